This is an optimization exercise on Yosys and OpenROAD, whose aim is small area, not a production implementation. Function was checked by simulation only, so behaviour that the tests miss may differ from the original. Order is by start time. A run may have started before the one above it ended, and the first run may already hold edits. Some runs may be left out. An edit can pass the tests and still lose a function that they never use. No activity file was given, so power comes from the tool's default toggle rates.

`flow/design.v`:
```
`default_nettype none
module padding #(
  parameter int INPUT_SIZE  = 14,
  parameter int OUTPUT_SIZE = INPUT_SIZE + 2,
  parameter int INPUT_BITS  = INPUT_SIZE * INPUT_SIZE * 4,
  parameter int OUTPUT_BITS = OUTPUT_SIZE * OUTPUT_SIZE * 4
) (
  input  logic                   clk,
  input  logic                   rst,
  input  logic                   start,
  input  logic [INPUT_BITS-1:0]  input_matrix,
  output logic [OUTPUT_BITS-1:0] output_matrix,
  output logic                   done
);
  localparam int c_ROW_BITS = INPUT_SIZE * 4;
  logic                  r_busy;    
  logic                  r_done;
  logic [INPUT_BITS-1:0] r_data;    
  logic w_load;
  logic w_keep;
  logic w_load1;
  assign w_load = start & ~r_busy & ~r_done;
  always_ff @(posedge clk or negedge rst) begin
    if (!rst) begin
      r_busy <= 1'b0;
      r_done <= 1'b0;
    end else begin
      r_busy <= w_load;
      r_done <= r_busy | (r_done & start);
    end
  end
  assign w_load1 = w_load & rst;
  assign w_keep  = rst & ~w_load;
  for (genvar i = 0; i < INPUT_BITS; i++) begin : g_bit
    padding_bit u_bit (
      .clk  (clk),
      .load (w_load1),
      .keep (w_keep),
      .d    (input_matrix[i]),
      .q    (r_data[i])
    );
  end
  always_comb begin
    output_matrix = '0;
    for (int r = 0; r < INPUT_SIZE; r++)
      output_matrix[((r + 1) * OUTPUT_SIZE + 1) * 4 +: c_ROW_BITS] =
        r_data[r * c_ROW_BITS +: c_ROW_BITS];
  end
  assign done = r_done;
endmodule
module padding_bit (
  input  logic clk,
  input  logic load,
  input  logic keep,
  input  logic d,
  output logic q
);
  always_ff @(posedge clk) begin
    q <= (load & d) | (keep & q);
  end
endmodule
`default_nettype wire
```
`flow/run.sh`:
```
#!/bin/bash
# synth_recipe.tcl (not shown) runs the flow's synth.tcl, then flattens the netlist and writes it again
# the make line also repeats each setting of config.mk as NAME=value (left out here)
make -C /OpenROAD-flow-scripts/flow DESIGN_CONFIG=/design/flow/config.mk WORK_HOME=/design/flow/orfs CLKGATE_MAP_FILE= SYNTH_SCRIPT=/design/flow/synth_recipe.tcl finish
```
`flow/config.mk`:
```
export PLATFORM = sky130hd
export DESIGN_NAME = padding
export DESIGN_NICKNAME = padding
export VERILOG_FILES = /design/flow/design.v
export SDC_FILE = /design/flow/constraint.sdc
export NUM_CORES = 4
export LEC_CHECK = 0
export CAP_MARGIN = 20
export CORE_AREA = 5 5 615 615
export DIE_AREA = 0 0 620 620
export PLACE_DENSITY = 0.4
export SLEW_MARGIN = 20
export SYNTH_HIERARCHICAL = 1
export SYNTH_MINIMUM_KEEP_SIZE = 0
```
`flow/constraint.sdc`:
```
create_clock -name core_clock -period 5.0 [get_ports {clk}]
set_input_delay 1.0000 -clock core_clock [delete_from_list [all_inputs] [get_ports {clk}]]
set_output_delay 1.0000 -clock core_clock [all_outputs]
set_load 0.01 [all_outputs]
```
==> results of run 1 <==
==> per-module statistics from Yosys (local to each module, per instance) <==
module	area (um2)	copies in the design	flops+latches
padding_bit	28.8	784	1
padding	1900	1	2
==> cell families (layout without fill, tap and decap cells) <==
| logic type | after synthesis | after routing | share of synthesized area (%) |
|---|---|---|---|
| flops | 786 | 786 | 64.4 |
| compound gates | 785 | 785 | 28.1 |
| buf+inv | 240 | 1816 | 7.37 |
| simple gates | 3 | 3 | 0.128 |
| other cells | 1 | 275 | 0.0153 |
==> metal layers <==
| metal | track usage (%) | vias to the layer above |
|---|---|---|
| met4 | 3.32 | 214 |
| li1 | - | 10300 |
| met5 | 0 | - |
| met3 | 9.37 | 674 |
| met2 | 23.3 | 1647 |
| met1 | 12.6 | 11400 |
==> synthesized netlist by cell type <==
cell type and instances:
buf_4 240, dfrtp_1 2, nor3b_4 1, a22o_1 784
dfxtp_1 784, and2_1 1, conb_1 1, a21o_2 1
nor2b_1 1
==> layout by cell type, fill, tap and decap left out, types with 17 or more instances in the layout <==
master           instances
clkbuf_16              115
clkinv_2                23
diode_2                 35
clkbuf_8                22
clkdlybuf4s50_1       1571
a22o_1                 784
buf_12                  17
dfxtp_1                784
buf_4                   20
conb_1                 240
==> registers in the layout, summed over array words and instances, names as in the netlist <==
signal,cells
r_busy,1
r_done,1
g_bit.u_bit.q,784
==> layout make-up <==
cell class                 instances  share of cell area [%]
antenna                           35                   0.175
clock buffer                     149                    6.45
clock inverter                    59                    1.38
multi-input combinational       1028                    15.6
sequential                       786                    31.5
tap                             4972                    12.4
timing repair buffer            1608                    32.4
==> worst max-delay path by stage <==
stage                                from                          to  slack (ps)  cells after the start
6_report       g_bit[487].u_bit.q$_DFF_P_          output_matrix[619]        1900                      1
5_1_grt        g_bit[430].u_bit.q$_DFF_P_          output_matrix[554]        1680                      1
4_1_cts        g_bit[325].u_bit.q$_DFF_P_          output_matrix[433]        1630                      1
3_5_place_dp                          rst  g_bit[131].u_bit.q$_DFF_P_        1500                      4
3_3_place_gp                          rst  g_bit[735].u_bit.q$_DFF_P_        1550                      4
2_1_floorplan                       start    g_bit[0].u_bit.q$_DFF_P_       -5100                      3
==> where the power goes <==
group,total [mW],leakage (nW),switching [mW],internal (mW)
registers,7.27,6.44,0.385,6.88
logic,4.00,9.51,2.00,2.01
clock network,8.60,1.93,3.49,5.12
==> stage by stage <==
| step | setup TNS, ps | hold WS [ps] | total power, mW | area (um2) | cells |
|---|---|---|---|---|---|
| 2_1_floorplan | -4001530 | 477 | 8.74 | 25400 | 2054 |
| 3_3_place_gp | 0 | 451 | 11.5 | 46000 | 8394 |
| 3_5_place_dp | 0 | 452 | 11.5 | 46000 | 8394 |
| 4_1_cts | 0 | 264 | 20.5 | 49900 | 8602 |
| 5_1_grt | 0 | 307 | 20.8 | 49900 | 8610 |
| 6_report | 0 | 376 | 19.9 | 50000 | 8637 |
==> reports/qor.csv, run 1 <==
stage,metric,value,unit
route,vias per inst,2.81,
worst_setup_path,FF-to-FF End,g_bit[628].u_bit.q$_DFF_P_,
timing,Final setup viols,0,
worst_setup_path,critical path peak fanout,2,
floorplanning,Initial Utilization,6.59,%
timing,Final Max Slew Viols,0,
global_routing,GRT overflow,0,
floorplanning,floorplan row count,224,
route,via count,24300,
global_routing,initial antenna violation count,374,
route,metal2 WL,133,mm
floorplanning,I/O pins,1812,
worst_setup_path,reg2reg start,r_done$_DFF_PN0_,
place,Port Buffer Count,1571,
power_and_ir_drop,pwr dens,397,nW/um2
finish,Layout area overhead,104,%
floorplanning,die height,620,um
synthesis,"Seq/Total Area, Yosys",64.4,%
outcome,outcome,finished clean,
timing,setup ws final,1900,ps
clock_tree,htree depth,3,
worst_setup_path,R2R depth,4,
synthesis,Yosys reg bits,786,
flow_run,max cap viols,0,
synthesis,mean post-synth cell area,13.5,um2
worst_setup_path,WP buf/inv,1,
worst_setup_path,critical path arrival,2100,ps
worst_setup_path,r2r setup slk,2720,ps
timing,crit path time final,3100,ps
global_routing,Tot GR Track Use,13.3,%
worst_setup_path,"Largest stage delay, worst path",880,ps
timing,relative slew slack,31.6,%
worst_setup_path,Crit Path Class,reg -> out,
synthesis,synth top area cells,"dfxtp_1, a22o_1, buf_4, dfrtp_1, nor3b_4",
route,WL met1,86.5,mm
worst_setup_path,crit end category,output pin,
clock_tree,clk latency of the worst-skew pair,870,ps
route,WL per Instance,31.4,um
floorplanning,Core Footprint,371000,um2
route,final wirelength,271,mm
worst_setup_path,"delay-heaviest family, CP",buffers and inverters,
clock_tree,clock buffer depth,4,
route,detailed-route DRC error count,0,
timing,crit share post-route,62.1,%
timing,Worst Tran Pin Value,1030,ps
worst_setup_path,"Critical Path, Cell by Cell",clkdlybuf4s50_1,
clock_tree,clock sinks,786,
finish,nets,4325,
timing,worst clock skew,63.6,ps
clock_tree,CTS Root Cell,clkbuf_16,
route,Post-DRT Antenna Nets,0,
synthesis,Post-Synthesis Cells,1815,
synthesis,share of the synthesized area in the top cell type,64.2,%
synthesis,synthesized cell area,24500,um2
route,initial DRC count,1319,
clock_tree,CTS tree,built,
finish,Filler cells,41700,
global_routing,global-route wire length before repair,321,mm
finish,area of the multi-input gates,7820,um2
finish,Final Util,13.5,%
finish,register area,15700,um2
clock_tree,Clock transition at path regs,60,ps
route,Top Metal Used,met5,
worst_hold_path,HP Class,in -> async,
synthesis,warnings from Yosys,8,
place,placed wire-length estimate,238,mm
power_and_ir_drop,worst vdd ir,0.279,mV
place,RD Place Congestion,0.840,
place,Setup WS pre-CTS,1500,ps
route,DRT Pass-1 Iters,5,
global_routing,largest net degree at the start of global routing,145,
finish,fraction of layout cells with a size suffix above 1,6.53,%
floorplanning,Die X,620,um
timing,final hold violations,0,
worst_setup_path,crit start category,flip-flop,
clock_tree,CTS Hold Bufs,0,
global_routing,vias in the first global route,23200,
power_and_ir_drop,Leak Pwr,17.9,nW
synthesis,Synth area leader,dfxtp_1,
route,WL met3,42.5,mm
clock_tree,CTS buffer count,114,
worst_setup_path,Required @ worst endpoint,4000,ps
clock_tree,# Post-CTS Setup Buffers,0,
synthesis,Unique masters post-synth,9,
timing,RSZ-0062 raised after global routing,no,
timing,max frequency,322,MHz
floorplanning,die area,384000,um2
clock_tree,Resized Gates After CTS,0,
worst_setup_path,slowest CP cell,clkdlybuf4s50_1,
==> run 2: changes to the inputs <==
==> flow/flow/run.sh (new file) <==
#!/bin/bash
# Standard ORFS layout, with the port buffers inserted as the smallest
# plain buffer (buf_1) instead of the resizer's default pick.
set -euo pipefail
export BUFFER_PORTS_ARGS="-buffer_cell sky130_fd_sc_hd__buf_1"
bash standard.sh > standard_make.log 2>&1
==> flow/standard.sh (new file) <==
#!/bin/bash
# synth_recipe.tcl (not shown) runs the flow's synth.tcl, then flattens the netlist and writes it again
# the make line also repeats each setting of config.mk as NAME=value (left out here)
make -C /OpenROAD-flow-scripts/flow DESIGN_CONFIG=/design/flow/config.mk WORK_HOME=/design/flow/orfs CLKGATE_MAP_FILE= SYNTH_SCRIPT=/design/flow/synth_recipe.tcl "${@:-finish}"
removed: flow/run.sh
==> reports/qor.csv, run 2 <==
stage,metric,value,unit,change
route,vias per inst,2.86,,was 2.81
worst_setup_path,"delay-heaviest family, CP",flip-flops,,was buffers and inverters
finish,Top reg by flops,g_bit.u_bit.q,,unchanged
place,Setup WS pre-CTS,1900,ps,was 1500 ps
clock_tree,CTS buffer count,111,,was 114
timing,Final setup viols,0,,unchanged
synthesis,post-synthesis simple-gate area fraction,0.128,%,unchanged
route,initial DRC count,1491,,was 1319
global_routing,initial antenna violation count,397,,was 374
synthesis,Unique masters post-synth,9,,unchanged
worst_setup_path,critical path arrival,1770,ps,was 2100 ps
finish,top flop regs,"g_bit.u_bit.q: 784 flops, r_busy: 1 flops, r_done: 1 flops",,unchanged
synthesis,warnings from Yosys,8,,unchanged
global_routing,largest net degree at the start of global routing,176,,was 145
synthesis,largest family of logic cells by synthesized area,compound AO/OA/AOI/OAI gates,,unchanged
finish,max reg flops,784,,unchanged
flow_run,max cap viols,0,,unchanged
clock_tree,htree depth,3,,unchanged
global_routing,GRT overflow,0,,unchanged
synthesis,post-synthesis async set-or-reset flop share,0.254,%,unchanged
clock_tree,# Post-CTS Setup Buffers,0,,unchanged
global_routing,Tot GR Track Use,13.0,%,was 13.3%
worst_setup_path,crit start category,flip-flop,,unchanged
route,Post-DRT Antenna Nets,0,,unchanged
finish,"commonest cells after routing, fill and taps aside","buf_1, a22o_1, dfxtp_1, conb_1, clkbuf_16",,"was clkdlybuf4s50_1, a22o_1, dfxtp_1, conb_1, clkbuf_16"
route,WL per Instance,30.8,um,was 31.4 um
route,detailed-route DRC error count,0,,unchanged
floorplanning,die height,620,um,unchanged
power_and_ir_drop,worst vdd ir,0.266,mV,was 0.279 mV
finish,"most common cell after layout, fill and taps aside",buf_1,,was clkdlybuf4s50_1
finish,Filler cells,42900,,was 41700
global_routing,global-route wire length before repair,313,mm,was 321 mm
timing,relative slew slack,32.7,%,was 31.6%
clock_tree,clock sinks,786,,unchanged
synthesis,Synth area leader,dfxtp_1,,unchanged
power_and_ir_drop,Power Total,18.8,mW,was 19.9 mW
synthesis,Yosys reg bits,786,,unchanged
timing,crit path time final,2770,ps,was 3100 ps
clock_tree,CTS tree,built,,unchanged
timing,RSZ-0062 raised after global routing,no,,unchanged
synthesis,most instantiated cells after synthesis,"a22o_1, dfxtp_1, buf_4",,unchanged
worst_setup_path,WP buf/inv,1,,unchanged
place,Port Buffer Count,1571,,unchanged
place,RD Place Congestion,0.888,,was 0.840
clock_tree,clk latency of the worst-skew pair,880,ps,was 870 ps
worst_setup_path,"Largest stage delay, worst path",490,ps,was 880 ps
place,placed wire-length estimate,237,mm,was 238 mm
floorplanning,floorplan row count,224,,unchanged
finish,nets,4320,,was 4325
timing,worst clock skew,60.0,ps,was 63.6 ps
synthesis,post-synthesis mux area share,0,%,unchanged
worst_setup_path,Crit Path Class,reg -> out,,unchanged
clock_tree,CTS Root Cell,clkbuf_16,,unchanged
worst_setup_path,critical path peak fanout,2,,unchanged
timing,Final Max Slew Viols,0,,unchanged
synthesis,share of the synthesized area in the top cell type,64.2,%,unchanged
timing,Worst Tran Pin Value,1010,ps,was 1030 ps
outcome,outcome,finished clean,,unchanged
timing,final hold violations,0,,unchanged
worst_setup_path,slowest CP cell,dfxtp_1,,was clkdlybuf4s50_1
clock_tree,Clock transition at path regs,80,ps,was 60 ps
route,final wirelength,266,mm,was 271 mm
floorplanning,Core Footprint,371000,um2,unchanged
floorplanning,I/O pins,1812,,unchanged
finish,fraction of layout cells with a size suffix above 1,6.41,%,was 6.53%
worst_hold_path,HP Class,in -> reg,,was in -> async
worst_setup_path,Required @ worst endpoint,4000,ps,about the same
power_and_ir_drop,Leak Pwr,13.9,nW,was 17.9 nW
synthesis,most common flop cell mapped by yosys,dfxtp_1,,unchanged
timing,crit share post-route,55.4,%,was 62.1%
timing,max frequency,361,MHz,was 322 MHz
worst_setup_path,"Critical Path, Cell by Cell",buf_1,,was clkdlybuf4s50_1
synthesis,synth top area cells,"dfxtp_1, a22o_1, buf_4, dfrtp_1, nor3b_4",,unchanged
synthesis,"Seq/Total Area, Yosys",64.4,%,unchanged
timing,setup ws final,2230,ps,was 1900 ps
route,via count,24700,,was 24300
floorplanning,Die X,620,um,unchanged
route,DRT Pass-1 Iters,5,,unchanged
synthesis,synthesized cell area,24500,um2,unchanged
clock_tree,clock buffer depth,4,,unchanged
synthesis,Post-Synthesis Cells,1815,,unchanged
finish,Layout area overhead,64.1,%,was 104%
synthesis,mean post-synth cell area,13.5,um2,unchanged
synthesis,xor and xnor area share after synthesis,0,%,unchanged
synthesis,"EDFF count, synth",0,,unchanged
floorplanning,Initial Utilization,6.59,%,unchanged
worst_setup_path,crit end category,output pin,,unchanged
floorplanning,die area,384000,um2,unchanged
timing,Post-Route Setup TNS,0,ps,unchanged
power_and_ir_drop,pwr dens,467,nW/um2,was 397 nW/um2
synthesis,compound-cell area share of the yosys netlist,28.1,%,unchanged
global_routing,vias in the first global route,23400,,was 23200
synthesis,Adder-Cell Fraction of Synth Area,0,%,unchanged
## run 2: final timing paths
check / start / to / slack (ps) / cells past startpoint
setup / recovery: g_bit[411].u_bit.q$_DFF_P_ / output_matrix[535] / 2230 / 1
hold / removal: input_matrix[146] / g_bit[146].u_bit.q$_DFF_P_ / 330 / 2
setup reg to reg: r_done$_DFF_PN0_ / g_bit[384].u_bit.q$_DFF_P_ / 2650 / 4
hold reg to reg: g_bit[312].u_bit.q$_DFF_P_ / g_bit[312].u_bit.q$_DFF_P_ / 470 / 1
max in group asynchronous: rst / r_busy$_DFF_PN0_ / 4260 / 2
min in group asynchronous: rst / r_done$_DFF_PN0_ / 560 / 2
## run 2: cell type report
type,instances,area [um2],area share (%)
clock buffer,132,2990,7.44
timing repair buffer,1606,6310,15.7
sequential,786,15700,39.2
antenna,42,105,0.262
multi-input combinational,1028,7820,19.5
tap,4972,6220,15.5
clock inverter,70,956,2.38
## run 2: logic make-up after synthesis
group	Yosys count
buffers and inverters	240
AOI/OAI and AO/OA	785
DFF	786
and+or+nand+nor	3
other	1
## run 2: per-stage QoR
stage	instance area (um2)	hold slack [ps]	cells	util [%]
2_1_floorplan	25400	477	2054	-
3_3_place_gp	36100	450	8391	9.72
3_5_place_dp	36100	451	8391	9.72
4_1_cts	40000	195	8594	10.8
5_1_grt	40100	247	8609	10.8
6_report	40100	329	8636	10.8
## run 2: timing repair
action,4_1_cts,5_1_grt
resized for setup,0,0
endpoints found under the hold margin,2,0
hold buffers,1,0
## run 2: per-module statistics from Yosys (local to each module, per instance)
| module | cells inside | cell area (um2) |
|---|---|---|
| padding | 247 | 1900 |
| padding_bit | 2 | 28.8 |
## run 2: layer usage
layer	up-vias	global-route usage, %	wire length [um]
li1	10300	-	-
met1	11600	12.0	83100
met2	1817	22.2	128000
met3	770	9.75	43600
met4	258	4.00	10000
met5	-	0	1730
## run 2: power by group
part / internal, mW / total [mW] / switching (mW)
Clock: 5.19 / 8.67 / 3.48
Sequential: 6.88 / 7.25 / 0.370
Combinational: 0.862 / 2.84 / 1.98
Total: 12.9 / 18.8 / 5.83
==> run 3: changes to the inputs <==
==> flow/flow/run.sh (replaced) <==
#!/bin/bash
# Standard ORFS layout, with the port buffers inserted as the smallest
# plain buffer (buf_1) instead of the resizer's default pick, and a clock
# tree built from fewer, smaller buffers with larger sink clusters.
set -euo pipefail
export BUFFER_PORTS_ARGS="-buffer_cell sky130_fd_sc_hd__buf_1"
export CTS_ARGS="-sink_clustering_enable -repair_clock_nets -dont_use_dummy_load -sink_clustering_size 20"
bash standard.sh > standard_make.log 2>&1
==> reports/qor.csv, run 3 <==
stage,metric,value,unit,change
synthesis,"Seq/Total Area, Yosys",64.4,%,unchanged
finish,"most common cell after layout, fill and taps aside",buf_1,,unchanged
timing,Post-Route Setup TNS,0,ps,unchanged
synthesis,most instantiated cells after synthesis,"a22o_1, dfxtp_1, buf_4",,unchanged
place,placed instance area,36100,um2,unchanged
timing,final hold violations,0,,unchanged
finish,Top reg by flops,g_bit.u_bit.q,,unchanged
worst_hold_path,Hold Startpoint,input_matrix[14],,was input_matrix[146]
timing,Final Max Slew Viols,0,,unchanged
route,initial DRC count,1484,,was 1491
worst_setup_path,"Largest stage delay, worst path",560,ps,was 490 ps
timing,RSZ-0062 raised after global routing,no,,unchanged
floorplanning,floorplan row count,224,,unchanged
finish,Layout area overhead,59.3,%,was 64.1%
timing,Final setup viols,0,,unchanged
synthesis,Synth area leader,dfxtp_1,,unchanged
synthesis,post-synthesis async set-or-reset flop share,0.254,%,unchanged
synthesis,mean post-synth cell area,13.5,um2,unchanged
global_routing,global-route wire length before repair,312,mm,was 313 mm
worst_setup_path,crit start category,flip-flop,,unchanged
worst_setup_path,Required @ worst endpoint,4000,ps,about the same
clock_tree,htree depth,3,,unchanged
finish,fraction of layout cells with a size suffix above 1,4.22,%,was 6.41%
worst_setup_path,"delay-heaviest family, CP",buffers and inverters,,was flip-flops
place,Setup WS pre-CTS,1900,ps,unchanged
worst_setup_path,Crit Path Class,reg -> out,,unchanged
worst_hold_path,WHS Endpoint,g_bit[14].u_bit.q$_DFF_P_,,was g_bit[146].u_bit.q$_DFF_P_
worst_setup_path,crit end category,output pin,,unchanged
finish,Finished Cell Area,39000,um2,was 40100 um2
clock_tree,CTS tree,built,,unchanged
timing,Worst Tran Pin Value,1020,ps,was 1010 ps
worst_hold_path,HP Class,in -> reg,,unchanged
clock_tree,Clock transition at path regs,60,ps,was 80 ps
worst_hold_path,hold path depth,2,,unchanged
route,DRT Pass-1 Iters,5,,unchanged
route,WL per Instance,31.1,um,was 30.8 um
finish,max reg flops,784,,unchanged
route,vias per inst,2.87,,was 2.86
finish,Filler cells,42900,,about the same
clock_tree,clk latency of the worst-skew pair,820,ps,was 880 ps
worst_setup_path,r2r setup slk,2690,ps,was 2650 ps
route,detailed-route DRC error count,0,,unchanged
clock_tree,CTS Root Cell,clkbuf_16,,unchanged
worst_setup_path,worst setup path startpoint,g_bit[325].u_bit.q$_DFF_P_,,was g_bit[411].u_bit.q$_DFF_P_
timing,crit share post-route,55.6,%,was 55.4%
timing,hold_ws,331,ps,was 329 ps
worst_setup_path,"Critical Path, Cell by Cell",buf_1,,unchanged
timing,worst clock skew,76.3,ps,was 60.0 ps
floorplanning,die area,384000,um2,unchanged
finish,Non-Filler Instances,8541,,was 8636
outcome,outcome,finished clean,,unchanged
synthesis,share of the synthesized area in the top cell type,64.2,%,unchanged
timing,setup ws final,2220,ps,was 2230 ps
worst_setup_path,WP buf/inv,1,,unchanged
floorplanning,die height,620,um,unchanged
floorplanning,Initial Utilization,6.59,%,unchanged
floorplanning,I/O pins,1812,,unchanged
synthesis,warnings from Yosys,8,,unchanged
power_and_ir_drop,Leak Pwr,13.3,nW,was 13.9 nW
synthesis,Yosys reg bits,786,,unchanged
worst_setup_path,FF-to-FF End,g_bit[508].u_bit.q$_DFF_P_,,was g_bit[384].u_bit.q$_DFF_P_
synthesis,"EDFF count, synth",0,,unchanged
synthesis,synthesized cell area,24500,um2,unchanged
route,via count,24500,,was 24700
clock_tree,clock sinks,786,,unchanged
finish,"commonest cells after routing, fill and taps aside","buf_1, a22o_1, dfxtp_1, conb_1, clkbuf_16",,unchanged
finish,nets,4320,,unchanged
place,RD Place Congestion,0.888,,unchanged
place,placed wire-length estimate,237,mm,unchanged
worst_setup_path,critical path peak fanout,2,,unchanged
place,cell count after placement,8391,,unchanged
floorplanning,Core Footprint,371000,um2,unchanged
global_routing,initial antenna violation count,401,,was 397
place,Port Buffer Count,1571,,unchanged
finish,Final Util,10.5,%,was 10.8%
route,Post-DRT Antenna Nets,0,,unchanged
finish,top flop regs,"g_bit.u_bit.q: 784 flops, r_busy: 1 flops, r_done: 1 flops",,unchanged
synthesis,Post-Synthesis Cells,1815,,unchanged
synthesis,most common flop cell mapped by yosys,dfxtp_1,,unchanged
global_routing,vias in the first global route,23200,,was 23400
global_routing,Tot GR Track Use,13.0,%,about the same
global_routing,GRT overflow,0,,unchanged
clock_tree,clock buffer depth,4,,unchanged
timing,relative slew slack,32.1,%,was 32.7%
power_and_ir_drop,pwr dens,434,nW/um2,was 467 nW/um2
synthesis,synth top area cells,"dfxtp_1, a22o_1, buf_4, dfrtp_1, nor3b_4",,unchanged
clock_tree,# Post-CTS Setup Buffers,0,,unchanged
power_and_ir_drop,worst vdd ir,0.263,mV,was 0.266 mV
clock_tree,CTS buffer count,111,,unchanged
worst_setup_path,reg2reg start,r_done$_DFF_PN0_,,unchanged
timing,crit path time final,2780,ps,was 2770 ps
global_routing,largest net degree at the start of global routing,176,,unchanged
flow_run,max cap viols,0,,unchanged
floorplanning,Die X,620,um,unchanged
power_and_ir_drop,Power Total,16.9,mW,was 18.8 mW
worst_setup_path,R2R depth,4,,unchanged
worst_setup_path,slowest CP cell,buf_1,,was dfxtp_1
route,final wirelength,266,mm,about the same
timing,max frequency,359,MHz,was 361 MHz
synthesis,Unique masters post-synth,9,,unchanged
worst_setup_path,critical path arrival,1780,ps,was 1770 ps
## run 3: cell count changes in the layout (fill, tap and decap cells not counted), sizes merged
cell,previous run,this run
clkinv,25,0
inv,14,0
bufinv,17,0
diode,42,38
clkbuf,132,111
clkinvlp,14,0
## run 3: logic make-up after synthesis
kind of cell / count (synthesis) / synth area share [%]
other: 1 / 0.0153
and+or+nand+nor: 3 / 0.128
AOI/OAI and AO/OA: 785 / 28.1
buffers and inverters: 240 / 7.37
DFF: 786 / 64.4
## run 3: timing repair
| action | in CTS | in global routing |
|---|---|---|
| gates resized for setup | 0 | 0 |
| setup endpoints to repair | 0 | 0 |
| hold endpoints to repair | 2 | 0 |
| hold buffers | 1 | 0 |
## run 3: how the worst max path moves through the flow
stage / to / slack, ps / cells after the start
after floorplan: g_bit[0].u_bit.q$_DFF_P_ / -5100 / 3
after global placement: g_bit[778].u_bit.q$_DFF_P_ / 1930 / 6
after detailed placement: g_bit[104].u_bit.q$_DFF_P_ / 1900 / 5
after CTS: output_matrix[433] / 1930 / 1
after global routing: output_matrix[433] / 2000 / 1
final: output_matrix[433] / 2220 / 1
## run 3: Yosys stat by module, one instance, submodules excluded
| module | flip-flops and latches | cells |
|---|---|---|
| padding | 2 | 247 |
| padding_bit | 1 | 2 |
## run 3: final cells by class
| type | count | area (um2) | share of cell area (%) |
|---|---|---|---|
| tap | 4972 | 6220 | 16.0 |
| clock buffer | 111 | 2780 | 7.13 |
| antenna | 38 | 95.1 | 0.244 |
| timing repair buffer | 1606 | 6310 | 16.2 |
| multi-input combinational | 1028 | 7820 | 20.1 |
| sequential | 786 | 15700 | 40.4 |
## run 3: worst register-to-register path, stage by stage, from the launching register on
cell and delay [ps]:
dfrtp_1 420, nor3b_4 290, and2_4 500, buf_12 550
a22o_1 520
## run 3: layer usage
layer	vias to the layer above	GRT usage [%]	wire length, um
li1	10200	-	-
met1	11400	11.9	81600
met2	1839	22.4	128000
met3	780	9.87	44800
met4	266	3.54	9460
met5	-	0	1790
## run 3: power by group
| group | switching, mW | internal (mW) |
|---|---|---|
| clock network | 2.97 | 3.84 |
| registers | 0.370 | 6.89 |
| logic | 1.98 | 0.862 |
| total | 5.31 | 11.6 |
==> run 4: changes to the inputs <==
==> flow/flow/run.sh (replaced) <==
#!/bin/bash
# Standard ORFS layout, with the port buffers inserted as the smallest
# plain buffer (buf_1) instead of the resizer's default pick, and a clock
# tree built from fewer buffers with larger sink clusters.
set -euo pipefail
export BUFFER_PORTS_ARGS="-buffer_cell sky130_fd_sc_hd__buf_1"
export CTS_ARGS="-sink_clustering_enable -repair_clock_nets -dont_use_dummy_load -sink_clustering_size 24 -sink_clustering_max_diameter 100 -buf_list {sky130_fd_sc_hd__clkbuf_16}"
bash standard.sh > standard_make.log 2>&1
==> reports/qor.csv, run 4 <==
stage,metric,value,unit,change
finish,"most common cell after layout, fill and taps aside",buf_1,,unchanged
worst_setup_path,critical path arrival,1780,ps,about the same
global_routing,GRT overflow,0,,unchanged
synthesis,mean post-synth cell area,13.5,um2,unchanged
timing,RSZ-0062 raised after global routing,no,,unchanged
finish,Layout area overhead,55.9,%,was 59.3%
route,final wirelength,264,mm,was 266 mm
clock_tree,clock sinks,786,,unchanged
finish,Top reg by flops,g_bit.u_bit.q,,unchanged
route,detailed-route DRC error count,0,,unchanged
synthesis,post-synthesis async set-or-reset flop share,0.254,%,unchanged
timing,Final setup viols,0,,unchanged
route,initial DRC count,1529,,was 1484
timing,relative slew slack,30.1,%,was 32.1%
synthesis,largest family of logic cells by synthesized area,compound AO/OA/AOI/OAI gates,,unchanged
worst_setup_path,"delay-heaviest family, CP",buffers and inverters,,unchanged
finish,max reg flops,784,,unchanged
timing,final hold violations,0,,unchanged
synthesis,synthesized cell area,24500,um2,unchanged
power_and_ir_drop,Power Total,15.5,mW,was 16.9 mW
route,vias per inst,2.86,,was 2.87
floorplanning,die height,620,um,unchanged
route,DRT Pass-1 Iters,5,,unchanged
route,WL per Instance,31.0,um,was 31.1 um
worst_setup_path,critical path depth in cells,1,,unchanged
synthesis,"Seq/Total Area, Yosys",64.4,%,unchanged
timing,Final Max Slew Viols,0,,unchanged
synthesis,synth top area cells,"dfxtp_1, a22o_1, buf_4, dfrtp_1, nor3b_4",,unchanged
timing,crit share post-route,55.5,%,was 55.6%
route,via count,24300,,was 24500
worst_setup_path,slowest CP cell,buf_1,,unchanged
worst_setup_path,Crit Path Class,reg -> out,,unchanged
place,placed wire-length estimate,237,mm,unchanged
clock_tree,Resized Gates After CTS,0,,unchanged
clock_tree,clock buffer depth,4,,unchanged
synthesis,xor and xnor area share after synthesis,0,%,unchanged
synthesis,Adder-Cell Fraction of Synth Area,0,%,unchanged
synthesis,Unique masters post-synth,9,,unchanged
global_routing,initial antenna violation count,392,,was 401
power_and_ir_drop,combinational power share,18.4,%,was 16.8%
clock_tree,clk latency of the worst-skew pair,830,ps,was 820 ps
flow_run,max cap viols,0,,unchanged
power_and_ir_drop,worst vdd ir,0.251,mV,was 0.263 mV
timing,max frequency,360,MHz,was 359 MHz
synthesis,Yosys reg bits,786,,unchanged
worst_setup_path,crit end category,output pin,,unchanged
place,RD Place Congestion,0.888,,unchanged
worst_setup_path,"Largest stage delay, worst path",570,ps,was 560 ps
synthesis,most instantiated cells after synthesis,"a22o_1, dfxtp_1, buf_4",,unchanged
clock_tree,Clock transition at path regs,90,ps,was 60 ps
route,Post-DRT Antenna Nets,0,,unchanged
floorplanning,Initial Utilization,6.59,%,unchanged
synthesis,"EDFF count, synth",0,,unchanged
synthesis,Synth area leader,dfxtp_1,,unchanged
global_routing,vias in the first global route,22900,,was 23200
clock_tree,CTS Hold Bufs,0,,was 1
global_routing,global-route wire length before repair,310,mm,was 312 mm
global_routing,Tot GR Track Use,12.9,%,was 13.0%
finish,"commonest cells after routing, fill and taps aside","buf_1, a22o_1, dfxtp_1, conb_1, clkbuf_16",,unchanged
worst_setup_path,crit start category,flip-flop,,unchanged
outcome,outcome,finished clean,,unchanged
synthesis,share of the synthesized area in the top cell type,64.2,%,unchanged
worst_hold_path,HP Class,in -> async,,was in -> reg
finish,top flop regs,"g_bit.u_bit.q: 784 flops, r_busy: 1 flops, r_done: 1 flops",,unchanged
synthesis,post-synthesis mux area share,0,%,unchanged
floorplanning,Core Footprint,371000,um2,unchanged
synthesis,Post-Synthesis Cells,1815,,unchanged
worst_setup_path,"Critical Path, Cell by Cell",buf_1,,unchanged
finish,fraction of layout cells with a size suffix above 1,3.32,%,was 4.22%
synthesis,warnings from Yosys,8,,unchanged
power_and_ir_drop,Leak Pwr,12.9,nW,was 13.3 nW
clock_tree,CTS buffer count,78,,was 111
floorplanning,floorplan row count,224,,unchanged
clock_tree,htree depth,3,,unchanged
place,cell count after placement,8391,,unchanged
worst_setup_path,Required @ worst endpoint,4000,ps,about the same
floorplanning,I/O pins,1812,,unchanged
worst_setup_path,WP buf/inv,1,,unchanged
power_and_ir_drop,sequential fraction of design power,46.9,%,was 43.0%
synthesis,compound-cell area share of the yosys netlist,28.1,%,unchanged
worst_setup_path,critical path peak fanout,2,,unchanged
power_and_ir_drop,switching pwr,4.98,mW,was 5.31 mW
worst_setup_path,R2R depth,4,,unchanged
clock_tree,CTS Root Cell,clkbuf_16,,unchanged
clock_tree,# Post-CTS Setup Buffers,0,,unchanged
power_and_ir_drop,Clock power frac,34.7,%,was 40.2%
timing,Worst Tran Pin Value,1050,ps,was 1020 ps
finish,nets,4286,,was 4320
timing,crit path time final,2780,ps,about the same
power_and_ir_drop,Internal,10.5,mW,was 11.6 mW
clock_tree,CTS tree,built,,unchanged
power_and_ir_drop,Net Sw Frac,32.2,%,was 31.4%
place,Port Buffer Count,1571,,unchanged
global_routing,largest net degree at the start of global routing,176,,unchanged
finish,Non-Filler Instances,8510,,was 8541
floorplanning,die area,384000,um2,unchanged
floorplanning,Die X,620,um,unchanged
power_and_ir_drop,pwr dens,405,nW/um2,was 434 nW/um2
timing,worst clock skew,124,ps,was 76.3 ps
synthesis,most common flop cell mapped by yosys,dfxtp_1,,unchanged
synthesis,post-synthesis simple-gate area fraction,0.128,%,unchanged
-- run 4: worst paths after layout --
path                                            startpoint  slack [ps]                    endpoint
worst max-delay path            g_bit[473].u_bit.q$_DFF_P_        2220          output_matrix[605]
worst min-delay path                                   rst         110            r_done$_DFF_PN0_
worst min register to register  g_bit[310].u_bit.q$_DFF_P_         470  g_bit[310].u_bit.q$_DFF_P_
worst max register to register            r_done$_DFF_PN0_        2710  g_bit[537].u_bit.q$_DFF_P_
min in group core_clock                   input_matrix[14]         380   g_bit[14].u_bit.q$_DFF_P_
max in group asynchronous                              rst        4710            r_busy$_DFF_PN0_
-- run 4: per-module statistics from Yosys, one instance, submodules excluded --
module / flip-flops and latches / cells inside
padding_bit: 1 / 2
padding: 2 / 247
-- run 4: power groups by stage --
stage | registers (mW) | logic (mW) | clock network (mW)
4_1_cts | 7.25 | 2.99 | 5.72
2_1_floorplan | 7.60 | 1.14 | 0
5_1_grt | 7.32 | 3.07 | 5.89
6_report | 7.25 | 2.84 | 5.37
3_5_place_dp | 7.38 | 2.97 | 0
3_3_place_gp | 7.38 | 2.96 | 0
-- run 4: layout make-up --
class	instances	area, um2
Fill cell	43000	333000
Antenna cell	41	103
Clock buffer	78	1950
Tap cell	4972	6220
Timing Repair Buffer	1605	6300
Multi-Input combinational cell	1028	7820
Sequential cell	786	15700
-- run 4: logic make-up after synthesis --
| family | after synthesis |
|---|---|
| buffers and inverters | 240 |
| DFF | 786 |
| other | 1 |
| and+or+nand+nor | 3 |
| AOI/OAI and AO/OA | 785 |
-- run 4: per-layer routing --
metal / global-route usage (%) / up-vias / wire length, um / share of wire [%]
li1: - / 10100 / - / -
met1: 11.9 / 11400 / 81700 / 31
met2: 22.3 / 1803 / 127000 / 48
met3: 9.79 / 744 / 44200 / 17
met4: 3.19 / 256 / 9130 / 3.5
met5: 0 / - / 1740 / 0.66
-- run 4: through the flow --
| stage | setup slack [ps] | util (%) | hold WS (ps) | cell area, um2 | setup TNS [ps] |
|---|---|---|---|---|---|
| global route | 2060 | 10.3 | 33.5 | 38100 | 0 |
| global placement | 1930 | 9.72 | 450 | 36100 | 0 |
| floorplan | -5100 | - | 477 | 25400 | -4001530 |
| CTS | 1990 | 10.2 | 5.41 | 38000 | 0 |
| finish | 2220 | 10.3 | 108 | 38100 | 0 |
| detailed placement | 1900 | 9.72 | 451 | 36100 | 0 |
==> run 5: changes to the inputs <==
==> flow/flow/run.sh (replaced) <==
#!/bin/bash
# Standard ORFS layout, with the port buffers inserted as the smallest
# plain buffer (buf_1) instead of the resizer's default pick, and a clock
# tree built from fewer buffers with larger sink clusters.
set -euo pipefail
export BUFFER_PORTS_ARGS="-buffer_cell sky130_fd_sc_hd__buf_1"
export CTS_ARGS="-sink_clustering_enable -repair_clock_nets -dont_use_dummy_load -sink_clustering_size 14 -sink_clustering_max_diameter 80 -buf_list {sky130_fd_sc_hd__clkbuf_8}"
bash standard.sh > standard_make.log 2>&1
==> reports/qor.csv, run 5 <==
stage,metric,value,unit,change
timing,RSZ-0062 raised after global routing,no,,unchanged
floorplanning,Initial Utilization,6.59,%,unchanged
worst_setup_path,FF-to-FF End,g_bit[508].u_bit.q$_DFF_P_,,was g_bit[537].u_bit.q$_DFF_P_
synthesis,post-synthesis async set-or-reset flop share,0.254,%,unchanged
route,WL met1,82.8,mm,was 81.7 mm
global_routing,Tot GR Track Use,12.9,%,about the same
route,Post-DRT Antenna Nets,0,,unchanged
timing,final hold violations,0,,unchanged
power_and_ir_drop,combinational power share,19.8,%,was 18.4%
timing,max frequency,343,MHz,was 360 MHz
worst_setup_path,critical path peak fanout,2,,unchanged
route,metal2 WL,127,mm,about the same
synthesis,share of the synthesized area in the top cell type,64.2,%,unchanged
route,WL met3,43.0,mm,was 44.2 mm
clock_tree,clk latency of the worst-skew pair,1040,ps,was 830 ps
timing,crit share post-route,58.3,%,was 55.5%
synthesis,Adder-Cell Fraction of Synth Area,0,%,unchanged
finish,fraction of layout cells with a size suffix above 1,3.90,%,was 3.32%
worst_setup_path,crit end category,output pin,,unchanged
floorplanning,floorplan row count,224,,unchanged
synthesis,Yosys reg bits,786,,unchanged
worst_setup_path,Crit Path Class,reg -> out,,unchanged
synthesis,"Seq/Total Area, Yosys",64.4,%,unchanged
floorplanning,Core Footprint,371000,um2,unchanged
route,final wirelength,265,mm,was 264 mm
clock_tree,CTS tree,built,,unchanged
synthesis,most instantiated cells after synthesis,"a22o_1, dfxtp_1, buf_4",,unchanged
place,placed wire-length estimate,237,mm,unchanged
power_and_ir_drop,Internal,9.53,mW,was 10.5 mW
worst_hold_path,hold path depth,2,,
synthesis,Post-Synthesis Cells,1815,,unchanged
clock_tree,clock sinks,786,,unchanged
route,initial DRC count,1439,,was 1529
power_and_ir_drop,Leak Pwr,12.9,nW,about the same
floorplanning,die height,620,um,unchanged
flow_run,max cap viols,0,,unchanged
synthesis,post-synthesis mux area share,0,%,unchanged
place,RD Place Congestion,0.888,,unchanged
synthesis,Unique masters post-synth,9,,unchanged
route,vias per inst,2.87,,was 2.86
worst_setup_path,"Largest stage delay, worst path",510,ps,was 570 ps
worst_setup_path,critical path depth in cells,1,,unchanged
power_and_ir_drop,sequential fraction of design power,50.0,%,was 46.9%
finish,Top reg by flops,g_bit.u_bit.q,,unchanged
clock_tree,Clock transition at path regs,80,ps,was 90 ps
worst_setup_path,reg2reg start,r_done$_DFF_PN0_,,unchanged
finish,top flop regs,"g_bit.u_bit.q: 784 flops, r_busy: 1 flops, r_done: 1 flops",,unchanged
power_and_ir_drop,pwr dens,382,nW/um2,was 405 nW/um2
timing,Final setup viols,0,,unchanged
synthesis,warnings from Yosys,8,,unchanged
worst_hold_path,HP Class,in -> reg,,was in -> async
finish,"commonest cells after routing, fill and taps aside","buf_1, a22o_1, dfxtp_1, conb_1, clkbuf_8",,"was buf_1, a22o_1, dfxtp_1, conb_1, clkbuf_16"
synthesis,mean post-synth cell area,13.5,um2,unchanged
finish,register area,15700,um2,unchanged
timing,worst clock skew,162,ps,was 124 ps
worst_setup_path,"Critical Path, Cell by Cell",buf_1,,unchanged
place,Port Buffer Count,1571,,unchanged
synthesis,post-synthesis simple-gate area fraction,0.128,%,unchanged
global_routing,GRT overflow,0,,unchanged
worst_setup_path,worst setup path startpoint,g_bit[411].u_bit.q$_DFF_P_,,was g_bit[473].u_bit.q$_DFF_P_
synthesis,synth top area cells,"dfxtp_1, a22o_1, buf_4, dfrtp_1, nor3b_4",,unchanged
route,Top Metal Used,met5,,unchanged
worst_setup_path,R2R depth,4,,unchanged
timing,hold_ws,198,ps,was 108 ps
global_routing,largest net degree at the start of global routing,176,,unchanged
worst_setup_path,crit start category,flip-flop,,unchanged
route,detailed-route DRC error count,0,,unchanged
synthesis,synthesized cell area,24500,um2,unchanged
route,WL per Instance,30.9,um,was 31.0 um
outcome,outcome,finished clean,,unchanged
floorplanning,die area,384000,um2,unchanged
power_and_ir_drop,worst vdd ir,0.180,mV,was 0.251 mV
global_routing,initial antenna violation count,395,,was 392
global_routing,global-route wire length before repair,312,mm,was 310 mm
floorplanning,I/O pins,1812,,unchanged
timing,Worst Tran Pin Value,1030,ps,was 1050 ps
worst_setup_path,end point of the critical path,output_matrix[535],,was output_matrix[605]
worst_setup_path,slowest CP cell,dfxtp_1,,was buf_1
clock_tree,CTS Root Cell,clkbuf_8,,was clkbuf_16
global_routing,vias in the first global route,23200,,was 22900
power_and_ir_drop,switching pwr,4.98,mW,about the same
timing,Final Max Slew Viols,0,,unchanged
worst_setup_path,Required @ worst endpoint,4000,ps,about the same
worst_setup_path,critical path arrival,1910,ps,was 1780 ps
synthesis,most common flop cell mapped by yosys,dfxtp_1,,unchanged
finish,nets,4350,,was 4286
timing,Post-Route Setup TNS,0,ps,unchanged
worst_setup_path,"delay-heaviest family, CP",flip-flops,,was buffers and inverters
route,DRT Pass-1 Iters,5,,unchanged
worst_setup_path,WP buf/inv,1,,unchanged
clock_tree,htree depth,3,,unchanged
clock_tree,clock buffer depth,4,,unchanged
power_and_ir_drop,Clock power frac,30.2,%,was 34.7%
synthesis,largest family of logic cells by synthesized area,compound AO/OA/AOI/OAI gates,,unchanged
worst_setup_path,r2r setup slk,2740,ps,was 2710 ps
finish,"most common cell after layout, fill and taps aside",buf_1,,unchanged
finish,max reg flops,784,,unchanged
floorplanning,Die X,620,um,unchanged
finish,Filler cells,43100,,was 43000
synthesis,Synth area leader,dfxtp_1,,unchanged
timing,crit path time final,2910,ps,was 2780 ps
route,via count,24600,,was 24300
synthesis,xor and xnor area share after synthesis,0,%,unchanged
worst_hold_path,Hold Startpoint,input_matrix[7],,
synthesis,"EDFF count, synth",0,,unchanged
finish,area of the multi-input gates,7820,um2,unchanged
finish,Layout area overhead,55.3,%,was 55.9%
power_and_ir_drop,Power Total,14.5,mW,was 15.5 mW
synthesis,compound-cell area share of the yosys netlist,28.1,%,unchanged
clock_tree,CTS buffer count,101,,was 78
timing,relative slew slack,31.2,%,was 30.1%
power_and_ir_drop,Net Sw Frac,34.3,%,was 32.2%
[run 5: kinds of logic after synthesis]
kind of cell	count (synthesis)
AND/OR/NAND/NOR	3
flip-flops	786
AO/OA/AOI/OAI	785
buffers and inverters	240
other	1
[run 5: metrics by stage]
stage                     utilization [%]  setup slack [ps]  instances  cell area (um2)
final                                10.2              2090       8574            38000
after global routing                 10.2              1870       8548            37900
after CTS                            10.2              1730       8533            37900
after detailed placement             9.72              1900       8391            36100
after global placement               9.72              1930       8391            36100
after floorplan                         -             -5100       2054            25400
[run 5: routing by layer]
layer | up-vias | GRT usage, %
met2 | 1875 | 22.2
li1 | 10200 | -
met1 | 11500 | 12.1
met3 | 771 | 9.47
met4 | 248 | 4.02
met5 | - | 0
[run 5: repair_timing]
item,in CTS,in global routing
resized for setup,0,0
hold endpoints to repair,42,0
setup buffers,0,0
hold buffers,41,0
[run 5: final cells by class]
| cell class | instances | area share [%] |
|---|---|---|
| Clock buffer | 101 | 3.66 |
| Sequential cell | 786 | 41.4 |
| Antenna cell | 41 | 0.270 |
| Tap cell | 4972 | 16.4 |
| Timing Repair Buffer | 1646 | 17.7 |
| Multi-Input combinational cell | 1028 | 20.6 |
[run 5: power groups by stage]
stage / Combinational, mW / Sequential [mW] / Clock [mW]
finish: 2.88 / 7.25 / 4.38
detailed placement: 2.97 / 7.38 / 0
global route: 3.11 / 7.32 / 4.90
global placement: 2.96 / 7.38 / 0
CTS: 3.02 / 7.25 / 4.78
floorplan: 1.14 / 7.60 / 0
[run 5: modules after synthesis (local to each module, per instance)]
module / times used / cells inside
padding: 1 / 247
padding_bit: 784 / 2
[run 5: worst min path at each step]
| stage | endpoint |
|---|---|
| 6_report | g_bit[7].u_bit.q$_DFF_P_ |
| 5_1_grt | g_bit[7].u_bit.q$_DFF_P_ |
| 4_1_cts | g_bit[613].u_bit.q$_DFF_P_ |
| 3_5_place_dp | g_bit[702].u_bit.q$_DFF_P_ |
| 3_3_place_gp | g_bit[35].u_bit.q$_DFF_P_ |
| 2_1_floorplan | r_busy$_DFF_PN0_ |
==> run 6: changes to the inputs <==
--- a/flow/config.mk
+++ b/flow/config.mk
@@ -8,4 +8,4 @@
 export CAP_MARGIN = 20
-export CORE_AREA = 5 5 615 615
-export DIE_AREA = 0 0 620 620
+export CORE_AREA = 5 5 505 505
+export DIE_AREA = 0 0 510 510
 export PLACE_DENSITY = 0.4
==> reports/qor.csv, run 6 <==
stage,metric,value,unit,change
outcome,outcome,finished clean,,unchanged
synthesis,most common flop cell mapped by yosys,dfxtp_1,,unchanged
worst_setup_path,critical path arrival,3500,ps,was 1910 ps
timing,worst clock skew,57.7,ps,was 162 ps
route,WL met3,34.4,mm,was 43.0 mm
timing,Final Max Slew Viols,0,,unchanged
finish,"commonest cells after routing, fill and taps aside","buf_1, a22o_1, dfxtp_1, conb_1, clkbuf_8",,unchanged
worst_setup_path,"delay-heaviest family, CP",buffers and inverters,,was flip-flops
power_and_ir_drop,pwr dens,390,nW/um2,was 382 nW/um2
floorplanning,die height,510,um,was 620 um
clock_tree,CTS Root Cell,clkbuf_8,,unchanged
worst_setup_path,Required @ worst endpoint,5720,ps,was 4000 ps
worst_setup_path,slowest CP cell,nor2b_4,,was dfxtp_1
floorplanning,Initial Utilization,9.84,%,was 6.59%
finish,top flop regs,"g_bit.u_bit.q: 784 flops, r_busy: 1 flops, r_done: 1 flops",,unchanged
global_routing,GRT overflow,0,,unchanged
finish,Filler cells,28500,,was 43100
clock_tree,Clock transition at path regs,100,ps,was 80 ps
worst_setup_path,critical path peak fanout,57,,was 2
synthesis,synth top area cells,"dfxtp_1, a22o_1, buf_4, dfrtp_1, nor3b_4",,unchanged
worst_setup_path,r2r setup slk,2440,ps,was 2740 ps
clock_tree,Resized Gates After CTS,0,,unchanged
synthesis,Post-Synthesis Cells,1815,,unchanged
worst_setup_path,crit end category,flip-flop,,was output pin
synthesis,"Seq/Total Area, Yosys",64.4,%,unchanged
finish,max reg flops,784,,unchanged
route,Top Metal Used,met5,,unchanged
global_routing,initial antenna violation count,228,,was 395
synthesis,post-synthesis async set-or-reset flop share,0.254,%,unchanged
worst_setup_path,Crit Path Class,in -> reg,,was reg -> out
timing,Final setup viols,0,,unchanged
finish,register area,15700,um2,unchanged
place,placed wire-length estimate,181,mm,was 237 mm
worst_setup_path,reg2reg start,r_done$_DFF_PN0_,,unchanged
timing,final hold violations,0,,unchanged
route,detailed-route DRC error count,0,,unchanged
clock_tree,CTS Hold Bufs,1,,was 41
global_routing,global-route wire length before repair,252,mm,was 312 mm
floorplanning,floorplan row count,183,,was 224
timing,crit path time final,2780,ps,was 2910 ps
synthesis,Yosys reg bits,786,,unchanged
finish,Layout area overhead,44.6,%,was 55.3%
clock_tree,clock sinks,786,,unchanged
clock_tree,htree depth,3,,unchanged
clock_tree,# Post-CTS Setup Buffers,0,,unchanged
timing,hold_ws,367,ps,was 198 ps
clock_tree,clk latency of the worst-skew pair,800,ps,was 1040 ps
route,Post-DRT Antenna Nets,0,,unchanged
finish,Top reg by flops,g_bit.u_bit.q,,unchanged
timing,relative slew slack,35.0,%,was 31.2%
worst_hold_path,hold path depth,2,,unchanged
place,RD Place Congestion,1.00,,was 0.888
power_and_ir_drop,Leak Pwr,12.6,nW,was 12.9 nW
place,Port Buffer Count,1571,,unchanged
route,WL met1,75.4,mm,was 82.8 mm
route,final wirelength,209,mm,was 265 mm
floorplanning,die area,260000,um2,was 384000 um2
clock_tree,CTS tree,built,,unchanged
finish,"most common cell after layout, fill and taps aside",buf_1,,unchanged
worst_setup_path,WP buf/inv,4,,was 1
worst_hold_path,Hold Startpoint,input_matrix[448],,was input_matrix[7]
finish,fraction of layout cells with a size suffix above 1,3.92,%,was 3.90%
timing,crit share post-route,55.6,%,was 58.3%
route,via count,23400,,was 24600
route,metal2 WL,92.7,mm,was 127 mm
synthesis,Synth area leader,dfxtp_1,,unchanged
worst_setup_path,FF-to-FF End,g_bit[150].u_bit.q$_DFF_P_,,was g_bit[508].u_bit.q$_DFF_P_
worst_hold_path,WHS Endpoint,g_bit[448].u_bit.q$_DFF_P_,,was g_bit[7].u_bit.q$_DFF_P_
timing,Worst Tran Pin Value,976,ps,was 1030 ps
power_and_ir_drop,worst vdd ir,0.174,mV,was 0.180 mV
global_routing,Tot GR Track Use,14.9,%,was 12.9%
worst_setup_path,"Critical Path, Cell by Cell",dlygate4sd3_1 > buf_1 > nor2b_4 > buf_12 > buf_4 > a22o_1,,was buf_1
synthesis,most instantiated cells after synthesis,"a22o_1, dfxtp_1, buf_4",,unchanged
clock_tree,clock buffer depth,3,,was 4
worst_setup_path,"Largest stage delay, worst path",640,ps,was 510 ps
route,vias per inst,3.39,,was 2.87
synthesis,Unique masters post-synth,9,,unchanged
clock_tree,CTS buffer count,80,,was 101
synthesis,synthesized cell area,24500,um2,unchanged
synthesis,"EDFF count, synth",0,,unchanged
global_routing,vias in the first global route,21900,,was 23200
synthesis,mean post-synth cell area,13.5,um2,unchanged
timing,max frequency,360,MHz,was 343 MHz
global_routing,largest net degree at the start of global routing,108,,was 176
floorplanning,I/O pins,1812,,unchanged
timing,RSZ-0062 raised after global routing,no,,unchanged
flow_run,max cap viols,0,,unchanged
worst_hold_path,HP Class,in -> reg,,unchanged
synthesis,share of the synthesized area in the top cell type,64.2,%,unchanged
worst_setup_path,worst setup path startpoint,rst,,was g_bit[411].u_bit.q$_DFF_P_
route,initial DRC count,1808,,was 1439
finish,nets,4308,,was 4350
route,DRT Pass-1 Iters,6,,was 5
power_and_ir_drop,Power Total,13.8,mW,was 14.5 mW
route,WL per Instance,30.3,um,was 30.9 um
floorplanning,Die X,510,um,was 620 um
worst_setup_path,crit start category,input port,,was flip-flop
worst_setup_path,R2R depth,4,,unchanged
finish,area of the multi-input gates,7820,um2,unchanged
floorplanning,Core Footprint,249000,um2,was 371000 um2
synthesis,warnings from Yosys,8,,unchanged
==> run 6: cell counts after synthesis <==
Identical to the previous run, type by type.
==> run 6: cells by family (layout without fill, tap and decap cells) <==
kind of cell	after synthesis	after routing	share of synthesized area, %
flip-flops	786	786	64.4
AO/OA/AOI/OAI	785	785	28.1
buffers and inverters	240	1705	7.37
AND/OR/NAND/NOR	3	3	0.128
other	1	280	0.0153
==> run 6: area by class of cell <==
type | count | share of cell area, %
Multi-Input combinational cell | 1028 | 22.1
Antenna cell | 40 | 0.283
Timing Repair Buffer | 1625 | 18.2
Sequential cell | 786 | 44.5
Tap cell | 3330 | 11.8
Clock buffer | 80 | 3.11
==> run 6: stage by stage <==
| step | area, um2 | util, % | setup slack [ps] | TNS [ps] | std cells |
|---|---|---|---|---|---|
| after detailed placement | 34200 | 13.7 | 1740 | 0 | 6768 |
| after floorplan | 25400 | - | -5100 | -4001530 | 2054 |
| after global placement | 34200 | 13.7 | 1770 | 0 | 6768 |
| after CTS | 35300 | 14.2 | 2010 | 0 | 6849 |
| final | 35400 | 14.2 | 2220 | 0 | 6889 |
| after global routing | 35300 | 14.2 | 2100 | 0 | 6864 |
==> run 6: per-module statistics from Yosys, one instance, submodules excluded <==
module,flip-flops and latches,times used,cell area (um2),cells
padding_bit,1,784,28.8,2
padding,2,1,1900,247
==> run 6: worst max-delay path by stage <==
stage | to | slack [ps] | cells after the start
floorplan | g_bit[0].u_bit.q$_DFF_P_ | -5100 | 3
global placement | g_bit[246].u_bit.q$_DFF_P_ | 1770 | 5
detailed placement | g_bit[150].u_bit.q$_DFF_P_ | 1740 | 5
CTS | output_matrix[698] | 2010 | 1
global route | output_matrix[698] | 2100 | 1
finish | g_bit[369].u_bit.q$_DFF_P_ | 2220 | 6
==> run 6: worst reg2reg max path, stage by stage, from the launching register on <==
cell     delay, ps
dfrtp_1        460
nor3b_4        300
and2_4         780
buf_4          680
a22o_1         270
==> run 6: where the power goes <==
group / total (mW) / switching [mW] / internal (mW)
sequential: 7.26 / 0.381 / 6.87
combinational: 2.73 / 1.85 / 0.882
clock: 3.80 / 2.38 / 1.42
==> run 6: per-layer routing <==
metal | vias to the layer above | GRT usage [%]
li1 | 10100 | -
met1 | 11100 | 16.5
met2 | 1544 | 23.1
met3 | 444 | 10.6
met4 | 146 | 3.55
met5 | - | 0
==> run 7: changes to the inputs <==
--- a/flow/flow/run.sh
+++ b/flow/flow/run.sh
@@ -6,2 +6,3 @@
 export BUFFER_PORTS_ARGS="-buffer_cell sky130_fd_sc_hd__buf_1"
+export IO_PLACER_V="met2 met4"
 export CTS_ARGS="-sink_clustering_enable -repair_clock_nets -dont_use_dummy_load -sink_clustering_size 14 -sink_clustering_max_diameter 80 -buf_list {sky130_fd_sc_hd__clkbuf_8}"
--- a/flow/config.mk
+++ b/flow/config.mk
@@ -8,4 +8,4 @@
 export CAP_MARGIN = 20
-export CORE_AREA = 5 5 505 505
-export DIE_AREA = 0 0 510 510
+export CORE_AREA = 5 5 395 395
+export DIE_AREA = 0 0 400 400
 export PLACE_DENSITY = 0.4
==> reports/qor.csv, run 7 <==
stage,metric,value,unit,change
outcome,outcome,finished clean,,unchanged
worst_setup_path,critical path depth in cells,1,,was 6
synthesis,share of the synthesized area in the top cell type,64.2,%,unchanged
global_routing,largest net degree at the start of global routing,162,,was 108
global_routing,met3 GRT Util,7.33,%,was 10.6%
global_routing,global-route wire length before repair,180,mm,was 252 mm
power_and_ir_drop,Leak Pwr,12.5,nW,was 12.6 nW
synthesis,Unique masters post-synth,9,,unchanged
timing,max frequency,357,MHz,was 360 MHz
timing,crit path time final,2800,ps,was 2780 ps
place,RD Place Congestion,0.917,,was 1.00
clock_tree,clock sinks,786,,unchanged
worst_setup_path,critical path peak fanout,3,,was 57
synthesis,most common flop cell mapped by yosys,dfxtp_1,,unchanged
timing,RSZ-0062 raised after global routing,no,,unchanged
synthesis,mean post-synth cell area,13.5,um2,unchanged
place,Setup WS pre-CTS,1960,ps,was 1740 ps
global_routing,met1 Use GR,15.7,%,was 16.5%
timing,setup ws final,2200,ps,was 2220 ps
timing,Final Max Slew Viols,0,,unchanged
route,vias per inst,4.01,,was 3.39
timing,Worst Tran Pin Value,1020,ps,was 976 ps
route,WL per Instance,25.3,um,was 30.3 um
clock_tree,# Post-CTS Setup Buffers,0,,unchanged
route,DRT Pass-1 Iters,5,,was 6
clock_tree,Resized Gates After CTS,0,,unchanged
global_routing,vias in the first global route,21700,,was 21900
place,Port Buffer Count,1571,,unchanged
floorplanning,die area,160000,um2,was 260000 um2
worst_setup_path,WP buf/inv,1,,was 4
synthesis,"EDFF count, synth",0,,unchanged
global_routing,GR Util met2,26.6,%,was 23.1%
route,via count,22300,,was 23400
finish,"most common cell after layout, fill and taps aside",buf_1,,unchanged
global_routing,gr busiest metal,met2,,unchanged
worst_setup_path,reg2reg start,r_done$_DFF_PN0_,,unchanged
worst_setup_path,"Largest stage delay, worst path",710,ps,was 640 ps
worst_setup_path,r2r setup slk,2610,ps,was 2440 ps
worst_setup_path,Required @ worst endpoint,4000,ps,was 5720 ps
worst_setup_path,crit start category,flip-flop,,was input port
route,Post-DRT Antenna Nets,0,,unchanged
worst_setup_path,R2R depth,4,,unchanged
synthesis,Post-Synthesis Cells,1815,,unchanged
finish,"commonest cells after routing, fill and taps aside","buf_1, a22o_1, dfxtp_1, conb_1, clkbuf_8",,unchanged
synthesis,synth top area cells,"dfxtp_1, a22o_1, buf_4, dfrtp_1, nor3b_4",,unchanged
power_and_ir_drop,pwr dens,393,nW/um2,was 390 nW/um2
finish,max reg flops,784,,unchanged
worst_setup_path,"delay-heaviest family, CP",buffers and inverters,,unchanged
worst_setup_path,"Critical Path, Cell by Cell",buf_1,,was dlygate4sd3_1 > buf_1 > nor2b_4 > buf_12 > buf_4 > a22o_1
timing,Post-Route Setup TNS,0,ps,unchanged
floorplanning,die height,400,um,was 510 um
global_routing,GRT overflow,0,,unchanged
clock_tree,CTS Hold Bufs,0,,was 1
synthesis,"Seq/Total Area, Yosys",64.4,%,unchanged
finish,Top reg by flops,g_bit.u_bit.q,,unchanged
worst_setup_path,FF-to-FF End,g_bit[579].u_bit.q$_DFF_P_,,was g_bit[150].u_bit.q$_DFF_P_
finish,top flop regs,"g_bit.u_bit.q: 784 flops, r_busy: 1 flops, r_done: 1 flops",,unchanged
floorplanning,Die X,400,um,was 510 um
timing,final hold violations,0,,unchanged
power_and_ir_drop,worst vdd ir,0.194,mV,was 0.174 mV
worst_setup_path,critical path arrival,1800,ps,was 3500 ps
synthesis,warnings from Yosys,8,,unchanged
floorplanning,floorplan row count,143,,was 183
synthesis,Synth area leader,dfxtp_1,,unchanged
place,placed wire-length estimate,114,mm,was 181 mm
global_routing,initial antenna violation count,74,,was 228
timing,relative slew slack,31.8,%,was 35.0%
timing,Final setup viols,0,,unchanged
clock_tree,CTS tree,built,,unchanged
clock_tree,htree depth,3,,unchanged
clock_tree,clock buffer depth,3,,unchanged
worst_hold_path,HP Class,in -> async,,was in -> reg
clock_tree,CTS Root Cell,clkbuf_8,,unchanged
worst_setup_path,Crit Path Class,reg -> out,,was in -> reg
synthesis,most instantiated cells after synthesis,"a22o_1, dfxtp_1, buf_4",,unchanged
clock_tree,clk latency of the worst-skew pair,760,ps,was 800 ps
power_and_ir_drop,Power Total,13.2,mW,was 13.8 mW
route,detailed-route DRC error count,0,,unchanged
global_routing,Tot GR Track Use,15.9,%,was 14.9%
timing,worst clock skew,82.7,ps,was 57.7 ps
worst_setup_path,slowest CP cell,buf_1,,was nor2b_4
finish,fraction of layout cells with a size suffix above 1,3.01,%,was 3.92%
finish,Filler cells,16800,,was 28500
synthesis,Yosys reg bits,786,,unchanged
timing,crit share post-route,56.1,%,was 55.6%
finish,nets,4275,,was 4308
synthesis,post-synthesis async set-or-reset flop share,0.254,%,unchanged
route,final wirelength,141,mm,was 209 mm
floorplanning,I/O pins,1812,,unchanged
floorplanning,Initial Utilization,16.1,%,was 9.84%
route,initial DRC count,1369,,was 1808
flow_run,max cap viols,0,,unchanged
worst_setup_path,crit end category,output pin,,was flip-flop
clock_tree,Clock transition at path regs,100,ps,about the same
clock_tree,CTS buffer count,71,,was 80
synthesis,synthesized cell area,24500,um2,unchanged
finish,Layout area overhead,37.0,%,was 44.6%
floorplanning,Core Footprint,152000,um2,was 249000 um2
## run 7: cell counts after synthesis
Identical to the previous run, type by type.
## run 7: routing by layer
metal,vias up,wire length [um]
li1,10000,-
met1,10200,46300
met2,1380,67400
met3,637,14900
met4,8,11900
met5,-,170
## run 7: logic make-up after synthesis
family	synth area share, %
DFF	64.4
AOI/OAI and AO/OA	28.1
buffers and inverters	7.37
other	0.0153
and+or+nand+nor	0.128
## run 7: worst register-to-register path, cell delays in order, from the launching register on
cell	delay (ps)
dfrtp_1	430
nor3b_4	280
and2_4	690
buf_12	590
a22o_1	330
## run 7: power breakdown
| part | leakage, nW | total [mW] | internal [mW] | switching [mW] |
|---|---|---|---|---|
| Sequential | 6.44 | 7.23 | 6.87 | 0.361 |
| Combinational | 5.51 | 2.47 | 0.864 | 1.60 |
| Clock | 0.511 | 3.45 | 1.27 | 2.18 |
## run 7: worst max-delay path by stage
stage / from / end / slack [ps]
after global routing: r_done$_DFF_PN0_ / done / 1940
after floorplan: start / g_bit[0].u_bit.q$_DFF_P_ / -5100
final: r_done$_DFF_PN0_ / done / 2200
after global placement: rst / g_bit[327].u_bit.q$_DFF_P_ / 2030
after CTS: r_done$_DFF_PN0_ / done / 1920
after detailed placement: start / g_bit[292].u_bit.q$_DFF_P_ / 1960
## run 7: modules after synthesis (local to each module, per instance)
| module | flops+latches | cells inside | copies in the design |
|---|---|---|---|
| padding | 2 | 247 | 1 |
| padding_bit | 1 | 2 | 784 |
## run 7: cell type report
| cell class | instances | area, um2 | area share (%) |
|---|---|---|---|
| timing repair buffer | 1601 | 6300 | 18.8 |
| tap | 2030 | 2540 | 7.58 |
| clock buffer | 71 | 977 | 2.92 |
| antenna | 47 | 118 | 0.351 |
| multi-input combinational | 1028 | 7820 | 23.3 |
| sequential | 786 | 15700 | 47.0 |
## run 7: per-stage QoR
stage          std cells  utilization, %  area (um2)  hold slack (ps)
2_1_floorplan       2054               -       25400              477
3_3_place_gp        5445            21.4       32400              450
3_5_place_dp        5445            21.4       32400              451
4_1_cts             5516            22.0       33400             36.6
5_1_grt             5555            22.1       33500             69.6
6_report            5563            22.1       33500              169
==> run 8: changes to the inputs <==
--- a/flow/flow/run.sh
+++ b/flow/flow/run.sh
@@ -7,3 +7,3 @@
 export IO_PLACER_V="met2 met4"
-export CTS_ARGS="-sink_clustering_enable -repair_clock_nets -dont_use_dummy_load -sink_clustering_size 14 -sink_clustering_max_diameter 80 -buf_list {sky130_fd_sc_hd__clkbuf_8}"
+export CTS_ARGS="-sink_clustering_enable -repair_clock_nets -dont_use_dummy_load -sink_clustering_size 30 -sink_clustering_max_diameter 80 -buf_list {sky130_fd_sc_hd__clkbuf_16}"
 bash standard.sh > standard_make.log 2>&1
==> reports/qor.csv, run 8 <==
stage,metric,value,unit,change
outcome,outcome,finished clean,,unchanged
global_routing,global-route wire length before repair,180,mm,about the same
synthesis,post-synthesis mux area share,0,%,unchanged
finish,max reg flops,784,,unchanged
worst_setup_path,critical path peak fanout,3,,unchanged
floorplanning,floorplan row count,143,,unchanged
timing,setup ws final,2240,ps,was 2200 ps
synthesis,most common flop cell mapped by yosys,dfxtp_1,,unchanged
global_routing,GRT overflow,0,,unchanged
floorplanning,die area,160000,um2,unchanged
worst_setup_path,crit start category,flip-flop,,unchanged
synthesis,Yosys reg bits,786,,unchanged
power_and_ir_drop,Clock power frac,30.0,%,was 26.3%
timing,worst clock skew,50.9,ps,was 82.7 ps
clock_tree,clock buffer depth,3,,unchanged
synthesis,post-synthesis simple-gate area fraction,0.128,%,unchanged
finish,nets,4259,,was 4275
finish,fraction of layout cells with a size suffix above 1,2.56,%,was 3.01%
timing,final hold violations,0,,unchanged
timing,crit path time final,2760,ps,was 2800 ps
timing,max frequency,363,MHz,was 357 MHz
finish,Filler cells,16800,,about the same
timing,Final Max Slew Viols,0,,unchanged
power_and_ir_drop,Leak Pwr,12.6,nW,was 12.5 nW
finish,top flop regs,"g_bit.u_bit.q: 784 flops, r_busy: 1 flops, r_done: 1 flops",,unchanged
worst_setup_path,slowest CP cell,buf_1,,unchanged
global_routing,largest net degree at the start of global routing,162,,unchanged
worst_setup_path,r2r setup slk,2620,ps,was 2610 ps
global_routing,initial antenna violation count,73,,was 74
route,final wirelength,140,mm,was 141 mm
place,placed wire-length estimate,114,mm,unchanged
worst_setup_path,"Critical Path, Cell by Cell",buf_1,,unchanged
timing,RSZ-0062 raised after global routing,no,,unchanged
finish,"commonest cells after routing, fill and taps aside","buf_1, a22o_1, dfxtp_1, conb_1, clkbuf_16",,"was buf_1, a22o_1, dfxtp_1, conb_1, clkbuf_8"
synthesis,largest family of logic cells by synthesized area,compound AO/OA/AOI/OAI gates,,unchanged
power_and_ir_drop,pwr dens,409,nW/um2,was 393 nW/um2
power_and_ir_drop,Internal,9.67,mW,was 9.01 mW
power_and_ir_drop,sequential fraction of design power,52.2,%,was 55.0%
synthesis,synthesized cell area,24500,um2,unchanged
finish,Top reg by flops,g_bit.u_bit.q,,unchanged
route,DRT Pass-1 Iters,5,,unchanged
clock_tree,clk latency of the worst-skew pair,680,ps,was 760 ps
route,vias per inst,4.01,,about the same
place,Port Buffer Count,1571,,unchanged
worst_setup_path,WP buf/inv,1,,unchanged
clock_tree,clock sinks,786,,unchanged
synthesis,Unique masters post-synth,9,,unchanged
clock_tree,CTS tree,built,,unchanged
floorplanning,die height,400,um,unchanged
floorplanning,Die X,400,um,unchanged
clock_tree,CTS buffer count,55,,was 71
worst_setup_path,Required @ worst endpoint,4000,ps,about the same
worst_setup_path,"delay-heaviest family, CP",buffers and inverters,,unchanged
route,WL per Instance,25.3,um,about the same
clock_tree,htree depth,2,,was 3
floorplanning,I/O pins,1812,,unchanged
synthesis,most instantiated cells after synthesis,"a22o_1, dfxtp_1, buf_4",,unchanged
synthesis,xor and xnor area share after synthesis,0,%,unchanged
synthesis,synth top area cells,"dfxtp_1, a22o_1, buf_4, dfrtp_1, nor3b_4",,unchanged
power_and_ir_drop,worst vdd ir,0.237,mV,was 0.194 mV
synthesis,share of the synthesized area in the top cell type,64.2,%,unchanged
global_routing,vias in the first global route,21500,,was 21700
synthesis,Post-Synthesis Cells,1815,,unchanged
timing,crit share post-route,55.1,%,was 56.1%
route,detailed-route DRC error count,0,,unchanged
worst_hold_path,HP Class,in -> async,,unchanged
timing,Worst Tran Pin Value,968,ps,was 1020 ps
clock_tree,Clock transition at path regs,70,ps,was 100 ps
timing,Final setup viols,0,,unchanged
clock_tree,# Post-CTS Setup Buffers,0,,unchanged
synthesis,"EDFF count, synth",0,,unchanged
clock_tree,Resized Gates After CTS,0,,unchanged
global_routing,Tot GR Track Use,15.8,%,was 15.9%
synthesis,Synth area leader,dfxtp_1,,unchanged
clock_tree,CTS Hold Bufs,0,,unchanged
route,Post-DRT Antenna Nets,0,,unchanged
synthesis,"Seq/Total Area, Yosys",64.4,%,unchanged
synthesis,compound-cell area share of the yosys netlist,28.1,%,unchanged
finish,Layout area overhead,38.5,%,was 37.0%
worst_setup_path,worst setup path startpoint,r_done$_DFF_PN0_,,unchanged
power_and_ir_drop,switching pwr,4.19,mW,was 4.15 mW
route,initial DRC count,1278,,was 1369
timing,relative slew slack,35.5,%,was 31.8%
worst_setup_path,crit end category,output pin,,unchanged
synthesis,warnings from Yosys,8,,unchanged
synthesis,post-synthesis async set-or-reset flop share,0.254,%,unchanged
finish,"most common cell after layout, fill and taps aside",buf_1,,unchanged
synthesis,mean post-synth cell area,13.5,um2,unchanged
route,via count,22200,,was 22300
flow_run,max cap viols,0,,unchanged
worst_setup_path,"Largest stage delay, worst path",710,ps,about the same
place,RD Place Congestion,0.917,,unchanged
floorplanning,Core Footprint,152000,um2,unchanged
worst_setup_path,Crit Path Class,reg -> out,,unchanged
power_and_ir_drop,combinational power share,17.8,%,was 18.8%
synthesis,Adder-Cell Fraction of Synth Area,0,%,unchanged
place,Setup WS pre-CTS,1960,ps,unchanged
clock_tree,CTS Root Cell,clkbuf_16,,was clkbuf_8
floorplanning,Initial Utilization,16.1,%,unchanged
worst_setup_path,critical path arrival,1760,ps,was 1800 ps
power_and_ir_drop,Power Total,13.9,mW,was 13.2 mW
worst_setup_path,reg2reg start,r_done$_DFF_PN0_,,unchanged
power_and_ir_drop,Net Sw Frac,30.2,%,was 31.5%
[run 8: path summary, 6_finish.rpt]
check	endpoint	depth (start not counted)
max	done	1
min	r_done$_DFF_PN0_	1
max reg2reg	g_bit[711].u_bit.q$_DFF_P_	4
min reg2reg	g_bit[720].u_bit.q$_DFF_P_	1
max in group asynchronous	r_busy$_DFF_PN0_	1
min in group core_clock	g_bit[720].u_bit.q$_DFF_P_	1
[run 8: final cells by class]
type | instances | area, um2 | share of cell area (%)
diodes | 43 | 108 | 0.318
clock buffers | 55 | 1380 | 4.06
multi-input cells | 1028 | 7820 | 23.1
flip-flops and latches | 786 | 15700 | 46.5
well taps | 2030 | 2540 | 7.50
repair buffers | 1601 | 6300 | 18.6
[run 8: per-module statistics from Yosys (local to each module, per instance)]
module / copies in the design / cells / flip-flops and latches
padding: 1 / 247 / 2
padding_bit: 784 / 2 / 1
[run 8: stage by stage]
stage	utilization [%]	setup TNS [ps]	hold slack, ps	area, um2	instances
after floorplan	-	-4001530	477	25400	2054
after global placement	21.4	0	450	32400	5445
after detailed placement	21.4	0	451	32400	5445
after CTS	22.3	0	147	33800	5500
after global routing	22.4	0	175	33900	5539
final	22.4	0	207	33900	5543
[run 8: layer usage]
metal  vias up  global-route usage, %  part of all wire, %
li1      10000                      -                    -
met1     10300                   15.7                   33
met2      1322                   26.7                   48
met3       617                   6.80                   10
met4         8                   10.6                  8.1
met5         -                  0.616                 0.13
[run 8: power groups by stage]
stage	logic, mW	registers [mW]	clock network (mW)
floorplan	1.14	7.60	0
global route	2.66	7.31	4.54
global placement	2.50	7.38	0
CTS	2.50	7.24	4.35
detailed placement	2.49	7.37	0
finish	2.47	7.24	4.16
[run 8: kinds of logic (layout without fill, tap and decap cells)]
logic type / count (synthesis) / in the layout
DFF: 786 / 786
buffers and inverters: 240 / 1656
other: 1 / 283
AOI/OAI and AO/OA: 785 / 785
and+or+nand+nor: 3 / 3
==> run 9: changes to the inputs <==
==> flow/flow/run.sh (replaced) <==
#!/bin/bash
# Standard ORFS layout with these changes:
#  - port buffers inserted as the smallest plain buffer (buf_1) instead of
#    the resizer's default pick;
#  - pins also on met4 (top/bottom edges) so a smaller die holds them all;
#  - each input bit's pin grouped with the pin of the output bit it feeds,
#    so each register sits next to its own two pins;
#  - a clock tree built from fewer buffers with larger sink clusters and no
#    dummy loads.
set -euo pipefail
groups=""
for ((r = 0; r < 14; r++)); do
  for ((c = 0; c < 14; c++)); do
    for ((b = 0; b < 4; b++)); do
      i=$(( (r * 14 + c) * 4 + b ))
      o=$(( ((r + 1) * 16 + c + 1) * 4 + b ))
      groups+=" -group_pins {input_matrix[$i] output_matrix[$o]}"
    done
  done
done
export PLACE_PINS_ARGS="$groups"
export BUFFER_PORTS_ARGS="-buffer_cell sky130_fd_sc_hd__buf_1"
export IO_PLACER_V="met2 met4"
export CTS_ARGS="-sink_clustering_enable -repair_clock_nets -dont_use_dummy_load -sink_clustering_size 14 -sink_clustering_max_diameter 80 -buf_list {sky130_fd_sc_hd__clkbuf_8}"
bash standard.sh > standard_make.log 2>&1
==> reports/qor.csv, run 9 <==
stage,metric,value,unit,change
worst_hold_path,Hold Startpoint,input_matrix[536],,
route,vias per inst,3.87,,was 4.01
synthesis,"Seq/Total Area, Yosys",64.4,%,unchanged
clock_tree,CTS buffer count,69,,was 55
floorplanning,Die X,400,um,unchanged
route,detailed-route DRC error count,0,,unchanged
worst_setup_path,"delay-heaviest family, CP",buffers and inverters,,unchanged
worst_setup_path,Required @ worst endpoint,5630,ps,was 4000 ps
timing,final hold violations,0,,unchanged
synthesis,Unique masters post-synth,9,,unchanged
clock_tree,CTS Root Cell,clkbuf_8,,was clkbuf_16
place,cell count after placement,5452,,was 5445
global_routing,initial antenna violation count,107,,was 73
finish,"most common cell after layout, fill and taps aside",buf_1,,unchanged
synthesis,synth top area cells,"dfxtp_1, a22o_1, buf_4, dfrtp_1, nor3b_4",,unchanged
synthesis,most common flop cell mapped by yosys,dfxtp_1,,unchanged
power_and_ir_drop,worst vdd ir,0.189,mV,was 0.237 mV
floorplanning,Core Footprint,152000,um2,unchanged
worst_hold_path,hold path depth,2,,
clock_tree,htree depth,3,,was 2
finish,register area,15700,um2,unchanged
route,final wirelength,104,mm,was 140 mm
finish,area of the multi-input gates,7820,um2,unchanged
worst_setup_path,"Critical Path, Cell by Cell",dlygate4sd3_1 > buf_1 > nor2b_4 > buf_12 > buf_12 > a22o_1,,was buf_1
worst_setup_path,crit-path most repeated cell,buf_12,,
route,WL per Instance,18.5,um,was 25.3 um
worst_setup_path,slowest CP cell,dlygate4sd3_1,,was buf_1
synthesis,share of the synthesized area in the top cell type,64.2,%,unchanged
worst_setup_path,r2r setup slk,2610,ps,was 2620 ps
power_and_ir_drop,Leak Pwr,12.5,nW,was 12.6 nW
synthesis,Yosys reg bits,786,,unchanged
place,placed instance area,32400,um2,about the same
timing,crit share post-route,54.6,%,was 55.1%
outcome,outcome,finished clean,,unchanged
clock_tree,# Post-CTS Setup Buffers,0,,unchanged
finish,Finished Cell Area,33600,um2,was 33900 um2
synthesis,post-synthesis async set-or-reset flop share,0.254,%,unchanged
finish,nets,4281,,was 4259
synthesis,most instantiated cells after synthesis,"a22o_1, dfxtp_1, buf_4",,unchanged
synthesis,"EDFF count, synth",0,,unchanged
timing,crit path time final,2730,ps,was 2760 ps
route,DRT Pass-1 Iters,4,,was 5
route,initial DRC count,1101,,was 1278
route,Post-DRT Antenna Nets,0,,unchanged
finish,Top reg by flops,g_bit.u_bit.q,,unchanged
worst_setup_path,"Largest stage delay, worst path",530,ps,was 710 ps
clock_tree,clk latency of the worst-skew pair,740,ps,was 680 ps
place,RD Place Congestion,0.803,,was 0.917
place,Port Buffer Count,1571,,unchanged
clock_tree,clock buffer depth,3,,unchanged
finish,Layout area overhead,37.6,%,was 38.5%
worst_hold_path,WHS Endpoint,g_bit[536].u_bit.q$_DFF_P_,,
worst_setup_path,reg2reg start,r_done$_DFF_PN0_,,unchanged
clock_tree,Clock transition at path regs,100,ps,was 70 ps
timing,worst clock skew,102,ps,was 50.9 ps
floorplanning,floorplan row count,143,,unchanged
clock_tree,CTS tree,built,,unchanged
timing,Final Max Slew Viols,0,,unchanged
synthesis,Post-Synthesis Cells,1815,,unchanged
flow_run,max cap viols,0,,unchanged
finish,Final Util,22.2,%,was 22.4%
route,via count,21800,,was 22200
finish,Filler cells,16900,,was 16800
power_and_ir_drop,pwr dens,381,nW/um2,was 409 nW/um2
clock_tree,clock sinks,786,,unchanged
timing,max frequency,367,MHz,was 363 MHz
place,placed wire-length estimate,79.5,mm,was 114 mm
worst_setup_path,WP buf/inv,4,,was 1
timing,Worst Tran Pin Value,964,ps,was 968 ps
global_routing,vias in the first global route,21300,,was 21500
worst_hold_path,HP Class,in -> reg,,was in -> async
worst_setup_path,crit start category,input port,,was flip-flop
worst_setup_path,FF-to-FF End,g_bit[142].u_bit.q$_DFF_P_,,was g_bit[711].u_bit.q$_DFF_P_
floorplanning,die area,160000,um2,unchanged
floorplanning,Initial Utilization,16.1,%,unchanged
global_routing,largest net degree at the start of global routing,180,,was 162
global_routing,GRT overflow,0,,unchanged
power_and_ir_drop,Power Total,12.8,mW,was 13.9 mW
global_routing,global-route wire length before repair,137,mm,was 180 mm
floorplanning,die height,400,um,unchanged
finish,max reg flops,784,,unchanged
finish,fraction of layout cells with a size suffix above 1,3.15,%,was 2.56%
timing,RSZ-0062 raised after global routing,no,,unchanged
timing,Final setup viols,0,,unchanged
synthesis,synthesized cell area,24500,um2,unchanged
finish,Non-Filler Instances,5631,,was 5543
worst_setup_path,crit end category,flip-flop,,was output pin
timing,relative slew slack,35.7,%,was 35.5%
synthesis,warnings from Yosys,8,,unchanged
synthesis,mean post-synth cell area,13.5,um2,unchanged
finish,"commonest cells after routing, fill and taps aside","buf_1, a22o_1, dfxtp_1, conb_1, clkbuf_8",,"was buf_1, a22o_1, dfxtp_1, conb_1, clkbuf_16"
floorplanning,I/O pins,1812,,unchanged
global_routing,Tot GR Track Use,11.4,%,was 15.8%
worst_setup_path,Crit Path Class,in -> reg,,was reg -> out
worst_setup_path,R2R depth,4,,unchanged
worst_setup_path,critical path arrival,3360,ps,was 1760 ps
worst_setup_path,critical path peak fanout,179,,was 3
synthesis,Synth area leader,dfxtp_1,,unchanged
finish,top flop regs,"g_bit.u_bit.q: 784 flops, r_busy: 1 flops, r_done: 1 flops",,unchanged
==> run 9: routing by layer <==
layer	routed length, um	up-vias	GRT usage [%]
met4	12800	0	12.9
li1	-	10100	-
met1	29500	9983	9.34
met3	7090	569	2.88
met5	0	-	0
met2	54900	1168	20.8
==> run 9: where the power goes <==
part	total [mW]	internal [mW]	switching (mW)	leakage, nW
logic	2.31	0.867	1.45	5.54
registers	7.17	6.87	0.300	6.44
clock network	3.34	1.24	2.10	0.497
==> run 9: what timing repair did <==
action / in CTS / in global routing
endpoints found under the hold margin: 2 / 0
hold buffers: 1 / 0
resized for setup: 0 / 0
==> run 9: cells by family after synthesis <==
kind of cell	share of synthesized area (%)
AOI/OAI and AO/OA	28.1
buffers and inverters	7.37
DFF	64.4
other	0.0153
and+or+nand+nor	0.128
==> run 9: Yosys stat by module, one instance, submodules excluded <==
module	area (um2)	flip-flops and latches
padding	1900	2
padding_bit	28.8	1
==> run 9: per-stage QoR <==
step           setup slack, ps  hold WS [ps]   TNS, ps
6_report                  2270           466         0
5_1_grt                   2250           357         0
4_1_cts                   2460           309         0
3_5_place_dp              1960           451         0
3_3_place_gp              2010           450         0
2_1_floorplan            -5100           477  -4001530
==> run 9: layout make-up <==
cell class / instances / share of cell area, %
Antenna cell: 109 / 0.811
Clock buffer: 69 / 2.82
Multi-Input combinational cell: 1028 / 23.2
Sequential cell: 786 / 46.8
Tap cell: 2030 / 7.55
Timing Repair Buffer: 1609 / 18.8
==> run 9: how the worst max path moves through the flow <==
stage | startpoint | endpoint | slack (ps) | depth (start not counted)
after floorplan | start | g_bit[0].u_bit.q$_DFF_P_ | -5100 | 3
after global placement | start | g_bit[713].u_bit.q$_DFF_P_ | 2010 | 5
after global routing | rst | g_bit[618].u_bit.q$_DFF_P_ | 2250 | 6
after CTS | rst | g_bit[520].u_bit.q$_DFF_P_ | 2460 | 6
final | rst | g_bit[25].u_bit.q$_DFF_P_ | 2270 | 6
after detailed placement | start | g_bit[713].u_bit.q$_DFF_P_ | 1960 | 5
==> run 10: changes to the inputs <==
--- a/flow/flow/run.sh
+++ b/flow/flow/run.sh
@@ -23,3 +23,3 @@
 export IO_PLACER_V="met2 met4"
-export CTS_ARGS="-sink_clustering_enable -repair_clock_nets -dont_use_dummy_load -sink_clustering_size 14 -sink_clustering_max_diameter 80 -buf_list {sky130_fd_sc_hd__clkbuf_8}"
+export CTS_ARGS="-sink_clustering_enable -repair_clock_nets -dont_use_dummy_load -sink_clustering_size 9 -sink_clustering_max_diameter 50 -buf_list {sky130_fd_sc_hd__clkbuf_4}"
 bash standard.sh > standard_make.log 2>&1
==> reports/qor.csv, run 10 <==
stage,metric,value,unit,change
power_and_ir_drop,switching pwr,3.99,mW,was 3.85 mW
timing,Worst Tran Pin Value,982,ps,was 964 ps
clock_tree,clock buffer depth,3,,unchanged
worst_setup_path,crit end category,output pin,,was flip-flop
clock_tree,# Post-CTS Setup Buffers,0,,unchanged
floorplanning,I/O pins,1812,,unchanged
global_routing,largest net degree at the start of global routing,180,,unchanged
power_and_ir_drop,combinational power share,21.1,%,was 18.0%
synthesis,most common flop cell mapped by yosys,dfxtp_1,,unchanged
synthesis,synth top area cells,"dfxtp_1, a22o_1, buf_4, dfrtp_1, nor3b_4",,unchanged
worst_setup_path,critical path arrival,1640,ps,was 3360 ps
power_and_ir_drop,sequential fraction of design power,55.2,%,was 55.9%
timing,Final Max Slew Viols,0,,unchanged
global_routing,global-route wire length before repair,148,mm,was 137 mm
route,final wirelength,109,mm,was 104 mm
timing,worst clock skew,137,ps,was 102 ps
clock_tree,clk latency of the worst-skew pair,990,ps,was 740 ps
worst_setup_path,slowest CP cell,dfxtp_1,,was dlygate4sd3_1
finish,max reg flops,784,,unchanged
route,via count,24500,,was 21800
synthesis,warnings from Yosys,8,,unchanged
clock_tree,htree depth,3,,unchanged
place,Port Buffer Count,1571,,unchanged
power_and_ir_drop,Internal,9.01,mW,was 8.97 mW
synthesis,Post-Synthesis Cells,1815,,unchanged
route,initial DRC count,1113,,was 1101
floorplanning,Die X,400,um,unchanged
worst_setup_path,critical path depth in cells,1,,was 6
route,WL per Instance,17.5,um,was 18.5 um
floorplanning,Core Footprint,152000,um2,unchanged
floorplanning,die area,160000,um2,unchanged
clock_tree,CTS Root Cell,clkbuf_4,,was clkbuf_8
global_routing,vias in the first global route,25400,,was 21300
global_routing,initial antenna violation count,62,,was 107
synthesis,"EDFF count, synth",0,,unchanged
power_and_ir_drop,pwr dens,330,nW/um2,was 381 nW/um2
route,vias per inst,3.94,,was 3.87
synthesis,Yosys reg bits,786,,unchanged
finish,fraction of layout cells with a size suffix above 1,3.56,%,was 3.15%
synthesis,share of the synthesized area in the top cell type,64.2,%,unchanged
worst_setup_path,Crit Path Class,reg -> out,,was in -> reg
power_and_ir_drop,Clock power frac,23.7,%,was 26.0%
timing,crit path time final,2640,ps,was 2730 ps
place,RD Place Congestion,0.803,,unchanged
synthesis,most instantiated cells after synthesis,"a22o_1, dfxtp_1, buf_4",,unchanged
finish,"most common cell after layout, fill and taps aside",buf_1,,unchanged
finish,"commonest cells after routing, fill and taps aside","buf_1, a22o_1, dfxtp_1, dlygate4sd3_1, conb_1",,"was buf_1, a22o_1, dfxtp_1, conb_1, clkbuf_8"
worst_setup_path,crit start category,flip-flop,,was input port
clock_tree,clock sinks,786,,unchanged
timing,Final setup viols,0,,unchanged
place,placed wire-length estimate,79.5,mm,unchanged
outcome,outcome,finished clean,,unchanged
worst_setup_path,critical path peak fanout,2,,was 179
finish,Finished Cell Area,39400,um2,was 33600 um2
flow_run,max cap viols,0,,unchanged
worst_setup_path,"Critical Path, Cell by Cell",buf_1,,was dlygate4sd3_1 > buf_1 > nor2b_4 > buf_12 > buf_12 > a22o_1
power_and_ir_drop,worst vdd ir,0.173,mV,was 0.189 mV
route,DRT Pass-1 Iters,5,,was 4
timing,final hold violations,0,,unchanged
worst_hold_path,HP Class,in -> reg,,unchanged
timing,RSZ-0062 raised after global routing,no,,unchanged
worst_setup_path,"delay-heaviest family, CP",flip-flops,,was buffers and inverters
clock_tree,CTS buffer count,106,,was 69
place,placed instance area,32400,um2,unchanged
synthesis,"Seq/Total Area, Yosys",64.4,%,unchanged
floorplanning,die height,400,um,unchanged
timing,crit share post-route,52.7,%,was 54.6%
global_routing,Tot GR Track Use,12.0,%,was 11.4%
power_and_ir_drop,Leak Pwr,15.0,nW,was 12.5 nW
route,detailed-route DRC error count,0,,unchanged
worst_setup_path,Required @ worst endpoint,4000,ps,was 5630 ps
finish,Layout area overhead,61.2,%,was 37.6%
worst_setup_path,"Largest stage delay, worst path",340,ps,was 530 ps
finish,Final Util,26.0,%,was 22.2%
clock_tree,CTS tree,built,,unchanged
worst_setup_path,WP buf/inv,1,,was 4
worst_setup_path,R2R depth,4,,unchanged
clock_tree,Resized Gates After CTS,0,,unchanged
finish,top flop regs,"g_bit.u_bit.q: 784 flops, r_busy: 1 flops, r_done: 1 flops",,unchanged
synthesis,mean post-synth cell area,13.5,um2,unchanged
synthesis,Synth area leader,dfxtp_1,,unchanged
floorplanning,Initial Utilization,16.1,%,unchanged
clock_tree,Clock transition at path regs,100,ps,about the same
worst_hold_path,hold path depth,2,,unchanged
synthesis,Unique masters post-synth,9,,unchanged
synthesis,post-synthesis async set-or-reset flop share,0.254,%,unchanged
timing,relative slew slack,34.6,%,was 35.7%
synthesis,synthesized cell area,24500,um2,unchanged
timing,max frequency,379,MHz,was 367 MHz
finish,nets,4921,,was 4281
clock_tree,CTS Hold Bufs,604,,was 1
floorplanning,floorplan row count,143,,unchanged
global_routing,GRT overflow,0,,unchanged
power_and_ir_drop,Net Sw Frac,30.7,%,was 30.0%
finish,Top reg by flops,g_bit.u_bit.q,,unchanged
route,Post-DRT Antenna Nets,0,,unchanged
run 10: cell count changes in the layout (fill, tap and decap cells not counted), sizes merged:
cell,previous run,this run
dlygate4sd3,1,604
clkbuf,69,106
diode,109,63
run 10: final cells by class:
class	instances	area, um2
timing repair buffer	2212	12400
multi-input combinational	1028	7820
antenna	63	158
clock buffer	106	796
tap	2030	2540
sequential	786	15700
fill	16500	112000
run 10: modules after synthesis (local to each module, per instance):
module       cells inside  flops+latches  area [um2]  copies in the design
padding               247              2        1900                     1
padding_bit             2              1        28.8                   784
run 10: power by group through the flow:
stage / combinational (mW) / clock (mW) / sequential [mW]
after floorplan: 1.14 / 0 / 7.60
after global placement: 2.33 / 0 / 7.31
after detailed placement: 2.34 / 0 / 7.30
after CTS: 2.76 / 3.34 / 7.17
after global routing: 2.94 / 3.54 / 7.25
final: 2.74 / 3.08 / 7.17
run 10: per-layer routing:
metal	up-vias	track usage (%)	wire length, um
met5	-	0	20
met4	2	13.3	13900
met3	705	2.88	7180
met2	1302	22.1	56100
met1	11200	10.0	31700
li1	11300	-	-
run 10: worst paths after layout:
check / from / to / slack (ps)
worst max-delay path: g_bit[437].u_bit.q$_DFF_P_ / output_matrix[561] / 2360
worst min register to register: g_bit[205].u_bit.q$_DFF_P_ / g_bit[205].u_bit.q$_DFF_P_ / 470
max in group asynchronous: rst / r_busy$_DFF_PN0_ / 4480
worst min-delay path: input_matrix[167] / g_bit[167].u_bit.q$_DFF_P_ / 280
worst max register to register: r_done$_DFF_PN0_ / g_bit[142].u_bit.q$_DFF_P_ / 2590
min in group asynchronous: rst / r_done$_DFF_PN0_ / 360
run 10: metrics by stage:
step	setup slack (ps)	hold slack, ps	setup TNS (ps)	std cells	total power, mW
floorplan	-5100	477	-4001530	2054	8.74
global placement	2010	450	0	5452	9.64
detailed placement	1960	451	0	5452	9.63
CTS	2070	0.0444	0	6162	13.3
global route	2130	86.4	0	6223	13.7
finish	2360	285	0	6225	13.0
run 10: cell families after synthesis:
kind of cell           count (synthesis)  synth area share [%]
AO/OA/AOI/OAI                        785                  28.1
buffers and inverters                240                  7.37
flip-flops                           786                  64.4
other                                  1                0.0153
AND/OR/NAND/NOR                        3                 0.128
==> run 11: changes to the inputs <==
--- a/flow/flow/run.sh
+++ b/flow/flow/run.sh
@@ -23,3 +23,3 @@
 export IO_PLACER_V="met2 met4"
-export CTS_ARGS="-sink_clustering_enable -repair_clock_nets -dont_use_dummy_load -sink_clustering_size 9 -sink_clustering_max_diameter 50 -buf_list {sky130_fd_sc_hd__clkbuf_4}"
+export CTS_ARGS="-sink_clustering_enable -repair_clock_nets -dont_use_dummy_load -sink_clustering_size 18 -sink_clustering_max_diameter 80 -buf_list {sky130_fd_sc_hd__clkbuf_8}"
 bash standard.sh > standard_make.log 2>&1
==> reports/qor.csv, run 11 <==
stage,metric,value,unit,change
timing,setup ws final,2260,ps,was 2360 ps
clock_tree,# Post-CTS Setup Buffers,0,,unchanged
synthesis,"EDFF count, synth",0,,unchanged
synthesis,largest family of logic cells by synthesized area,compound AO/OA/AOI/OAI gates,,unchanged
synthesis,share of the synthesized area in the top cell type,64.2,%,unchanged
worst_setup_path,critical path peak fanout,179,,was 2
outcome,outcome,finished clean,,unchanged
synthesis,most common flop cell mapped by yosys,dfxtp_1,,unchanged
global_routing,largest net degree at the start of global routing,180,,unchanged
finish,max reg flops,784,,unchanged
route,detailed-route DRC error count,0,,unchanged
worst_setup_path,Crit Path Class,in -> reg,,was reg -> out
worst_setup_path,crit end category,flip-flop,,was output pin
clock_tree,clk latency of the worst-skew pair,720,ps,was 990 ps
synthesis,compound-cell area share of the yosys netlist,28.1,%,unchanged
clock_tree,htree depth,2,,was 3
finish,nets,4266,,was 4921
worst_setup_path,crit start category,input port,,was flip-flop
power_and_ir_drop,sequential fraction of design power,57.6,%,was 55.2%
timing,Final Max Slew Viols,0,,unchanged
synthesis,Synth area leader,dfxtp_1,,unchanged
finish,Layout area overhead,36.7,%,was 61.2%
synthesis,synthesized cell area,24500,um2,unchanged
finish,Non-Filler Instances,5613,,was 6225
worst_setup_path,reg2reg start,r_done$_DFF_PN0_,,unchanged
synthesis,post-synthesis async set-or-reset flop share,0.254,%,unchanged
power_and_ir_drop,Net Sw Frac,30.1,%,was 30.7%
clock_tree,CTS Root Cell,clkbuf_8,,was clkbuf_4
power_and_ir_drop,combinational power share,18.6,%,was 21.1%
power_and_ir_drop,Leak Pwr,12.4,nW,was 15.0 nW
floorplanning,die height,400,um,unchanged
worst_hold_path,HP Class,reg -> reg,,was in -> reg
synthesis,Yosys reg bits,786,,unchanged
synthesis,xor and xnor area share after synthesis,0,%,unchanged
timing,max frequency,364,MHz,was 379 MHz
floorplanning,Core Footprint,152000,um2,unchanged
timing,relative slew slack,35.5,%,was 34.6%
power_and_ir_drop,Clock power frac,23.8,%,was 23.7%
worst_setup_path,Required @ worst endpoint,5580,ps,was 4000 ps
worst_setup_path,worst setup path startpoint,rst,,was g_bit[437].u_bit.q$_DFF_P_
place,cell count after placement,5452,,unchanged
timing,Worst Tran Pin Value,968,ps,was 982 ps
clock_tree,CTS buffer count,54,,was 106
power_and_ir_drop,Internal,8.71,mW,was 9.01 mW
timing,crit share post-route,54.9,%,was 52.7%
global_routing,Tot GR Track Use,11.2,%,was 12.0%
route,via count,21700,,was 24500
route,initial DRC count,1099,,was 1113
clock_tree,Resized Gates After CTS,0,,unchanged
timing,crit path time final,2740,ps,was 2640 ps
finish,"commonest cells after routing, fill and taps aside","buf_1, a22o_1, dfxtp_1, conb_1, clkbuf_8",,"was buf_1, a22o_1, dfxtp_1, dlygate4sd3_1, conb_1"
global_routing,vias in the first global route,21300,,was 25400
place,RD Place Congestion,0.803,,unchanged
power_and_ir_drop,Power Total,12.5,mW,was 13.0 mW
clock_tree,CTS Hold Bufs,1,,was 604
synthesis,Unique masters post-synth,9,,unchanged
synthesis,Post-Synthesis Cells,1815,,unchanged
place,Port Buffer Count,1571,,unchanged
clock_tree,Clock transition at path regs,40,ps,was 100 ps
power_and_ir_drop,pwr dens,372,nW/um2,was 330 nW/um2
timing,final hold violations,0,,unchanged
global_routing,initial antenna violation count,106,,was 62
synthesis,post-synthesis mux area share,0,%,unchanged
worst_setup_path,"Critical Path, Cell by Cell",dlygate4sd3_1 > buf_1 > nor2b_4 > buf_12 > buf_12 > a22o_1,,was buf_1
floorplanning,Die X,400,um,unchanged
floorplanning,I/O pins,1812,,unchanged
timing,Final setup viols,0,,unchanged
synthesis,synth top area cells,"dfxtp_1, a22o_1, buf_4, dfrtp_1, nor3b_4",,unchanged
timing,RSZ-0062 raised after global routing,no,,unchanged
synthesis,post-synthesis simple-gate area fraction,0.128,%,unchanged
finish,top flop regs,"g_bit.u_bit.q: 784 flops, r_busy: 1 flops, r_done: 1 flops",,unchanged
synthesis,Adder-Cell Fraction of Synth Area,0,%,unchanged
finish,"most common cell after layout, fill and taps aside",buf_1,,unchanged
route,DRT Pass-1 Iters,5,,unchanged
place,Setup WS pre-CTS,1960,ps,unchanged
synthesis,mean post-synth cell area,13.5,um2,unchanged
worst_setup_path,crit-path most repeated cell,buf_12,,
worst_setup_path,critical path arrival,3330,ps,was 1640 ps
worst_setup_path,slowest CP cell,dlygate4sd3_1,,was dfxtp_1
worst_hold_path,Hold Startpoint,g_bit[618].u_bit.q$_DFF_P_,,was input_matrix[167]
worst_hold_path,hold path depth,1,,was 2
finish,fraction of layout cells with a size suffix above 1,2.73,%,was 3.56%
synthesis,most instantiated cells after synthesis,"a22o_1, dfxtp_1, buf_4",,unchanged
route,Post-DRT Antenna Nets,0,,unchanged
route,final wirelength,104,mm,was 109 mm
worst_setup_path,"Largest stage delay, worst path",530,ps,was 340 ps
power_and_ir_drop,worst vdd ir,0.183,mV,was 0.173 mV
global_routing,GRT overflow,0,,unchanged
clock_tree,CTS tree,built,,unchanged
floorplanning,floorplan row count,143,,unchanged
timing,worst clock skew,50.9,ps,was 137 ps
clock_tree,clock sinks,786,,unchanged
clock_tree,clock buffer depth,3,,unchanged
worst_setup_path,R2R depth,4,,unchanged
floorplanning,die area,160000,um2,unchanged
route,WL per Instance,18.5,um,was 17.5 um
finish,Top reg by flops,g_bit.u_bit.q,,unchanged
power_and_ir_drop,switching pwr,3.75,mW,was 3.99 mW
route,vias per inst,3.86,,was 3.94
flow_run,max cap viols,0,,unchanged
synthesis,"Seq/Total Area, Yosys",64.4,%,unchanged
floorplanning,Initial Utilization,16.1,%,unchanged
global_routing,global-route wire length before repair,136,mm,was 148 mm
place,placed wire-length estimate,79.5,mm,unchanged
synthesis,warnings from Yosys,8,,unchanged
==> run 11: changes by cell type in the layout (fill, tap and decap cells not counted) <==
cell / delta
dlygate4sd3_1: -603
clkbuf_4: -106
clkbuf_8: +54
diode_2: +43
==> run 11: metrics by stage <==
stage                     instance area, um2  setup TNS, ps  hold slack [ps]  util [%]
after global routing                   33400              0              368      22.1
after global placement                 32400              0              450      21.4
after detailed placement               32400              0              451      21.4
after CTS                              33200              0              347      21.9
after floorplan                        25400       -4001530              477         -
final                                  33400              0              467      22.1
==> run 11: logic make-up after synthesis <==
| logic type | after synthesis |
|---|---|
| other cells | 1 |
| simple gates | 3 |
| flops | 786 |
| compound gates | 785 |
| buf+inv | 240 |
==> run 11: critical path: cells and delay by family <==
family	cells	cell delay, ps
AND/OR/NAND/NOR	1	260
buffers and inverters	4	1490
AO/OA/AOI/OAI	1	240
==> run 11: path summary, 6_finish.rpt <==
check                      slack (ps)                          to
max                              2260  g_bit[618].u_bit.q$_DFF_P_
min                               470  g_bit[618].u_bit.q$_DFF_P_
max reg2reg                      2590  g_bit[291].u_bit.q$_DFF_P_
min reg2reg                       470  g_bit[618].u_bit.q$_DFF_P_
max in group asynchronous        4160            r_busy$_DFF_PN0_
min in group asynchronous         680            r_done$_DFF_PN0_
==> run 11: area by class of cell <==
type / instances / area (um2)
fillers: 17000 / 118000
flip-flops and latches: 786 / 15700
multi-input cells: 1028 / 7820
repair buffers: 1609 / 6320
well taps: 2030 / 2540
clock buffers: 54 / 743
diodes: 106 / 265
==> run 11: power by group through the flow <==
| stage | registers (mW) | logic (mW) | clock network (mW) |
|---|---|---|---|
| after floorplan | 7.60 | 1.14 | 0 |
| after global placement | 7.31 | 2.33 | 0 |
| after detailed placement | 7.30 | 2.34 | 0 |
| after CTS | 7.17 | 2.34 | 3.18 |
| after global routing | 7.25 | 2.49 | 3.37 |
| final | 7.17 | 2.31 | 2.97 |
==> run 11: per-layer routing <==
layer | global-route usage, % | up-vias | share of wire, %
met5 | 0 | - | 0
met4 | 12.7 | 0 | 13
met3 | 2.57 | 557 | 6.7
met2 | 20.7 | 1180 | 52
met1 | 9.29 | 9925 | 28
li1 | - | 10000 | -
==> run 11: per-module statistics from Yosys (local to each module, per instance) <==
module       cell area [um2]  flops+latches  cells  copies in the design
padding                 1900              2    247                     1
padding_bit             28.8              1      2                   784
==> run 12: changes to the inputs <==
--- a/flow/config.mk
+++ b/flow/config.mk
@@ -7,3 +7,3 @@
 export LEC_CHECK = 0
-export CAP_MARGIN = 20
+export CAP_MARGIN = 0
 export CORE_AREA = 5 5 395 395
@@ -11,3 +11,3 @@
 export PLACE_DENSITY = 0.4
-export SLEW_MARGIN = 20
+export SLEW_MARGIN = 0
 export SYNTH_HIERARCHICAL = 1
==> reports/qor.csv, run 12 <==
stage,metric,value,unit,change
outcome,outcome,finished clean,,unchanged
worst_hold_path,HP Class,reg -> reg,,unchanged
worst_setup_path,"delay-heaviest family, CP",buffers and inverters,,unchanged
worst_setup_path,reg2reg start,r_done$_DFF_PN0_,,unchanged
global_routing,vias in the first global route,21300,,unchanged
worst_setup_path,Required @ worst endpoint,5580,ps,about the same
clock_tree,CTS buffer count,54,,unchanged
timing,max frequency,364,MHz,unchanged
clock_tree,htree depth,2,,unchanged
worst_hold_path,Hold Startpoint,g_bit[618].u_bit.q$_DFF_P_,,unchanged
route,DRT Pass-1 Iters,5,,unchanged
finish,nets,4266,,unchanged
finish,fraction of layout cells with a size suffix above 1,2.73,%,unchanged
route,WL per Instance,18.5,um,unchanged
timing,crit share post-route,54.9,%,unchanged
floorplanning,Initial Utilization,16.1,%,unchanged
place,placed wire-length estimate,79.5,mm,unchanged
worst_setup_path,critical path arrival,3330,ps,about the same
timing,Final Max Slew Viols,0,,unchanged
clock_tree,CTS tree,built,,unchanged
floorplanning,floorplan row count,143,,unchanged
finish,area of the multi-input gates,7820,um2,unchanged
worst_setup_path,"Critical Path, Cell by Cell",dlygate4sd3_1 > buf_1 > nor2b_4 > buf_12 > buf_12 > a22o_1,,unchanged
power_and_ir_drop,worst vdd ir,0.183,mV,unchanged
synthesis,post-synthesis async set-or-reset flop share,0.254,%,unchanged
timing,crit path time final,2740,ps,unchanged
worst_setup_path,R2R depth,4,,unchanged
power_and_ir_drop,pwr dens,372,nW/um2,unchanged
finish,Top reg by flops,g_bit.u_bit.q,,unchanged
worst_setup_path,crit end category,flip-flop,,unchanged
global_routing,global-route wire length before repair,136,mm,unchanged
route,via count,21700,,unchanged
synthesis,mean post-synth cell area,13.5,um2,unchanged
worst_setup_path,Crit Path Class,in -> reg,,unchanged
timing,RSZ-0062 raised after global routing,no,,unchanged
power_and_ir_drop,Power Total,12.5,mW,unchanged
synthesis,most instantiated cells after synthesis,"a22o_1, dfxtp_1, buf_4",,unchanged
clock_tree,CTS Root Cell,clkbuf_8,,unchanged
power_and_ir_drop,Leak Pwr,12.4,nW,unchanged
timing,hold_ws,467,ps,unchanged
synthesis,share of the synthesized area in the top cell type,64.2,%,unchanged
synthesis,"EDFF count, synth",0,,unchanged
synthesis,Unique masters post-synth,9,,unchanged
synthesis,synth top area cells,"dfxtp_1, a22o_1, buf_4, dfrtp_1, nor3b_4",,unchanged
clock_tree,Clock transition at path regs,40,ps,about the same
floorplanning,Core Footprint,152000,um2,unchanged
finish,Filler cells,17000,,unchanged
route,initial DRC count,1099,,unchanged
worst_setup_path,r2r setup slk,2590,ps,about the same
flow_run,max cap viols,0,,unchanged
clock_tree,# Post-CTS Setup Buffers,0,,unchanged
clock_tree,Resized Gates After CTS,0,,unchanged
place,Port Buffer Count,1571,,unchanged
synthesis,most common flop cell mapped by yosys,dfxtp_1,,unchanged
clock_tree,clk latency of the worst-skew pair,720,ps,about the same
global_routing,initial antenna violation count,106,,unchanged
synthesis,Post-Synthesis Cells,1815,,unchanged
route,Post-DRT Antenna Nets,0,,unchanged
worst_setup_path,crit-path most repeated cell,buf_12,,unchanged
worst_setup_path,crit start category,input port,,unchanged
finish,Layout area overhead,36.7,%,unchanged
place,cell count after placement,5452,,unchanged
global_routing,largest net degree at the start of global routing,180,,unchanged
worst_setup_path,slowest CP cell,dlygate4sd3_1,,unchanged
floorplanning,Die X,400,um,unchanged
worst_hold_path,hold path depth,1,,unchanged
finish,"commonest cells after routing, fill and taps aside","buf_1, a22o_1, dfxtp_1, conb_1, clkbuf_8",,unchanged
clock_tree,clock buffer depth,3,,unchanged
clock_tree,CTS Hold Bufs,1,,unchanged
finish,Final Util,22.1,%,unchanged
timing,final hold violations,0,,unchanged
timing,Worst Tran Pin Value,968,ps,unchanged
synthesis,warnings from Yosys,8,,unchanged
global_routing,Tot GR Track Use,11.2,%,unchanged
floorplanning,die height,400,um,unchanged
worst_setup_path,FF-to-FF End,g_bit[291].u_bit.q$_DFF_P_,,unchanged
route,detailed-route DRC error count,0,,unchanged
finish,register area,15700,um2,unchanged
worst_setup_path,"Largest stage delay, worst path",530,ps,about the same
synthesis,Synth area leader,dfxtp_1,,unchanged
timing,Final setup viols,0,,unchanged
synthesis,"Seq/Total Area, Yosys",64.4,%,unchanged
route,final wirelength,104,mm,unchanged
finish,top flop regs,"g_bit.u_bit.q: 784 flops, r_busy: 1 flops, r_done: 1 flops",,unchanged
route,vias per inst,3.86,,unchanged
worst_setup_path,WP buf/inv,4,,unchanged
synthesis,Yosys reg bits,786,,unchanged
synthesis,synthesized cell area,24500,um2,unchanged
finish,max reg flops,784,,unchanged
worst_hold_path,WHS Endpoint,g_bit[618].u_bit.q$_DFF_P_,,unchanged
floorplanning,die area,160000,um2,unchanged
place,RD Place Congestion,0.803,,unchanged
worst_setup_path,critical path peak fanout,179,,unchanged
global_routing,GRT overflow,0,,unchanged
timing,worst clock skew,50.9,ps,unchanged
finish,Non-Filler Instances,5613,,unchanged
clock_tree,clock sinks,786,,unchanged
timing,relative slew slack,35.5,%,unchanged
finish,"most common cell after layout, fill and taps aside",buf_1,,unchanged
floorplanning,I/O pins,1812,,unchanged
run 12: cell counts in the layout (fill, tap and decap cells not counted):
Identical to the previous run, type by type.
run 12: worst max-delay path by stage:
stage | from | endpoint | slack, ps | cells after the start
after floorplan | start | g_bit[0].u_bit.q$_DFF_P_ | -5100 | 3
final | rst | g_bit[618].u_bit.q$_DFF_P_ | 2260 | 6
after CTS | rst | g_bit[618].u_bit.q$_DFF_P_ | 2430 | 6
after detailed placement | start | g_bit[713].u_bit.q$_DFF_P_ | 1960 | 5
after global placement | start | g_bit[713].u_bit.q$_DFF_P_ | 2010 | 5
after global routing | rst | g_bit[618].u_bit.q$_DFF_P_ | 2190 | 6
run 12: per-module statistics from Yosys, one instance, submodules excluded:
| module | area (um2) | cells |
|---|---|---|
| padding_bit | 28.8 | 2 |
| padding | 1900 | 247 |
run 12: report_power, final:
part	switching, mW	internal, mW
logic	1.44	0.866
clock network	2.00	0.967
registers	0.300	6.87
total	3.75	8.71
run 12: cells by family after synthesis:
group	count (synthesis)	synth area share (%)
DFF	786	64.4
AOI/OAI and AO/OA	785	28.1
buffers and inverters	240	7.37
and+or+nand+nor	3	0.128
other	1	0.0153
run 12: per-stage QoR:
stage / area (um2) / TNS [ps] / setup slack [ps]
floorplan: 25400 / -4001530 / -5100
global placement: 32400 / 0 / 2010
detailed placement: 32400 / 0 / 1960
CTS: 33200 / 0 / 2430
global route: 33400 / 0 / 2190
finish: 33400 / 0 / 2260
run 12: layer usage:
layer	GRT usage, %	routed length (um)
met1	9.29	29300
met3	2.57	6940
met4	12.7	13100
met5	0	0
met2	20.7	54300
run 12: cell type report:
type                            instances  share of cell area [%]
Tap cell                             2030                    7.60
Multi-Input combinational cell       1028                    23.4
Timing Repair Buffer                 1609                    18.9
Clock buffer                           54                    2.22
Sequential cell                       786                    47.1
Antenna cell                          106                   0.793

static timing again, ports no longer ideal:
In the flow no input, the clock included, has a driving cell. The finished layouts below were timed again as built, in two steps. Step 1 (the two cells are an assumption about what drives the block):
set clk [get_ports {clk}]
set_driving_cell -lib_cell sky130_fd_sc_hd__clkbuf_16 $clk
set_driving_cell -lib_cell sky130_fd_sc_hd__buf_2 [delete_from_list [all_inputs] $clk]
Step 2 times the ports against the registers' clock, not the clock port: input delays grow and output delays shrink by t, the midpoint of the rising clock arrivals with the driver on. Slacks: ideal / step 1 / step 2; pairs: ideal / step 1.
run	t, ns	slack for setup (ns)	latest minus earliest clock arrival (ns)	worst slew at a driven data input, ns	cell pins on the clock port's net
run 1	0.921	1.896 / 1.808 / 1.555	0.078 / 0.078	0.41	1
run 2	0.920	2.232 / 2.144 / 1.416	0.100 / 0.100	0.37	1
run 3	0.900	2.218 / 2.130 / 1.430	0.142 / 0.142	0.38	1
run 4	0.855	2.225 / 2.136 / 1.895	0.137 / 0.137	0.37	1
run 5	1.040	2.086 / 1.999 / 1.425	0.182 / 0.182	0.37	1
run 6	0.883	2.220 / 2.249 / 1.397	0.100 / 0.101	0.33	1
run 7	0.772	2.197 / 2.120 / 1.852	0.120 / 0.120	0.23	1
run 8	0.722	2.244 / 2.161 / 1.871	0.085 / 0.084	0.23	1
run 9	0.760	2.272 / 2.319 / 1.559	0.102 / 0.103	0.11	1
run 10	1.034	2.364 / 2.282 / 1.393	0.203 / 0.204	0.11	1
run 11	0.757	2.255 / 2.306 / 1.549	0.082 / 0.082	0.11	1
run 12	0.757	2.255 / 2.306 / 1.549	0.082 / 0.082	0.11	1
After both steps setup and hold are still met in every run listed. The setup slack of run 10, which loses most, moves by -0.082 ns with the drivers and by -0.971 ns with both steps.
